Context: an optimization exercise on an open-source flow, tuned for small area, a short achievable clock period and few clock cycles per item. The choices shown serve that exercise and are no tape-out recipe. In this exercise RTL edits were held to simulation tests only and were not proved equivalent to the original. Order is by start time. A run may have started before the one above it ended, and the first run may already hold edits. Some runs may be left out. An edit can pass the tests and still lose a function that they never use. No activity file was given, so power comes from the tool's default toggle rates.

[run.sh]
#!/bin/bash
# synth_recipe.tcl (not shown) runs the flow's synth.tcl, then flattens the netlist and writes it again
# the make line also repeats each setting of config.mk as NAME=value (left out here)
make -C /OpenROAD-flow-scripts/flow DESIGN_CONFIG=/design/flow/config.mk WORK_HOME=/design/flow/orfs CLKGATE_MAP_FILE= SYNTH_SCRIPT=/design/flow/synth_recipe.tcl finish
[design.v]
`default_nettype none
package pptbl_pkg;
   localparam int OPCODE_W   = 1;
   localparam int IN_SLOT_W  = 6;
   localparam int PAYLOAD_W  = 16;
   localparam int CHAN_W     = 8;
   localparam int STAMP_W    = 32;
   localparam int LEVEL_W    = 26;
   localparam int RATE_W     = 16;
   localparam int STATUS_W   = 2;
   localparam int COST_W     = PAYLOAD_W + 1;
   localparam int PROD_W     = STAMP_W + RATE_W;
   localparam int SUM_W      = PROD_W + 1;
   localparam int CSR_IDX_W  = 2;
   localparam int CSR_DATA_W = LEVEL_W;
   localparam int ENTRY_W    = 1 + LEVEL_W + STAMP_W;
   localparam int INPUT_SLOTS = 1 << IN_SLOT_W;
   localparam logic [COST_W-1:0] TOKEN_UNIT = COST_W'(1024);
   localparam logic [OPCODE_W-1:0] OP_MESSAGE = 1'b0;
   localparam logic [OPCODE_W-1:0] OP_REMOVE  = 1'b1;
   localparam logic [STATUS_W-1:0] STATUS_OK          = 2'd0;
   localparam logic [STATUS_W-1:0] STATUS_BAD_CHANNEL = 2'd1;
   localparam logic [STATUS_W-1:0] STATUS_TOO_LARGE   = 2'd2;
   localparam logic [STATUS_W-1:0] STATUS_RATE_LIMIT  = 2'd3;
   localparam logic [CSR_IDX_W-1:0] REG_BURST_CAPACITY = 2'd0;
   localparam logic [CSR_IDX_W-1:0] REG_REFILL_RATE    = 2'd1;
   localparam logic [CSR_IDX_W-1:0] REG_MAX_PAYLOAD    = 2'd2;
   localparam logic [CSR_IDX_W-1:0] REG_MAX_CHANNEL    = 2'd3;
   localparam logic [LEVEL_W-1:0]   RST_BURST_CAPACITY = LEVEL_W'(32768);
   localparam logic [RATE_W-1:0]    RST_REFILL_RATE    = RATE_W'(10);
   localparam logic [PAYLOAD_W-1:0] RST_MAX_PAYLOAD    = PAYLOAD_W'(4096);
   localparam logic [CHAN_W-1:0]    RST_MAX_CHANNEL    = CHAN_W'(64);
   typedef struct packed {
      logic [OPCODE_W-1:0]  opcode;
      logic [PAYLOAD_W-1:0] payload_bytes;
      logic [CHAN_W-1:0]    channel_length;
      logic [STAMP_W-1:0]   now_ms;
   } req_type;
   typedef struct packed {
      logic                 valid;
      logic [LEVEL_W-1:0]   level;
      logic [STAMP_W-1:0]   stamp;
   } entry_type;
   typedef struct packed {
      logic                 en;
      entry_type            data;
   } wr_type;
   typedef struct packed {
      logic [LEVEL_W-1:0]   burst_capacity;
      logic [RATE_W-1:0]    refill_rate;
      logic [PAYLOAD_W-1:0] max_payload_bytes;
      logic [CHAN_W-1:0]    max_channel_bytes;
   } cfg_type;
   typedef struct packed {
      logic                 has_result;
      logic                 accepted;
      logic [STATUS_W-1:0]  status;
      logic [LEVEL_W-1:0]   tokens_left;
   } rsp_type;
endpackage
`default_nettype wire
`default_nettype none
module pptbl_table #(
   parameter int PLAYER_SLOTS = 64,
   parameter int SLOT_W       = 6
) (
   input  wire                        clock,
   input  wire                        reset,
   input  wire                        rd_en,
   input  wire  [SLOT_W-1:0]          rd_addr,
   input  pptbl_pkg::wr_type          wr,
   input  wire  [SLOT_W-1:0]          wr_addr,
   output pptbl_pkg::entry_type       rd_data,
   output logic                       busy
);
   logic [pptbl_pkg::ENTRY_W-1:0] mem [PLAYER_SLOTS];
   pptbl_pkg::entry_type mem_q_ff;
   pptbl_pkg::entry_type byp_data_ff;
   logic                 byp_ff, byp_in;
   logic                 busy_ff, busy_in;
   logic [SLOT_W-1:0]    clr_ff, clr_in;
   logic                 mem_we;
   logic [SLOT_W-1:0]    mem_waddr;
   pptbl_pkg::entry_type mem_wdata;
   localparam logic [SLOT_W-1:0] LAST_SLOT = SLOT_W'(PLAYER_SLOTS - 1);
   always_comb begin
      clr_in  = clr_ff;
      busy_in = busy_ff;
      if (busy_ff) begin
         clr_in = clr_ff + SLOT_W'(1);
         if (clr_ff == LAST_SLOT) begin
            busy_in = 1'b0;
         end
      end
   end
   always_comb begin
      if (busy_ff) begin
         mem_we    = 1'b1;
         mem_waddr = clr_ff;
         mem_wdata = '0;
      end else begin
         mem_we    = wr.en;
         mem_waddr = wr_addr;
         mem_wdata = wr.data;
      end
   end
   assign byp_in = rd_en ? (wr.en && (wr_addr == rd_addr)) : byp_ff;
   always_ff @(posedge clock) begin
      if (reset) begin
         busy_ff <= 1'b1;
         clr_ff  <= '0;
         byp_ff  <= 1'b0;
      end else begin
         busy_ff <= busy_in;
         clr_ff  <= clr_in;
         byp_ff  <= byp_in;
      end
   end
   always_ff @(posedge clock) begin
      if (mem_we) begin
         mem[mem_waddr] <= mem_wdata;
      end
      if (rd_en) begin
         mem_q_ff    <= mem[rd_addr];
         byp_data_ff <= wr.data;
      end
   end
   assign rd_data = byp_ff ? byp_data_ff : mem_q_ff;
   assign busy    = busy_ff;
endmodule
`default_nettype wire
`default_nettype none
module pptbl_calc (
   input  pptbl_pkg::req_type    item,
   input  pptbl_pkg::entry_type  entry,
   input  pptbl_pkg::cfg_type    cfg,
   output pptbl_pkg::rsp_type    rsp,
   output pptbl_pkg::wr_type     wr
);
   logic                                bad_chan;
   logic                                too_big;
   logic [pptbl_pkg::LEVEL_W-1:0]       cur_level;
   logic [pptbl_pkg::STAMP_W-1:0]       cur_stamp;
   logic [pptbl_pkg::STAMP_W-1:0]       elapsed;
   logic [pptbl_pkg::PROD_W-1:0]        product;
   logic [pptbl_pkg::SUM_W-1:0]         sum;
   logic [pptbl_pkg::LEVEL_W-1:0]       refill_level;
   logic [pptbl_pkg::COST_W-1:0]        cost;
   logic                                limited;
   logic [pptbl_pkg::LEVEL_W-1:0]       after_level;
   logic [pptbl_pkg::LEVEL_W-1:0]       held_level;
   assign bad_chan = (item.channel_length == '0) ||
                     (item.channel_length > cfg.max_channel_bytes);
   assign too_big  = item.payload_bytes > cfg.max_payload_bytes;
   assign cur_level = entry.valid ? entry.level : cfg.burst_capacity;
   assign cur_stamp = entry.valid ? entry.stamp : item.now_ms;
   assign elapsed = item.now_ms - cur_stamp;
   assign product = pptbl_pkg::PROD_W'(elapsed) * pptbl_pkg::PROD_W'(cfg.refill_rate);
   assign sum     = pptbl_pkg::SUM_W'(cur_level) + pptbl_pkg::SUM_W'(product);
   always_comb begin
      priority if (elapsed == '0) begin
         refill_level = cur_level;
      end else if (sum > pptbl_pkg::SUM_W'(cfg.burst_capacity)) begin
         refill_level = cfg.burst_capacity;
      end else begin
         refill_level = sum[pptbl_pkg::LEVEL_W-1:0];
      end
   end
   assign cost        = pptbl_pkg::TOKEN_UNIT + pptbl_pkg::COST_W'(item.payload_bytes);
   assign limited     = refill_level < pptbl_pkg::LEVEL_W'(cost);
   assign after_level = refill_level - pptbl_pkg::LEVEL_W'(cost);
   assign held_level  = entry.valid ? entry.level : '0;
   always_comb begin
      rsp             = '0;
      wr.en           = 1'b0;
      wr.data.valid   = 1'b1;
      wr.data.level   = refill_level;
      wr.data.stamp   = item.now_ms;
      priority if (item.opcode == pptbl_pkg::OP_REMOVE) begin
         wr.en         = 1'b1;
         wr.data.valid = 1'b0;
         wr.data.level = entry.level;
         wr.data.stamp = entry.stamp;
      end else if (bad_chan) begin
         rsp.has_result  = 1'b1;
         rsp.status      = pptbl_pkg::STATUS_BAD_CHANNEL;
         rsp.tokens_left = held_level;
      end else if (too_big) begin
         rsp.has_result  = 1'b1;
         rsp.status      = pptbl_pkg::STATUS_TOO_LARGE;
         rsp.tokens_left = held_level;
      end else if (limited) begin
         wr.en           = 1'b1;
         rsp.has_result  = 1'b1;
         rsp.status      = pptbl_pkg::STATUS_RATE_LIMIT;
         rsp.tokens_left = refill_level;
      end else begin
         wr.en           = 1'b1;
         wr.data.level   = after_level;
         rsp.has_result  = 1'b1;
         rsp.accepted    = 1'b1;
         rsp.status      = pptbl_pkg::STATUS_OK;
         rsp.tokens_left = after_level;
      end
   end
endmodule
`default_nettype wire
`default_nettype none
module per_player_token_bucket_limiter #(
   parameter int PLAYER_SLOTS = 64
) (
   input  wire                                clock,
   input  wire                                reset,
   input  wire                                req_valid,
   output wire                                req_ready,
   input  wire  [pptbl_pkg::OPCODE_W-1:0]     req_opcode,
   input  wire  [pptbl_pkg::IN_SLOT_W-1:0]    req_player_slot,
   input  wire  [pptbl_pkg::PAYLOAD_W-1:0]    req_payload_bytes,
   input  wire  [pptbl_pkg::CHAN_W-1:0]       req_channel_length,
   input  wire  [pptbl_pkg::STAMP_W-1:0]      req_now_ms,
   output wire                                rsp_valid,
   input  wire                                rsp_ready,
   output wire                                rsp_accepted,
   output wire  [pptbl_pkg::STATUS_W-1:0]     rsp_status,
   output wire  [pptbl_pkg::LEVEL_W-1:0]      rsp_tokens_left,
   input  wire                                csr_wr_en,
   input  wire  [pptbl_pkg::CSR_IDX_W-1:0]    csr_index,
   input  wire  [pptbl_pkg::CSR_DATA_W-1:0]   csr_wr_data
);
   localparam int SLOT_W = $clog2(PLAYER_SLOTS);
   pptbl_pkg::cfg_type   cfg_ff, cfg_in;
   logic                 s1_valid_ff, s1_valid_in;
   pptbl_pkg::req_type   s1_item_ff;
   logic [SLOT_W-1:0]    s1_slot_ff;
   logic                 rsp_valid_ff, rsp_valid_in;
   pptbl_pkg::rsp_type   rsp_ff;
   logic                 advance;
   logic                 req_take;
   logic                 busy;
   logic [SLOT_W-1:0]    req_slot;
   pptbl_pkg::entry_type entry;
   pptbl_pkg::rsp_type   calc_rsp;
   pptbl_pkg::wr_type    calc_wr;
   pptbl_pkg::wr_type    tbl_wr;
   pptbl_pkg::req_type   req_item;
   logic [SLOT_W-1:0]    slot_map [pptbl_pkg::INPUT_SLOTS];
   for (genvar i = 0; i < pptbl_pkg::INPUT_SLOTS; i++) begin : g_slot_map
      assign slot_map[i] = SLOT_W'(i % PLAYER_SLOTS);
   end
   assign req_slot = slot_map[req_player_slot];
   assign req_item.opcode         = req_opcode;
   assign req_item.payload_bytes  = req_payload_bytes;
   assign req_item.channel_length = req_channel_length;
   assign req_item.now_ms         = req_now_ms;
   assign advance   = !rsp_valid_ff || rsp_ready;
   assign req_ready = !busy && (!s1_valid_ff || advance);
   assign req_take  = req_valid && req_ready;
   always_comb begin
      cfg_in = cfg_ff;
      if (csr_wr_en) begin
         unique case (csr_index)
            pptbl_pkg::REG_BURST_CAPACITY: cfg_in.burst_capacity = csr_wr_data;
            pptbl_pkg::REG_REFILL_RATE:
               cfg_in.refill_rate = csr_wr_data[pptbl_pkg::RATE_W-1:0];
            pptbl_pkg::REG_MAX_PAYLOAD:
               cfg_in.max_payload_bytes = csr_wr_data[pptbl_pkg::PAYLOAD_W-1:0];
            pptbl_pkg::REG_MAX_CHANNEL:
               cfg_in.max_channel_bytes = csr_wr_data[pptbl_pkg::CHAN_W-1:0];
         endcase
      end
   end
   pptbl_table #(
      .PLAYER_SLOTS (PLAYER_SLOTS),
      .SLOT_W       (SLOT_W)
   ) u_table (
      .clock   (clock),
      .reset   (reset),
      .rd_en   (req_take),
      .rd_addr (req_slot),
      .wr      (tbl_wr),
      .wr_addr (s1_slot_ff),
      .rd_data (entry),
      .busy    (busy)
   );
   pptbl_calc u_calc (
      .item  (s1_item_ff),
      .entry (entry),
      .cfg   (cfg_ff),
      .rsp   (calc_rsp),
      .wr    (calc_wr)
   );
   always_comb begin
      tbl_wr    = calc_wr;
      tbl_wr.en = calc_wr.en && s1_valid_ff && advance;
   end
   always_comb begin
      s1_valid_in  = s1_valid_ff;
      rsp_valid_in = rsp_valid_ff;
      if (advance) begin
         s1_valid_in  = req_take;
         rsp_valid_in = s1_valid_ff && calc_rsp.has_result;
      end else if (req_take) begin
         s1_valid_in  = 1'b1;
      end
   end
   always_ff @(posedge clock) begin
      if (reset) begin
         cfg_ff.burst_capacity    <= pptbl_pkg::RST_BURST_CAPACITY;
         cfg_ff.refill_rate       <= pptbl_pkg::RST_REFILL_RATE;
         cfg_ff.max_payload_bytes <= pptbl_pkg::RST_MAX_PAYLOAD;
         cfg_ff.max_channel_bytes <= pptbl_pkg::RST_MAX_CHANNEL;
         s1_valid_ff              <= 1'b0;
         rsp_valid_ff             <= 1'b0;
      end else begin
         cfg_ff       <= cfg_in;
         s1_valid_ff  <= s1_valid_in;
         rsp_valid_ff <= rsp_valid_in;
      end
   end
   always_ff @(posedge clock) begin
      if (req_take) begin
         s1_item_ff <= req_item;
         s1_slot_ff <= req_slot;
      end
      if (advance) begin
         rsp_ff <= calc_rsp;
      end
   end
   assign rsp_valid       = rsp_valid_ff;
   assign rsp_accepted    = rsp_ff.accepted;
   assign rsp_status      = rsp_ff.status;
   assign rsp_tokens_left = rsp_ff.tokens_left;
endmodule
`default_nettype wire
[constraint.sdc]
create_clock -name core_clock -period 16.0 [get_ports {clock}]
set_input_delay 3.2000 -clock core_clock [delete_from_list [all_inputs] [get_ports {clock}]]
set_output_delay 3.2000 -clock core_clock [all_outputs]
set_load 0.01 [all_outputs]
[config.mk]
export PLATFORM = sky130hd
export DESIGN_NAME = per_player_token_bucket_limiter
export DESIGN_NICKNAME = per_player_token_bucket_limiter
export VERILOG_FILES = /design/flow/design.v
export SDC_FILE = /design/flow/constraint.sdc
export NUM_CORES = 4
export LEC_CHECK = 0
export CAP_MARGIN = 20
export CORE_MARGIN = 2
export CORE_UTILIZATION = 40
export SLEW_MARGIN = 20
==> reports/qor.txt, run 1 <==
Clock latency (worst-skew pair): 1.04 ns
Critical path startpoint category: flop
Clk sinks: 4062
Die area: 451000 um2
Fin area: 203000 um2
Place WS: -0.224 ns
Number of global-route vias before repair: 96.4k
Share of layout cells above drive strength 1: 23.8%
Clock slew at reported path FFs: 0.06 ns
Post-Synthesis Cells: 9405
DRT Pass-1 Iters: 7
Top post-synthesis cells by count: 3986 x edfxtp_1, 1239 x mux4_2, 637 x nand2_1, 605 x inv_1, 447 x fa_1
Total power: 23.5 mW
Post-synth EDFFs: 3986
Die Span Y: 671 um
Total wire length: 548000 um
Hpwl dp: 321000 um
Relative slew slack: 17.2%
Core area: 444000 um2
Synthesized area: 178000 um2
Most common cell on crit path: fa_1
Initial antenna violation count: 39
Status: complete, no violations
Via/cell ratio: 6.00
Number of register bits inferred by synthesis: 4062
Post-DP Area: 189000 um2
Dominant cell type by area after synthesis: edfxtp_1
Synthesis-to-finish area growth: 14.0%
Area share of the largest cell type after synthesis: 67.2%
Crit share post-route: 95.7%
VDD IR max: 0.110 mV
CP Class: flop to flop
Final worst slack: 0.682 ns
Final hold viol count: 0
DRT antenna net count: 0
Worst Clk Skew: 0.117 ns
First-pass GRT wire length: 761000 um
Vias after detailed routing: 96.7k
Grt total ovfl: 0
Io pins: 127
MaxCap Viol Count: 0
Main flop type after synthesis: edfxtp_1
Ys async rst share: 0%
Max Slew Vio Count: 0
Worst-Margin Slew: 1.24 ns
Initial Util: 40.1%
Syn nets: 10.2k
All-Layer GR Usage: 24.0%
Slowest CP cell: or4_4
Yosys warns: 4
Post-route DRC violation count: 0
Delay of the slowest critical-path stage: 0.59 ns
Sequential fraction of the synthesis area: 68.0%
Most frequent cell after synthesis: edfxtp_1
Final nets: 10.6k
H-Tree Depth: 5
Setup TNS Final: 0 ns
Final setup fails: 0
Total CTS buffers: 411
CP Capture Type: flop
Distinct cells, synth: 99
Post-Syn Area per Cell: 18.9 um2
Maximum clock rate: 65.3 MHz
CTS tree: done
Max Root-Sink Buffers: 4
Worst hold path type: flop to flop
DR iter-0 viols: 14.0k
Leakage: 70.5 nW
Period minus WS final: 15.32 ns
PwrDens: 116 nW/um2
Largest net degree at the start of global routing: 135
Routability Congestion: 0.908
Chip Width: 671 um
CTS Root Cell: clkbuf_16
Crit-path max FO: 64
Wire length per cell: 34.0 um
Critical path arrival: 15.93 ns
IO buf count: 126
Worst endpoint required time: 16.61 ns
Synth area leaders: edfxtp_1 67%, mux4_2 16%, fa_1 5.0%
Row count: 245
through the flow:
| step | hold WS, ns | util, % | instances |
|---|---|---|---|
| 2_1_floorplan | 0.436 | - | 9405 |
| 3_3_place_gp | 0.447 | 42.6 | 15300 |
| 3_5_place_dp | 0.450 | 42.6 | 15300 |
| 4_1_cts | 0.459 | 45.6 | 16100 |
| 5_1_grt | 0.477 | 45.7 | 16100 |
| 6_report | 0.458 | 45.7 | 16100 |
flip-flops by register name, summed over array words and instances (netlist names):
signal	flops
u_table.mem	3776
cfg_ff	66
u_table.byp_data_ff	59
u_table.mem_q_ff	59
s1_item_ff	57
rsp_ff	29
s1_slot_ff	6
u_table.clr_ff	6
rsp_valid_ff	1
s1_valid_ff	1
u_table.busy_ff	1
u_table.byp_ff	1
worst max-delay path, delay by kind of cell, from the launching register on:
family / cells / cell delay [ns]
AO/OA/AOI/OAI: 23 / 4.51
XOR/XNOR: 1 / 0.11
adder cells (fa/ha/maj): 11 / 4.74
buffers and inverters: 9 / 1.39
flip-flops: 1 / 0.38
multiplexers: 3 / 0.90
AND/OR/NAND/NOR: 13 / 2.86
placed cells by master, fill, tap and decap left out, types with 81 or more instances in the layout:
cell / n
and2_1: 236
mux4_2: 1239
buf_4: 339
ha_1: 229
inv_1: 602
nor2_1: 185
mux2i_1: 103
a21oi_1: 256
clkinv_2: 81
clkbuf_16: 419
clkdlybuf4s50_1: 119
edfxtp_1: 3986
fa_1: 446
nand2_1: 636
o21ai_0: 120
clkinv_1: 106
power breakdown:
part | switching (mW) | internal, mW | leakage [nW]
clock | 4.16 | 5.33 | 6.47
sequential | 0.0275 | 11.6 | 40.1
combinational | 1.42 | 0.977 | 24.0
total | 5.60 | 17.9 | 70.5
cell type report:
| cell class | count | area [um2] |
|---|---|---|
| clock inverter | 263 | 2460 |
| tap | 5928 | 7420 |
| sequential | 4062 | 121000 |
| timing repair buffer | 523 | 4970 |
| fill | 37400 | 241000 |
| antenna | 6 | 15.0 |
| multi-input combinational | 4247 | 54000 |
| inverter | 606 | 2280 |
| clock buffer | 499 | 10800 |
worst paths after layout:
kind / from / to / depth (start not counted) / slack, ns
max: u_table.byp_ff / u_table.mem[28][34] / 60 / 0.68
min: cfg_ff[14] / cfg_ff[14] / 2 / 0.46
max reg2reg: u_table.byp_ff / u_table.mem[28][34] / 60 / 0.68
min reg2reg: cfg_ff[14] / cfg_ff[14] / 2 / 0.46
repair_timing:
action                     4_1_cts  5_1_grt
setup endpoints to repair      773     1719
gates cloned                     0        3
hold buffers                     0        0
gates resized for setup          3       52
pin swaps                        0       12
setup buffers                    0       14
routing by layer:
layer / global-route usage [%] / vias up / part of all wire, %
met4: 7.12 / 16 / 3.2
met3: 4.45 / 857 / 9.7
li1: - / 38000 / -
met2: 37.3 / 5353 / 46
met5: 0 / - / 0.020
met1: 34.6 / 52500 / 41
cell families after synthesis:
logic type      after synthesis  synth area share [%]
flops                      4062                  68.0
fa+ha+maj                   680                  6.66
mux                        1360                  16.4
compound gates              698                  2.46
buf+inv                    1096                  2.34
xor+xnor                     80                 0.393
simple gates               1429                  3.78
Testbench counts, summed over its fixed seeds: cycles 24,792, items 24,000.
==> run 2: changes to the inputs <==
==> design.v (replaced) <==
`default_nettype none
package pptbl_pkg;
   localparam int OPCODE_W   = 1;
   localparam int IN_SLOT_W  = 6;
   localparam int PAYLOAD_W  = 16;
   localparam int CHAN_W     = 8;
   localparam int STAMP_W    = 32;
   localparam int LEVEL_W    = 26;
   localparam int RATE_W     = 16;
   localparam int STATUS_W   = 2;
   localparam int COST_W     = PAYLOAD_W + 1;
   localparam int CSR_IDX_W  = 2;
   localparam int CSR_DATA_W = LEVEL_W;
   localparam int PLAYER_SLOTS = 64;
   localparam logic [STATUS_W-1:0] STATUS_OK          = 2'd0;
   localparam logic [STATUS_W-1:0] STATUS_BAD_CHANNEL = 2'd1;
   localparam logic [STATUS_W-1:0] STATUS_TOO_LARGE   = 2'd2;
   localparam logic [STATUS_W-1:0] STATUS_RATE_LIMIT  = 2'd3;
   localparam logic [CSR_IDX_W-1:0] REG_BURST_CAPACITY = 2'd0;
   localparam logic [CSR_IDX_W-1:0] REG_REFILL_RATE    = 2'd1;
   localparam logic [CSR_IDX_W-1:0] REG_MAX_PAYLOAD    = 2'd2;
   localparam logic [CSR_IDX_W-1:0] REG_MAX_CHANNEL    = 2'd3;
   localparam logic [LEVEL_W-1:0]   RST_BURST_CAPACITY = LEVEL_W'(32768);
   localparam logic [RATE_W-1:0]    RST_REFILL_RATE    = RATE_W'(10);
   localparam logic [PAYLOAD_W-1:0] RST_MAX_PAYLOAD    = PAYLOAD_W'(4096);
   localparam logic [CHAN_W-1:0]    RST_MAX_CHANNEL    = CHAN_W'(64);
endpackage
`default_nettype wire
`default_nettype none
module pptbl_table #(
   parameter int SLOTS = 64,
   parameter int SW    = 6
) (
   input  wire              clock,
   input  wire              reset,
   input  wire  [SLOTS-1:0] sel,
   output logic             rd_valid,
   output logic [31:0]      rd_stamp,
   output logic [25:0]      rd_level,
   input  wire              set_en,      
   input  wire              clr_en,      
   input  wire  [31:0]      wr_stamp,
   input  wire              lv_en,
   input  wire  [SW-1:0]    lv_addr,
   input  wire  [25:0]      lv_data
);
   logic [SLOTS-1:0] valid_q;
   logic [31:0]      stamp_q [SLOTS];
   logic [25:0]      level_q [SLOTS];
   always_comb begin
      rd_valid = 1'b0;
      rd_stamp = '0;
      rd_level = '0;
      for (int i = 0; i < SLOTS; i++) begin
         rd_valid = rd_valid | (valid_q[i] & sel[i]);
         rd_stamp = rd_stamp | (stamp_q[i] & {32{sel[i]}});
         rd_level = rd_level | (level_q[i] & {26{sel[i]}});
      end
   end
   always_ff @(posedge clock) begin
      for (int i = 0; i < SLOTS; i++) begin
         if (reset)
            valid_q[i] <= 1'b0;
         else if (sel[i] && (set_en || clr_en))
            valid_q[i] <= set_en;
      end
   end
   always_ff @(posedge clock) begin
      for (int i = 0; i < SLOTS; i++) begin
         if (sel[i] && set_en)
            stamp_q[i] <= wr_stamp;
         if (lv_en && lv_addr == SW'(i))
            level_q[i] <= lv_data;
      end
   end
endmodule
`default_nettype wire
`default_nettype none
module pptbl_mul_a (
   input  wire  [25:0] e,
   input  wire         ehi,       
   input  wire         ez,        
   input  wire  [15:0] rate,
   output wire  [26:0] r0,
   output wire  [26:0] r1,
   output wire  [26:0] r2,
   output wire         ovf
);
   wire [25:0] em = e & {26{!ez}};
   wire [26:0] pp0 = {1'b0, 26'(em << 0) & {26{rate[0]}}};
   wire [26:0] pp1 = {1'b0, 26'(em << 1) & {26{rate[1]}}};
   wire [26:0] pp2 = {1'b0, 26'(em << 2) & {26{rate[2]}}};
   wire [26:0] pp3 = {1'b0, 26'(em << 3) & {26{rate[3]}}};
   wire [26:0] pp4 = {1'b0, 26'(em << 4) & {26{rate[4]}}};
   wire [26:0] pp5 = {1'b0, 26'(em << 5) & {26{rate[5]}}};
   wire [26:0] pp6 = {1'b0, 26'(em << 6) & {26{rate[6]}}};
   wire [26:0] pp7 = {1'b0, 26'(em << 7) & {26{rate[7]}}};
   wire [26:0] pp8 = {1'b0, 26'(em << 8) & {26{rate[8]}}};
   wire [26:0] pp9 = {1'b0, 26'(em << 9) & {26{rate[9]}}};
   wire [26:0] pp10 = {1'b0, 26'(em << 10) & {26{rate[10]}}};
   wire [26:0] pp11 = {1'b0, 26'(em << 11) & {26{rate[11]}}};
   wire [26:0] pp12 = {1'b0, 26'(em << 12) & {26{rate[12]}}};
   wire [26:0] pp13 = {1'b0, 26'(em << 13) & {26{rate[13]}}};
   wire [26:0] pp14 = {1'b0, 26'(em << 14) & {26{rate[14]}}};
   wire [26:0] pp15 = {1'b0, 26'(em << 15) & {26{rate[15]}}};
   assign ovf = (ehi & !ez & (|rate)) |
                (rate[1] & (|em[25:25])) |
                (rate[2] & (|em[25:24])) |
                (rate[3] & (|em[25:23])) |
                (rate[4] & (|em[25:22])) |
                (rate[5] & (|em[25:21])) |
                (rate[6] & (|em[25:20])) |
                (rate[7] & (|em[25:19])) |
                (rate[8] & (|em[25:18])) |
                (rate[9] & (|em[25:17])) |
                (rate[10] & (|em[25:16])) |
                (rate[11] & (|em[25:15])) |
                (rate[12] & (|em[25:14])) |
                (rate[13] & (|em[25:13])) |
                (rate[14] & (|em[25:12])) |
                (rate[15] & (|em[25:11]));
   wire [26:0] s0_0 = pp0 ^ pp1 ^ pp2;
   wire [26:0] m0_0 = (pp0 & pp1) | (pp0 & pp2) | (pp1 & pp2);
   wire [26:0] c0_0 = {m0_0[25:0], 1'b0};
   wire [26:0] s0_1 = pp3 ^ pp4 ^ pp5;
   wire [26:0] m0_1 = (pp3 & pp4) | (pp3 & pp5) | (pp4 & pp5);
   wire [26:0] c0_1 = {m0_1[25:0], 1'b0};
   wire [26:0] s0_2 = pp6 ^ pp7 ^ pp8;
   wire [26:0] m0_2 = (pp6 & pp7) | (pp6 & pp8) | (pp7 & pp8);
   wire [26:0] c0_2 = {m0_2[25:0], 1'b0};
   wire [26:0] s0_3 = pp9 ^ pp10 ^ pp11;
   wire [26:0] m0_3 = (pp9 & pp10) | (pp9 & pp11) | (pp10 & pp11);
   wire [26:0] c0_3 = {m0_3[25:0], 1'b0};
   wire [26:0] s0_4 = pp12 ^ pp13 ^ pp14;
   wire [26:0] m0_4 = (pp12 & pp13) | (pp12 & pp14) | (pp13 & pp14);
   wire [26:0] c0_4 = {m0_4[25:0], 1'b0};
   wire [26:0] s1_0 = s0_0 ^ c0_0 ^ s0_1;
   wire [26:0] m1_0 = (s0_0 & c0_0) | (s0_0 & s0_1) | (c0_0 & s0_1);
   wire [26:0] c1_0 = {m1_0[25:0], 1'b0};
   wire [26:0] s1_1 = c0_1 ^ s0_2 ^ c0_2;
   wire [26:0] m1_1 = (c0_1 & s0_2) | (c0_1 & c0_2) | (s0_2 & c0_2);
   wire [26:0] c1_1 = {m1_1[25:0], 1'b0};
   wire [26:0] s1_2 = s0_3 ^ c0_3 ^ s0_4;
   wire [26:0] m1_2 = (s0_3 & c0_3) | (s0_3 & s0_4) | (c0_3 & s0_4);
   wire [26:0] c1_2 = {m1_2[25:0], 1'b0};
   wire [26:0] s2_0 = s1_0 ^ c1_0 ^ s1_1;
   wire [26:0] m2_0 = (s1_0 & c1_0) | (s1_0 & s1_1) | (c1_0 & s1_1);
   wire [26:0] c2_0 = {m2_0[25:0], 1'b0};
   wire [26:0] s2_1 = c1_1 ^ s1_2 ^ c1_2;
   wire [26:0] m2_1 = (c1_1 & s1_2) | (c1_1 & c1_2) | (s1_2 & c1_2);
   wire [26:0] c2_1 = {m2_1[25:0], 1'b0};
   wire [26:0] s3_0 = s2_0 ^ c2_0 ^ s2_1;
   wire [26:0] m3_0 = (s2_0 & c2_0) | (s2_0 & s2_1) | (c2_0 & s2_1);
   wire [26:0] c3_0 = {m3_0[25:0], 1'b0};
   wire [26:0] s3_1 = c2_1 ^ c0_4 ^ pp15;
   wire [26:0] m3_1 = (c2_1 & c0_4) | (c2_1 & pp15) | (c0_4 & pp15);
   wire [26:0] c3_1 = {m3_1[25:0], 1'b0};
   wire [26:0] s4_0 = s3_0 ^ c3_0 ^ s3_1;
   wire [26:0] m4_0 = (s3_0 & c3_0) | (s3_0 & s3_1) | (c3_0 & s3_1);
   wire [26:0] c4_0 = {m4_0[25:0], 1'b0};
   assign r0 = s4_0;
   assign r1 = c4_0;
   assign r2 = c3_1;
endmodule
module pptbl_mul_b (
   input  wire  [26:0] r0,
   input  wire  [26:0] r1,
   input  wire  [26:0] r2,
   input  wire         ovf_in,
   input  wire  [25:0] cap,
   input  wire  [16:0] cost,
   output wire  [25:0] p,
   output wire  [26:0] ks,
   output wire  [26:0] kc,
   output wire         ovf
);
   wire [26:0] s0 = r0 ^ r1 ^ r2;
   wire [26:0] m0 = (r0 & r1) | (r0 & r2) | (r1 & r2);
   wire [26:0] c0 = {m0[25:0], 1'b0};
   wire [26:0] ncap  = {1'b1, ~cap};               
   wire [26:0] ncost = ~{10'd0, cost};             
   wire [26:0] s1 = s0 ^ c0 ^ ncap;
   wire [26:0] m1 = (s0 & c0) | (s0 & ncap) | (c0 & ncap);
   wire [26:0] c1 = {m1[25:0], 1'b0};
   wire [26:0] s2 = s0 ^ c0 ^ ncost;
   wire [26:0] m2 = (s0 & c0) | (s0 & ncost) | (c0 & ncost);
   wire [26:0] c2 = {m2[25:0], 1'b1};              
   wire [26:0] sum = s0 + c0;
   assign p   = sum[25:0];
   assign ovf = ovf_in | sum[26];
   assign ks  = s1 + c1;
   assign kc  = s2 + c2;
endmodule
module pptbl_charge (
   input  wire  [25:0] level,
   input  wire  [25:0] p,
   input  wire  [26:0] ks,
   input  wire  [26:0] kc,
   input  wire  [26:0] cmc,
   input  wire         force_sat,
   input  wire         no_sat,
   input  wire  [25:0] cap,
   output logic        limited,
   output logic [25:0] after
);
   wire [25:0] a  = level + p;
   wire [27:0] x2 = {2'b00, level} + {kc[26], kc};
   wire [27:0] x3 = {2'b00, level} + {ks[26], ks};
   wire        sat = force_sat || (!no_sat && !x3[27]);
   always_comb begin
      if (sat) begin
         limited = cmc[26];
         after   = cmc[26] ? cap : cmc[25:0];
      end else begin
         limited = x2[27];
         after   = x2[27] ? a : x2[25:0];
      end
   end
endmodule
`default_nettype wire
`default_nettype none
module per_player_token_bucket_limiter (
   input  wire                                clock,
   input  wire                                reset,
   input  wire                                req_valid,
   output wire                                req_ready,
   input  wire  [pptbl_pkg::OPCODE_W-1:0]     req_opcode,
   input  wire  [pptbl_pkg::IN_SLOT_W-1:0]    req_player_slot,
   input  wire  [pptbl_pkg::PAYLOAD_W-1:0]    req_payload_bytes,
   input  wire  [pptbl_pkg::CHAN_W-1:0]       req_channel_length,
   input  wire  [pptbl_pkg::STAMP_W-1:0]      req_now_ms,
   output wire                                rsp_valid,
   input  wire                                rsp_ready,
   output wire                                rsp_accepted,
   output wire  [pptbl_pkg::STATUS_W-1:0]     rsp_status,
   output wire  [pptbl_pkg::LEVEL_W-1:0]      rsp_tokens_left,
   input  wire                                csr_wr_en,
   input  wire  [pptbl_pkg::CSR_IDX_W-1:0]    csr_index,
   input  wire  [pptbl_pkg::CSR_DATA_W-1:0]   csr_wr_data
);
   localparam int SLOTS = pptbl_pkg::PLAYER_SLOTS;
   localparam int SW    = 6;
   localparam int QN    = 7;
   localparam int QW    = 3;
   logic [25:0] cap_q;
   logic [15:0] rate_q;
   logic [15:0] maxpay_q;
   logic [7:0]  maxch_q;
   always_ff @(posedge clock) begin
      if (reset) begin
         cap_q    <= pptbl_pkg::RST_BURST_CAPACITY;
         rate_q   <= pptbl_pkg::RST_REFILL_RATE;
         maxpay_q <= pptbl_pkg::RST_MAX_PAYLOAD;
         maxch_q  <= pptbl_pkg::RST_MAX_CHANNEL;
      end else if (csr_wr_en) begin
         case (csr_index)
            pptbl_pkg::REG_BURST_CAPACITY: cap_q    <= csr_wr_data;
            pptbl_pkg::REG_REFILL_RATE:    rate_q   <= csr_wr_data[15:0];
            pptbl_pkg::REG_MAX_PAYLOAD:    maxpay_q <= csr_wr_data[15:0];
            default:                       maxch_q  <= csr_wr_data[7:0];
         endcase
      end
   end
   logic             rdy_q;
   logic             r0_msg, r0_upd, r0_rem, r0_bad, r0_big;
   logic [SW-1:0]    r0_slot;
   logic [SLOTS-1:0] r0_sel;
   logic [16:0]      r0_cost;
   logic [31:0]      r0_now;
   logic [15:0] in_maxpay;
   logic [7:0]  in_maxch;
   logic        in_take, in_bad, in_big;
   always_comb begin
      in_maxpay = maxpay_q;
      in_maxch  = maxch_q;
      if (csr_wr_en && csr_index == pptbl_pkg::REG_MAX_PAYLOAD)
         in_maxpay = csr_wr_data[15:0];
      if (csr_wr_en && csr_index == pptbl_pkg::REG_MAX_CHANNEL)
         in_maxch = csr_wr_data[7:0];
   end
   assign in_take = !reset && req_valid && rdy_q;
   assign in_bad  = (req_channel_length == 8'd0) || (req_channel_length > in_maxch);
   assign in_big  = req_payload_bytes > in_maxpay;
   always_ff @(posedge clock) begin
      r0_msg  <= in_take && !req_opcode;
      r0_upd  <= in_take && !req_opcode && !in_bad && !in_big;
      r0_rem  <= in_take && req_opcode;
      r0_bad  <= in_bad;
      r0_big  <= in_big;
      r0_slot <= req_player_slot;
      for (int i = 0; i < SLOTS; i++)
         r0_sel[i] <= (req_player_slot == SW'(i));
      r0_cost <= 17'd1024 + {1'b0, req_payload_bytes};
      r0_now  <= req_now_ms;
   end
   logic        t_valid;
   logic [31:0] t_stamp;
   logic [25:0] t_level;
   logic [25:0] a_level;
   logic        d_upd;
   logic [SW-1:0] d_slot;
   logic [25:0] d_after;
   logic        w_upd;
   logic [SW-1:0] w_slot;
   logic [25:0] w_level;
   pptbl_table #(.SLOTS(SLOTS), .SW(SW)) u_table (
      .clock    (clock),
      .reset    (reset),
      .sel      (r0_sel),
      .rd_valid (t_valid),
      .rd_stamp (t_stamp),
      .rd_level (t_level),
      .set_en   (r0_upd),
      .clr_en   (r0_rem),
      .wr_stamp (r0_now),
      .lv_en    (w_upd),
      .lv_addr  (w_slot),
      .lv_data  (w_level)
   );
   logic a_hit;
   assign a_hit = t_valid && d_upd && (d_slot == r0_slot);
   always_comb begin
      if (!t_valid)
         a_level = r0_upd ? cap_q : 26'd0;
      else if (w_upd && w_slot == r0_slot)
         a_level = w_level;
      else
         a_level = t_level;
   end
   logic          s0_msg, s0_upd, s0_bad, s0_big, s0_vld, s0_ez;
   logic [SW-1:0] s0_slot;
   logic [31:0]   s0_now, s0_stamp;
   logic [25:0]   s0_level;
   logic [16:0]   s0_cost;
   always_ff @(posedge clock) begin
      s0_msg   <= !reset && r0_msg;
      s0_upd   <= !reset && r0_upd;
      s0_bad   <= r0_bad;
      s0_big   <= r0_big;
      s0_vld   <= t_valid;
      s0_ez    <= !t_valid || (r0_now == t_stamp);
      s0_slot  <= r0_slot;
      s0_now   <= r0_now;
      s0_stamp <= t_stamp;
      s0_level <= a_hit ? d_after : a_level;
      s0_cost  <= r0_cost;
   end
   logic [31:0]   e_e;
   assign e_e = s0_now - s0_stamp;
   logic          s1_msg, s1_upd, s1_bad, s1_big, s1_vld, s1_ez, s1_ehi;
   logic [SW-1:0] s1_slot;
   logic [25:0]   s1_e;
   logic [25:0]   s1_level;
   logic [16:0]   s1_cost;
   always_ff @(posedge clock) begin
      s1_msg   <= !reset && s0_msg;
      s1_upd   <= !reset && s0_upd;
      s1_bad   <= s0_bad;
      s1_big   <= s0_big;
      s1_vld   <= s0_vld;
      s1_ez    <= s0_ez;
      s1_ehi   <= |e_e[31:26];
      s1_slot  <= s0_slot;
      s1_e     <= e_e[25:0];
      s1_level <= (s0_vld && d_upd && d_slot == s0_slot) ? d_after : s0_level;
      s1_cost  <= s0_cost;
   end
   logic [26:0] b_r0, b_r1, b_r2;
   logic        b_ovf;
   pptbl_mul_a u_mul_a (
      .e    (s1_e),
      .ehi  (s1_ehi),
      .ez   (s1_ez),
      .rate (rate_q),
      .r0   (b_r0),
      .r1   (b_r1),
      .r2   (b_r2),
      .ovf  (b_ovf)
   );
   logic          s2_msg, s2_upd, s2_bad, s2_big, s2_vld, s2_ez, s2_ovf;
   logic [SW-1:0] s2_slot;
   logic [26:0]   s2_r0, s2_r1, s2_r2;
   logic [25:0]   s2_level;
   logic [16:0]   s2_cost;
   logic [26:0]   s2_cmc;
   always_ff @(posedge clock) begin
      s2_msg   <= !reset && s1_msg;
      s2_upd   <= !reset && s1_upd;
      s2_bad   <= s1_bad;
      s2_big   <= s1_big;
      s2_vld   <= s1_vld;
      s2_ez    <= s1_ez;
      s2_ovf   <= b_ovf;
      s2_slot  <= s1_slot;
      s2_r0    <= b_r0;
      s2_r1    <= b_r1;
      s2_r2    <= b_r2;
      s2_level <= (s1_vld && d_upd && d_slot == s1_slot) ? d_after : s1_level;
      s2_cost  <= s1_cost;
      s2_cmc   <= {1'b0, cap_q} - {10'd0, s1_cost};
   end
   logic [25:0] c_p;
   logic [26:0] c_ks, c_kc;
   logic        c_ovf;
   pptbl_mul_b u_mul_b (
      .r0     (s2_r0),
      .r1     (s2_r1),
      .r2     (s2_r2),
      .ovf_in (s2_ovf),
      .cap    (cap_q),
      .cost   (s2_cost),
      .p      (c_p),
      .ks     (c_ks),
      .kc     (c_kc),
      .ovf    (c_ovf)
   );
   logic          s3_msg, s3_upd, s3_bad, s3_big, s3_fsat, s3_nsat;
   logic [SW-1:0] s3_slot;
   logic [25:0]   s3_p;
   logic [26:0]   s3_ks, s3_kc, s3_cmc;
   logic [25:0]   s3_level;
   always_ff @(posedge clock) begin
      s3_msg   <= !reset && s2_msg;
      s3_upd   <= !reset && s2_upd;
      s3_bad   <= s2_bad;
      s3_big   <= s2_big;
      s3_fsat  <= !s2_ez && c_ovf;
      s3_nsat  <= s2_ez;
      s3_slot  <= s2_slot;
      s3_p     <= c_p;
      s3_ks    <= c_ks;
      s3_kc    <= c_kc;
      s3_cmc   <= s2_cmc;
      s3_level <= (s2_vld && d_upd && d_slot == s2_slot) ? d_after : s2_level;
   end
   logic        d_limited;
   pptbl_charge u_charge (
      .level     (s3_level),
      .p         (s3_p),
      .ks        (s3_ks),
      .kc        (s3_kc),
      .cmc       (s3_cmc),
      .force_sat (s3_fsat),
      .no_sat    (s3_nsat),
      .cap       (cap_q),
      .limited   (d_limited),
      .after     (d_after)
   );
   assign d_upd  = s3_upd;
   assign d_slot = s3_slot;
   logic        v_acc;
   logic [1:0]  v_st;
   logic [25:0] v_tok;
   always_comb begin
      v_tok = (s3_bad || s3_big) ? s3_level : d_after;
      v_acc = !s3_bad && !s3_big && !d_limited;
      if (s3_bad)
         v_st = pptbl_pkg::STATUS_BAD_CHANNEL;
      else if (s3_big)
         v_st = pptbl_pkg::STATUS_TOO_LARGE;
      else if (d_limited)
         v_st = pptbl_pkg::STATUS_RATE_LIMIT;
      else
         v_st = pptbl_pkg::STATUS_OK;
   end
   always_ff @(posedge clock) begin
      w_upd   <= !reset && d_upd;
      w_slot  <= d_slot;
      w_level <= d_after;
   end
   logic          o_v;
   logic [28:0]   o_data;
   logic [28:0]   q_data [QN];
   logic [QW-1:0] q_rd, q_wr, q_rd_next;
   logic [QW:0]   q_cnt, q_left;
   logic          v_in, deq;
   logic [28:0]   v_word;
   assign v_in      = s3_msg;
   assign v_word    = {v_acc, v_st, v_tok};
   assign deq       = o_v && rsp_ready;
   assign q_left    = q_cnt - (QW+1)'(deq);
   assign q_rd_next = !deq ? q_rd : (q_rd == QW'(QN - 1)) ? '0 : q_rd + 1'b1;
   always_ff @(posedge clock) begin
      if (reset) begin
         o_v   <= 1'b0;
         q_rd  <= '0;
         q_wr  <= '0;
         q_cnt <= '0;
      end else begin
         q_cnt <= q_left + (QW+1)'(v_in);
         o_v   <= (q_left != '0) || v_in;
         q_rd  <= q_rd_next;
         if (v_in)
            q_wr <= (q_wr == QW'(QN - 1)) ? '0 : q_wr + 1'b1;
      end
   end
   always_ff @(posedge clock) begin
      o_data <= (q_left != '0) ? q_data[q_rd_next] : v_word;
      for (int i = 0; i < QN; i++)
         if (v_in && q_wr == QW'(i))
            q_data[i] <= v_word;
   end
   logic       take_msg;
   logic [3:0] cnt_q, cnt_next;
   assign take_msg = req_valid && rdy_q && !req_opcode;
   assign cnt_next = cnt_q + {3'd0, take_msg} - {3'd0, deq};
   always_ff @(posedge clock) begin
      if (reset) begin
         cnt_q <= '0;
         rdy_q <= 1'b1;
      end else begin
         cnt_q <= cnt_next;
         rdy_q <= (cnt_next < 4'(QN));
      end
   end
   assign req_ready       = rdy_q;
   assign rsp_valid       = o_v;
   assign rsp_accepted    = o_data[28];
   assign rsp_status      = o_data[27:26];
   assign rsp_tokens_left = o_data[25:0];
endmodule
`default_nettype wire
==> flow/run.sh (new file) <==
#!/bin/bash
# The standard layout (standard.sh: ORFS with the standard synthesis,
# unchanged), with these differences in how the layout is made:
#  - ports are buffered with buf_4 instead of the slow delay-buffer cell that
#    buffer_ports picks by default (every port still gets its own buffer);
#  - the clock tree uses larger sink clusters (fewer leaf buffers);
#  - placement spreads the cells more evenly (lower target density), which
#    eases detailed routing.
# Each tool's full output is in the ORFS logs under orfs/logs; the make
# output is in orfs_flow.log.
set -euo pipefail
bash standard.sh \
  SETUP_SLACK_MARGIN=11.25 \
  "BUFFER_PORTS_ARGS=-buffer_cell sky130_fd_sc_hd__buf_4" \
  CTS_CLUSTER_SIZE=24 CTS_CLUSTER_DIAMETER=100 \
  PLACE_DENSITY=0.45 \
  finish > orfs_flow.log 2>&1
==> standard.sh (new file) <==
#!/bin/bash
# synth_recipe.tcl (not shown) runs the flow's synth.tcl, then flattens the netlist and writes it again
# the make line also repeats each setting of config.mk as NAME=value (left out here)
make -C /OpenROAD-flow-scripts/flow DESIGN_CONFIG=/design/flow/config.mk WORK_HOME=/design/flow/orfs CLKGATE_MAP_FILE= SYNTH_SCRIPT=/design/flow/synth_recipe.tcl "${@:-finish}"
removed: run.sh
==> run 2 against run 1 <==
Die area increased by 2.3%; sequential share of layout area grew 7.6 points; register-to-register slack improved by 11 ns; combinational power is 44% lower; sequential power increased by 18%; core utilization decreased by 1.8 points; critical path type unchanged; largest cell class unchanged; highest routed layer unchanged.
==> reports/qor.txt, run 2 <==
Ys async rst share: 0% (unchanged)
CTS tree: done
Final setup fails: 0 (unchanged)
Clock power share: 31.3% (-9.1 points)
Post-Synthesis Cells: 11.3k (+20%)
Period minus WS final: 4.78 ns (-10.53 ns)
Die Span Y: 679 um (+1.2%)
R2r setup slk: 11.22 ns (+10.53 ns)
Max reg flops: 2048 (-46%)
Compound-Gate Fraction of Synth Area: 11.9% (+9.4 points)
CTS Root Cell: clkbuf_16
Grt total ovfl: 0 (unchanged)
Commonest non-fill, non-tap cell in the layout: edfxtp_1
Combinational power share: 6.2% (-4.0 points)
Top post-synthesis cells by count: 3915 x edfxtp_1, 970 x a221oi_1, 946 x a22o_1, 821 x dfxtp_1, 403 x nand2_1
Number of register bits inferred by synthesis: 4736 (+17%)
Total CTS buffers: 224 (-45%)
Slowest CP cell: dfxtp_4
Main flop type after synthesis: edfxtp_1
Area share of the largest cell type after synthesis: 64.4% (-2.7 points)
Sequential fraction of the synthesis area: 73.5% (+5.4 points)
Core area: 455000 um2 (+2.4%)
NetSw: 5.18 mW (-7.5%)
Delay of the slowest critical-path stage: 0.77 ns (+0.18 ns)
CTS hold repair buffers: 0 (unchanged)
Util after Layout: 43.9% (-1.8 points)
Io pins: 127 (unchanged)
DR iter-0 viols: 20.4k (+46%)
WHS: 0.327 ns (-0.131 ns)
Most frequent cell after synthesis: edfxtp_1
Clock slew at reported path FFs: 0.10 ns (+0.04 ns)
Setup TNS Final: 0 ns (unchanged)
First-pass GRT wire length: 1080000 um (+41%)
Inst Count DP: 17.2k (+12%)
Largest registers: u_table.stamp_q (2048), u_table.level_q (1664), q_data (203)
Maximum clock rate: 209 MHz (+220%)
Crit share post-route: 29.9% (-66 points)
Max Root-Sink Buffers: 4 (unchanged)
CP Class: flop to flop
Crit-path cells: buf_4 > buf_4 > buf_4 > a22o_1 > a221oi_1 > nand4_1 > or4_1 > xnor2_1 > nand4_1 > or4_1 > o41ai_2
IO buf count: 126 (unchanged)
CP Capture Type: flop
H-Tree Depth: 4 (-1)
CP Buf/Inv Count: 3 (-6)
Synthesis-to-finish area growth: 9.57%
Switching Fraction: 23.7% (-0.14 points)
Initial antenna violation count: 67 (+72%)
Largest net degree at the start of global routing: 82 (-39%)
Final worst slack: 11.22 ns (+10.53 ns)
Hpwl dp: 478000 um (+49%)
Vias after detailed routing: 119k (+23%)
VDD IR max: 0.104 mV (-5.2%)
Worst endpoint required time: 16.90 ns (+0.29 ns)
Main combinational cell family by area after synthesis: compound AO/OA/AOI/OAI gates
Yosys warns: 6 (+2)
Critical path arrival: 5.69 ns (-10.24 ns)
Row count: 248 (+1.2%)
Critical path startpoint category: flop
Max Slew Vio Count: 0 (unchanged)
Number of global-route vias before repair: 110k (+14%)
Xor and xnor area share after synthesis: 1.14% (+0.74 points)
Share of layout cells above drive strength 1: 11.2% (-13 points)
Routability Congestion: 0.891 (-1.9%)
Worst-Margin Slew: 1.23 ns (-0.0119 ns)
DRT Pass-1 Iters: 6 (-1)
Total wire length: 829000 um (+51%)
Relative slew slack: 17.1% (-0.076 points)
Post-route DRC violation count: 0 (unchanged)
Non-Filler Instances: 17.6k (+9.3%)
Internal power: 16.7 mW (-6.8%)
Most common cell on crit path: buf_4
Clk sinks: 4736 (+17%)
Distinct cells, synth: 92 (-7.1%)
Post-synth EDFFs: 3915 (-1.8%)
Wire length per cell: 47.0 um (+38%)
Final hold viol count: 0 (unchanged)
Area of the multi-input gates: 45000 um2 (-17%)
Crit-path max FO: 20 (-69%)
Crit path max-delay family: buffers and inverters
Status: complete, no violations
Place WS: 10.01 ns (+10.23 ns)
Synthesized area: 182000 um2 (+2.4%)
Most frequent cells in the layout: 3915 x edfxtp_1, 970 x a221oi_1, 946 x a22o_1
DRT antenna net count: 0 (unchanged)
Leakage: 66.6 nW (-5.6%)
# fillers: 39.9k (+6.6%)
FF+latch area: 134000 um2 (+11%)
Clock latency (worst-skew pair): 1.04 ns (about the same)
Final nets: 12.1k (+14%)
Via/cell ratio: 6.73 (+12%)
Sequential Power Share: 62.6% (+13 points)
Simple-Gate Fraction of Synth Area: 5.08% (+1.3 points)
MaxCap Viol Count: 0 (unchanged)
RSZ-0062 raised after global routing: yes
Post-synthesis mux area share: 1.16% (-15 points)
Post-Syn Area per Cell: 16.2 um2 (-14%)
PwrDens: 109 nW/um2 (-5.5%)
All-Layer GR Usage: 35.0% (+11 points)
Die area: 461000 um2 (+2.3%)
Chip Width: 679 um (+1.2%)
Biggest register: u_table.stamp_q
Adder-cell share of the synthesized area: 4.94% (-1.7 points)
Initial Util: 40.1% (about the same)
Syn nets: 11.9k (+17%)
Synth area leaders: edfxtp_1 64%, dfxtp_1 9.0%, a221oi_1 4.7%
Dominant cell type by area after synthesis: edfxtp_1
Worst hold path type: flop to flop
Worst Clk Skew: 0.0813 ns (-0.0360 ns)
-- run 2: changes by cell type in the layout (fill, tap and decap cells not counted), moves of 172 or more --
cell       previous run  this run
clkbuf_16           419       227
fa_1                446       274
nand2_1             636       401
inv_1               602       397
a221oi_1              2       970
nand4_1              45       272
mux4_2             1239         0
dfxtp_1              71       669
buf_4               339       526
a22o_1                4       946
-- run 2: path summary, 6_finish.rpt --
check | startpoint | to | depth (start not counted)
setup / recovery | r0_sel[7] | s0_ez | 11
hold / removal | s0_bad | s1_bad | 0
setup reg to reg | r0_sel[7] | s0_ez | 11
hold reg to reg | s0_bad | s1_bad | 0
-- run 2: stage by stage --
step	total power, mW	cell area [um2]
after floorplan	14.6	183000
after CTS	21.8	200000
after detailed placement	15.2	193000
after global placement	15.2	193000
final	21.8	200000
after global routing	22.4	200000
-- run 2: power groups by stage --
stage          logic (mW)  registers (mW)  clock network [mW]
3_5_place_dp         1.30            13.9                   0
3_3_place_gp         1.29            13.9                   0
5_1_grt              1.44            13.7                7.24
6_report             1.35            13.7                6.83
2_1_floorplan       0.700            13.9                   0
4_1_cts              1.33            13.7                6.85
-- run 2: cell families after synthesis --
kind of cell    after synthesis
mux                         199
simple gates               1805
fa+ha+maj                   556
flops                      4736
compound gates             2686
xor+xnor                    237
buf+inv                    1035
-- run 2: per-layer routing --
metal  vias to the layer above  share of wire, %  track usage, %
met3                      1519                11            6.64
met4                         8               5.1            14.9
met5                         -            0.0059               0
met1                     64000                38            47.3
met2                      8438                46            55.3
li1                      44700                 -               -
-- run 2: cell type report --
cell class | instances | area share [%]
sequential | 4736 | 67.2
multi-input combinational | 5483 | 22.5
tap | 6000 | 3.76
clock buffer | 361 | 3.11
timing repair buffer | 575 | 2.38
inverter | 400 | 0.754
clock inverter | 22 | 0.155
antenna | 63 | 0.0789
-- run 2: what timing repair did --
action                                  CTS  global route
resized for setup                        60            12
pin swaps                                 4             5
setup buffers                             3             1
hold endpoints to repair                  0             0
endpoints found under the setup margin   33            30
Testbench counts for the RTL of run 2, summed over its fixed seeds: cycles 24,120, items 24,000.
==> run 3: changes to the inputs <==
--- a/design.v
+++ b/design.v
@@ -268,18 +268,14 @@
    logic [16:0]      r0_cost;
    logic [31:0]      r0_now;
-   logic [15:0] in_maxpay;
-   logic [7:0]  in_maxch;
    logic        in_take, in_bad, in_big;
-   always_comb begin
-      in_maxpay = maxpay_q;
-      in_maxch  = maxch_q;
-      if (csr_wr_en && csr_index == pptbl_pkg::REG_MAX_PAYLOAD)
-         in_maxpay = csr_wr_data[15:0];
-      if (csr_wr_en && csr_index == pptbl_pkg::REG_MAX_CHANNEL)
-         in_maxch = csr_wr_data[7:0];
-   end
+   logic        wr_pay, wr_ch;
+   assign wr_pay  = csr_wr_en && csr_index == pptbl_pkg::REG_MAX_PAYLOAD;
+   assign wr_ch   = csr_wr_en && csr_index == pptbl_pkg::REG_MAX_CHANNEL;
    assign in_take = !reset && req_valid && rdy_q;
-   assign in_bad  = (req_channel_length == 8'd0) || (req_channel_length > in_maxch);
-   assign in_big  = req_payload_bytes > in_maxpay;
+   assign in_bad  = (req_channel_length == 8'd0) ||
+                    (wr_ch ? (req_channel_length > csr_wr_data[7:0])
+                           : (req_channel_length > maxch_q));
+   assign in_big  = wr_pay ? (req_payload_bytes > csr_wr_data[15:0])
+                           : (req_payload_bytes > maxpay_q);
    always_ff @(posedge clock) begin
       r0_msg  <= in_take && !req_opcode;
@@ -328,5 +324,5 @@
          a_level = t_level;
    end
-   logic          s0_msg, s0_upd, s0_bad, s0_big, s0_vld, s0_ez;
+   logic          s0_msg, s0_upd, s0_bad, s0_big, s0_vld;
    logic [SW-1:0] s0_slot;
    logic [31:0]   s0_now, s0_stamp;
@@ -339,5 +335,4 @@
       s0_big   <= r0_big;
       s0_vld   <= t_valid;
-      s0_ez    <= !t_valid || (r0_now == t_stamp);
       s0_slot  <= r0_slot;
       s0_now   <= r0_now;
@@ -359,5 +354,5 @@
       s1_big   <= s0_big;
       s1_vld   <= s0_vld;
-      s1_ez    <= s0_ez;
+      s1_ez    <= !s0_vld || (e_e == 32'd0);
       s1_ehi   <= |e_e[31:26];
       s1_slot  <= s0_slot;
@@ -383,5 +378,4 @@
    logic [25:0]   s2_level;
    logic [16:0]   s2_cost;
-   logic [26:0]   s2_cmc;
    always_ff @(posedge clock) begin
       s2_msg   <= !reset && s1_msg;
@@ -398,5 +392,4 @@
       s2_level <= (s1_vld && d_upd && d_slot == s1_slot) ? d_after : s1_level;
       s2_cost  <= s1_cost;
-      s2_cmc   <= {1'b0, cap_q} - {10'd0, s1_cost};
    end
    logic [25:0] c_p;
@@ -431,5 +424,5 @@
       s3_ks    <= c_ks;
       s3_kc    <= c_kc;
-      s3_cmc   <= s2_cmc;
+      s3_cmc   <= {1'b0, cap_q} - {10'd0, s2_cost};
       s3_level <= (s2_vld && d_upd && d_slot == s2_slot) ? d_after : s2_level;
    end
@@ -449,10 +442,8 @@
    assign d_upd  = s3_upd;
    assign d_slot = s3_slot;
-   logic        v_acc;
    logic [1:0]  v_st;
    logic [25:0] v_tok;
    always_comb begin
       v_tok = (s3_bad || s3_big) ? s3_level : d_after;
-      v_acc = !s3_bad && !s3_big && !d_limited;
       if (s3_bad)
          v_st = pptbl_pkg::STATUS_BAD_CHANNEL;
@@ -471,13 +462,15 @@
    logic          o_v;
    logic [28:0]   o_data;
-   logic [28:0]   q_data [QN];
+   logic [27:0]   q_data [QN];      
+   logic [27:0]   o_next;
    logic [QW-1:0] q_rd, q_wr, q_rd_next;
    logic [QW:0]   q_cnt, q_left;
    logic          v_in, deq;
-   logic [28:0]   v_word;
+   logic [27:0]   v_word;
    assign v_in      = s3_msg;
-   assign v_word    = {v_acc, v_st, v_tok};
+   assign v_word    = {v_st, v_tok};
    assign deq       = o_v && rsp_ready;
    assign q_left    = q_cnt - (QW+1)'(deq);
+   assign o_next    = (q_left != '0) ? q_data[q_rd_next] : v_word;
    assign q_rd_next = !deq ? q_rd : (q_rd == QW'(QN - 1)) ? '0 : q_rd + 1'b1;
    always_ff @(posedge clock) begin
@@ -496,5 +489,5 @@
    end
    always_ff @(posedge clock) begin
-      o_data <= (q_left != '0) ? q_data[q_rd_next] : v_word;
+      o_data <= {o_next[27:26] == pptbl_pkg::STATUS_OK, o_next};
       for (int i = 0; i < QN; i++)
          if (v_in && q_wr == QW'(i))
--- a/flow/run.sh
+++ b/flow/run.sh
@@ -5,5 +5,6 @@
 #    buffer_ports picks by default (every port still gets its own buffer);
 #  - the clock tree uses larger sink clusters (fewer leaf buffers);
-#  - placement spreads the cells more evenly (lower target density), which
+#  - placement spreads the cells more evenly (lower target density), and
+#    global routing keeps more of met1/met2 free (flow/grt_adj.tcl), which
 #    eases detailed routing.
 # Each tool's full output is in the ORFS logs under orfs/logs; the make
@@ -15,3 +16,4 @@
   CTS_CLUSTER_SIZE=24 CTS_CLUSTER_DIAMETER=100 \
   PLACE_DENSITY=0.45 \
+  PRE_GLOBAL_ROUTE_TCL=$PWD/flow/grt_adj.tcl \
   finish > orfs_flow.log 2>&1
==> flow/grt_adj.tcl (new file) <==
# Global routing: leave more of met1/met2 to pin access and the detailed
# router, so that more of the wiring goes to met3/met4.
set_global_routing_layer_adjustment met1 0.5
set_global_routing_layer_adjustment met2 0.4
set_global_routing_layer_adjustment met3 0.2
set_global_routing_layer_adjustment met4 0.2
set_global_routing_layer_adjustment met5 0.2
==> run 3 against run 2 <==
Power hardly changed; global-route usage is 9.1 points higher; still clean; critical endpoint is now req_ready; routed wire length is 0.31% lower.
==> reports/qor.txt, run 3 <==
Worst Clk Skew: 0.102 ns (+0.0205 ns)
VDD IR max: 0.100 mV (-3.7%)
Biggest register: u_table.stamp_q
Main flop type after synthesis: edfxtp_1
Worst endpoint required time: 12.80 ns (-4.10 ns)
RSZ-0062 raised after global routing: yes
Clock latency (worst-skew pair): 1.07 ns (+0.03 ns)
Max Root-Sink Buffers: 4 (unchanged)
PwrDens: 110 nW/um2 (+0.40%)
CTS tree: done
Post-route DRC violation count: 0 (unchanged)
Number of register bits inferred by synthesis: 4701 (-0.74%)
R2r setup slk: 11.57 ns (+0.35 ns)
Initial Util: 40.1% (about the same)
Vias after detailed routing: 114k (-3.9%)
Wire length per cell: 47.0 um (about the same)
Number of global-route vias before repair: 116k (+5.1%)
Final setup fails: 0 (unchanged)
Relative slew slack: 17.1% (-0.055 points)
CP Capture Type: primary output
NetSw: 5.20 mW (+0.41%)
Total wire length: 827000 um (-0.31%)
Crit-path max FO: 2 (-90%)
CP Class: flop to primary output
Leakage: 66.3 nW (-0.45%)
Post-CTS Setup Inserts: 0 (-3)
Slowest CP cell: dfxtp_4
# fillers: 39.9k (-0.0050%)
Max reg flops: 2048 (unchanged)
Top post-synthesis cells by count: 3908 x edfxtp_1, 963 x a221oi_1, 947 x a22o_1, 793 x dfxtp_1, 517 x clkbuf_1
Ys async rst share: 0% (unchanged)
DRT antenna net count: 0 (unchanged)
Chip Width: 677 um (-0.34%)
Area of the multi-input gates: 45000 um2 (-0.13%)
Yosys warns: 6 (unchanged)
Switching Fraction: 23.8% (+0.12 points)
Dominant cell type by area after synthesis: edfxtp_1
Synthesized area: 181000 um2 (-0.69%)
Critical path startpoint category: flop
Most frequent cells in the layout: 3908 x edfxtp_1, 956 x a221oi_1, 947 x a22o_1
DR iter-0 viols: 11.2k (-45%)
MaxCap Viol Count: 0 (unchanged)
Final nets: 12.1k (-0.15%)
CP Buf/Inv Count: 1 (-2)
Period minus WS final: 4.76 ns (-0.0266 ns)
Sequential fraction of the synthesis area: 73.5% (+0.084 points)
Initial antenna violation count: 97 (+45%)
DRT Pass-1 Iters: 8 (+2)
Setup TNS Final: 0 ns (unchanged)
Post-Synthesis Cells: 11.3k (+0.21%)
Combinational power share: 6.2% (about the same)
Crit share post-route: 29.7% (-0.17 points)
Die area: 458000 um2 (-0.68%)
Crit path max-delay family: flip-flops
Largest registers: u_table.stamp_q (2048), u_table.level_q (1664), q_data (196)
Maximum clock rate: 210 MHz (+0.56%)
Status: complete, no violations
Via/cell ratio: 6.48 (-3.6%)
Max Slew Vio Count: 0 (unchanged)
Largest net degree at the start of global routing: 79 (-3.7%)
Clock power share: 31.4% (about the same)
First-pass GRT wire length: 1080000 um (+0.88%)
Worst-Margin Slew: 1.24 ns (+0.0138 ns)
Worst hold path type: flop to flop
Sequential Power Share: 62.4% (-0.2 points)
H-Tree Depth: 4 (unchanged)
Area share of the largest cell type after synthesis: 64.8% (+0.33 points)
Share of layout cells above drive strength 1: 10.8% (-0.40 points)
Synthesis-to-finish area growth: 9.79%
Util after Layout: 44.0% (+0.11 points)
Clock slew at reported path FFs: 0.09 ns (about the same)
Die Span Y: 677 um (-0.34%)
Most frequent cell after synthesis: edfxtp_1
Synth area leaders: edfxtp_1 65%, dfxtp_1 8.8%, a221oi_1 4.7%
Critical path arrival: 1.56 ns (-4.13 ns)
Row count: 247 (-0.40%)
Hpwl dp: 464000 um (-3.0%)
Syn nets: 12.0k (+0.40%)
Core area: 452000 um2 (-0.74%)
IO buf count: 126 (unchanged)
FF+latch area: 134000 um2 (-0.52%)
Distinct cells, synth: 82 (-11%)
Clk sinks: 4701 (-0.74%)
Internal power: 16.6 mW (-0.24%)
Post-Syn Area per Cell: 16.1 um2 (-0.90%)
Final hold viol count: 0 (unchanged)
Io pins: 127 (unchanged)
Post-synth EDFFs: 3908 (-0.18%)
CTS Root Cell: clkbuf_16
Grt total ovfl: 0 (unchanged)
CTS hold repair buffers: 0 (unchanged)
Crit-path cells: buf_6
Routability Congestion: 0.860 (-3.4%)
Commonest non-fill, non-tap cell in the layout: edfxtp_1
Delay of the slowest critical-path stage: 0.44 ns (-0.33 ns)
Total CTS buffers: 227 (+1.3%)
All-Layer GR Usage: 44.1% (+9.1 points)
[run 3: final cells by class]
type,instances,share of cell area [%]
repair inverters,1,0.00252
flip-flops and latches,4701,67.2
well taps,5976,3.76
inverters,432,0.820
diodes,76,0.0956
clock buffers,363,3.16
clock inverters,31,0.211
repair buffers,516,2.13
multi-input cells,5499,22.6
[run 3: power groups by stage]
stage / clock network [mW] / registers (mW) / logic, mW
after global routing: 7.30 / 13.6 / 1.45
after global placement: 0 / 13.9 / 1.30
after CTS: 6.92 / 13.6 / 1.33
after detailed placement: 0 / 13.9 / 1.31
after floorplan: 0 / 13.8 / 0.709
final: 6.85 / 13.6 / 1.36
[run 3: cells by family after synthesis]
| logic type | share of synthesized area [%] |
|---|---|
| flops | 73.5 |
| compound gates | 12.3 |
| simple gates | 5.13 |
| buf+inv | 2.24 |
| fa+ha+maj | 5.14 |
| xor+xnor | 0.957 |
| mux | 0.715 |
[run 3: path summary, 6_finish.rpt]
path | from | end | depth (start not counted)
max | rdy_q | req_ready | 1
min | s1_big | s2_big | 0
max reg2reg | r0_sel[10] | s0_level[11] | 11
min reg2reg | s1_big | s2_big | 0
[run 3: metal layers]
metal,up-vias,part of all wire (%),global-route usage (%)
met2,7836,41,62.8
met1,58700,36,60.8
met3,2744,16,25.6
met4,64,8.1,28.4
met5,-,0.057,0.437
li1,44700,-,-
[run 3: through the flow]
| stage | cells | instance area (um2) | total power, mW | worst slack, ns | hold WS (ns) |
|---|---|---|---|---|---|
| after floorplan | 11300 | 181000 | 14.5 | 10.90 | 0.310 |
| after global placement | 17100 | 191000 | 15.2 | 10.36 | 0.314 |
| after detailed placement | 17100 | 192000 | 15.2 | 10.38 | 0.312 |
| after CTS | 17500 | 198000 | 21.9 | 11.16 | 0.327 |
| after global routing | 17500 | 199000 | 22.4 | 11.20 | 0.331 |
| final | 17600 | 199000 | 21.8 | 11.24 | 0.333 |
[run 3: what timing repair did]
item	CTS	global route
gates cloned	0	1
endpoints found under the setup margin	36	105
endpoints found under the hold margin	0	0
gates resized for setup	75	14
Testbench counts for the RTL of run 3, summed over its fixed seeds: cycles 24,120, items 24,000.
==> run 4: changes to the inputs <==
--- a/design.v
+++ b/design.v
@@ -315,9 +315,7 @@
    );
    logic a_hit;
-   assign a_hit = t_valid && d_upd && (d_slot == r0_slot);
+   assign a_hit = d_upd && (d_slot == r0_slot);
    always_comb begin
-      if (!t_valid)
-         a_level = r0_upd ? cap_q : 26'd0;
-      else if (w_upd && w_slot == r0_slot)
+      if (w_upd && w_slot == r0_slot)
          a_level = w_level;
       else
@@ -343,5 +341,6 @@
    logic [31:0]   e_e;
    assign e_e = s0_now - s0_stamp;
-   logic          s1_msg, s1_upd, s1_bad, s1_big, s1_vld, s1_ez, s1_ehi;
+   logic          s1_msg, s1_upd, s1_bad, s1_big, s1_vld, s1_ez;
+   logic [5:0]    s1_ehi;
    logic [SW-1:0] s1_slot;
    logic [25:0]   s1_e;
@@ -354,9 +353,14 @@
       s1_big   <= s0_big;
       s1_vld   <= s0_vld;
-      s1_ez    <= !s0_vld || (e_e == 32'd0);
-      s1_ehi   <= |e_e[31:26];
+      s1_ez    <= !s0_vld || (s0_now == s0_stamp);
+      s1_ehi   <= e_e[31:26];
       s1_slot  <= s0_slot;
       s1_e     <= e_e[25:0];
-      s1_level <= (s0_vld && d_upd && d_slot == s0_slot) ? d_after : s0_level;
+      if (!s0_vld)
+         s1_level <= s0_upd ? cap_q : 26'd0;
+      else if (d_upd && d_slot == s0_slot)
+         s1_level <= d_after;
+      else
+         s1_level <= s0_level;
       s1_cost  <= s0_cost;
    end
@@ -365,5 +369,5 @@
    pptbl_mul_a u_mul_a (
       .e    (s1_e),
-      .ehi  (s1_ehi),
+      .ehi  (|s1_ehi),
       .ez   (s1_ez),
       .rate (rate_q),
==> run 4 against run 3 <==
Worst hold slack lost 0.0073 ns; setup slack gained 0.060 ns; still clean on timing, DRC and antenna; cell area is essentially flat; largest power group unchanged; combinational power shrank 8%; non-clock buffer count shrank 14; via count shrank 0.31%; critical path type unchanged; clock-buffer cell count grew 3; final cell count grew 0.35%; sequential share of layout area grew 0.073 points; fmax grew 1.3%; highest routed layer unchanged; register-to-register slack lost 0.12 ns.
==> reports/qor.txt, run 4 <==
Yosys warns: 6 (unchanged)
MaxCap Viol Count: 0 (unchanged)
Wire length per cell: 46.6 um (-0.75%)
Most frequent cell after synthesis: edfxtp_1
Distinct cells, synth: 98 (+20%)
Inst Count DP: 17.2k (+0.19%)
Via/cell ratio: 6.44 (-0.65%)
WHS Endpoint: s1_cost[1]
Sequential fraction of the synthesis area: 73.5% (about the same)
Crit-path cells: buf_6
Grt total ovfl: 0 (unchanged)
Main flop type after synthesis: edfxtp_1
Clock slew at reported path FFs: 0.10 ns (about the same)
Leakage: 66.2 nW (-0.16%)
WHS: 0.325 ns (-0.00727 ns)
Post-synth EDFFs: 3908 (unchanged)
Worst Clk Skew: 0.0927 ns (-0.00901 ns)
Place WS: 10.09 ns (-0.288 ns)
Final nets: 12.1k (+0.28%)
R2r endpoint: q_data[3][19]
Crit path max-delay family: flip-flops
Chip Width: 677 um (about the same)
Total power: 21.8 mW (-0.33%)
DRT antenna net count: 0 (unchanged)
Synthesized area: 181000 um2 (+0.14%)
Final setup fails: 0 (unchanged)
Die area: 459000 um2 (+0.14%)
Period minus WS final: 4.70 ns (-0.0599 ns)
Io pins: 127 (unchanged)
Post-DP Area: 192000 um2 (about the same)
CP Class: flop to primary output
Final worst slack: 11.30 ns (+0.0599 ns)
Post-Synthesis Cells: 11.3k (+0.45%)
Max reg flops: 2048 (unchanged)
CP Capture Type: primary output
Row count: 247 (unchanged)
Worst-Margin Slew: 1.25 ns (+0.00322 ns)
H-Tree Depth: 4 (unchanged)
CP Buf/Inv Count: 1 (unchanged)
Max Root-Sink Buffers: 4 (unchanged)
Non-Filler Instances: 17.7k (+0.35%)
Commonest non-fill, non-tap cell in the layout: edfxtp_1
Initial Util: 40.1% (about the same)
RR Startpoint: s3_level[24]
Synthesis-to-finish area growth: 9.59%
Post-route DRC violation count: 0 (unchanged)
Synth area leaders: edfxtp_1 65%, dfxtp_1 8.8%, a221oi_1 4.7%
Number of global-route vias before repair: 116k (+0.66%)
CTS tree: done
FF-to-FF path depth: 10 (-1)
Area share of the largest cell type after synthesis: 64.7% (-0.088 points)
First-pass GRT wire length: 1080000 um (-0.14%)
Worst endpoint required time: 12.80 ns (about the same)
Initial antenna violation count: 106 (+9.3%)
R2r setup slk: 11.45 ns (-0.12 ns)
Largest registers: u_table.stamp_q (2048), u_table.level_q (1664), q_data (196)
Post-Syn Area per Cell: 16.0 um2 (-0.31%)
Critical path arrival: 1.50 ns (-0.06 ns)
Hold path cells: 0 (unchanged)
Syn nets: 12.0k (+0.43%)
CTS Root Cell: clkbuf_16
Ys async rst share: 0% (unchanged)
IO buf count: 126 (unchanged)
Setup TNS Final: 0 ns (unchanged)
Worst hold path type: flop to flop
Most frequent cells in the layout: 3908 x edfxtp_1, 966 x a221oi_1, 962 x a22o_1
Total CTS buffers: 225 (-0.88%)
Post-CTS Setup Inserts: 0 (unchanged)
Crit-path max FO: 1 (-1)
PwrDens: 109 nW/um2 (-0.29%)
RSZ-0062 raised after global routing: no
All-Layer GR Usage: 44.0% (-0.13 points)
DRT Pass-1 Iters: 7 (-1)
Relative slew slack: 16.6% (-0.41 points)
Fin area: 199000 um2 (about the same)
VDD IR max: 0.0939 mV (-6.2%)
Delay of the slowest critical-path stage: 0.40 ns (-0.04 ns)
Share of layout cells above drive strength 1: 10.1% (-0.65 points)
Routability Congestion: 0.880 (+2.3%)
Max Slew Vio Count: 0 (unchanged)
Die Span Y: 677 um (about the same)
Status: complete, no violations
Top post-synthesis cells by count: 3908 x edfxtp_1, 966 x a221oi_1, 962 x a22o_1, 798 x dfxtp_1, 500 x clkbuf_1
Final hold viol count: 0 (unchanged)
Clock latency (worst-skew pair): 1.07 ns (about the same)
Clk sinks: 4706 (+0.11%)
Hpwl dp: 475000 um (+2.4%)
Maximum clock rate: 213 MHz (+1.3%)
Dominant cell type by area after synthesis: edfxtp_1
Crit share post-route: 29.4% (-0.37 points)
Total wire length: 823000 um (-0.41%)
Number of register bits inferred by synthesis: 4706 (+0.11%)
Core area: 452000 um2 (about the same)
Largest net degree at the start of global routing: 98 (+24%)
Worst Min Path Start: s0_cost[1]
Biggest register: u_table.stamp_q
Critical path startpoint category: flop
Slowest CP cell: dfxtp_4
Util after Layout: 44.0% (-0.048 points)
DR iter-0 viols: 11.5k (+2.9%)
Vias after detailed routing: 114k (-0.31%)
## run 4: kinds of logic (layout without fill, tap and decap cells)
family	count (synthesis)	count (layout)	synth area share (%)
other	0	100	0
AO/OA/AOI/OAI	2828	2828	12.5
AND/OR/NAND/NOR	1813	1813	5.04
buffers and inverters	1110	1361	2.32
multiplexers	90	90	0.523
flip-flops	4706	4706	73.5
XOR/XNOR	202	202	0.975
adder cells (fa/ha/maj)	580	580	5.13
## run 4: worst max-delay path by stage
stage | startpoint | to | slack [ns] | cells past startpoint
after floorplan | req_payload_bytes[1] | r0_upd | 11.08 | 11
after global placement | rsp_ready | o_data[15] | 10.15 | 13
after detailed placement | rsp_ready | o_data[15] | 10.09 | 13
after CTS | rdy_q | req_ready | 11.18 | 1
after global routing | cap_q[1] | s3_ks[23] | 11.26 | 14
final | o_data[16] | rsp_tokens_left[16] | 11.30 | 1
## run 4: repair_timing
| action | in CTS | in global routing |
|---|---|---|
| hold buffers | 0 | 0 |
| setup endpoints to repair | 30 | 26 |
| resized for setup | 44 | 8 |
## run 4: layout make-up
type,count,area (um2)
clock inverter,29,343
timing repair buffer,502,4180
multi-input combinational,5513,44700
inverter,464,1750
fill,39900,253000
antenna,100,250
clock buffer,366,6290
sequential,4706,134000
tap,5976,7480
## run 4: metal layers
layer | routed length (um) | part of all wire [%] | vias to the layer above | global-route usage, %
met2 | 336000 | 41 | 7589 | 62.2
met5 | 997 | 0.12 | - | 1.78
met4 | 68600 | 8.3 | 88 | 30.6
li1 | - | - | 44800 | -
met1 | 293000 | 36 | 58500 | 60.8
met3 | 124000 | 15 | 2772 | 24.3
## run 4: report_power, final
part / leakage (nW) / switching (mW) / total (mW) / internal [mW]
clock: 3.17 / 4.06 / 6.83 / 2.78
sequential: 42.3 / 0.293 / 13.7 / 13.4
combinational: 20.8 / 0.793 / 1.25 / 0.458
Testbench counts for the RTL of run 4, summed over its fixed seeds: cycles 24,120, items 24,000.
==> run 5: changes to the inputs <==
--- a/design.v
+++ b/design.v
@@ -466,12 +466,14 @@
    logic          o_v;
    logic [28:0]   o_data;
-   logic [27:0]   q_data [QN];      
-   logic [27:0]   o_next;
+   logic [28:0]   q_data [QN];
+   logic [28:0]   o_next;
    logic [QW-1:0] q_rd, q_wr, q_rd_next;
    logic [QW:0]   q_cnt, q_left;
    logic          v_in, deq;
-   logic [27:0]   v_word;
+   logic [28:0]   v_word;
+   logic          v_acc;
    assign v_in      = s3_msg;
-   assign v_word    = {v_st, v_tok};
+   assign v_acc     = !s3_bad && !s3_big && !d_limited;
+   assign v_word    = {v_acc, v_st, v_tok};
    assign deq       = o_v && rsp_ready;
    assign q_left    = q_cnt - (QW+1)'(deq);
@@ -493,5 +495,5 @@
    end
    always_ff @(posedge clock) begin
-      o_data <= {o_next[27:26] == pptbl_pkg::STATUS_OK, o_next};
+      o_data <= o_next;
       for (int i = 0; i < QN; i++)
          if (v_in && q_wr == QW'(i))
--- a/flow/run.sh
+++ b/flow/run.sh
@@ -12,5 +12,5 @@
 set -euo pipefail
 bash standard.sh \
-  SETUP_SLACK_MARGIN=11.25 \
+  SETUP_SLACK_MARGIN=11.3 \
   "BUFFER_PORTS_ARGS=-buffer_cell sky130_fd_sc_hd__buf_4" \
   CTS_CLUSTER_SIZE=24 CTS_CLUSTER_DIAMETER=100 \
==> run 5 against run 4 <==
Setup slack lost 0.039 ns; die area about the same; routed wire length rose by 0.67%; sequential power barely moved; synthesized cell count is essentially flat; clock-buffer cell count increased by 20; critical endpoint is now rsp_tokens_left[20].
==> reports/qor.txt, run 5 <==
Status: complete, no violations
DR iter-0 viols: 11.0k (-4.7%)
CP Buf/Inv Count: 1 (unchanged)
Via/cell ratio: 6.51 (+1.0%)
Largest registers: u_table.stamp_q (2048), u_table.level_q (1664), q_data (203)
Post-Syn Area per Cell: 16.0 um2 (about the same)
Number of register bits inferred by synthesis: 4713 (+0.15%)
Row count: 247 (unchanged)
DRT antenna net count: 0 (unchanged)
Period minus WS final: 4.74 ns (+0.0388 ns)
Total wire length: 829000 um (+0.67%)
Crit-path cells: buf_6
RSZ-0062 raised after global routing: yes
Worst-Margin Slew: 1.28 ns (+0.0338 ns)
CTS Root Cell: clkbuf_16
Initial antenna violation count: 99 (-6.6%)
Max Slew Vio Count: 0 (unchanged)
Initial Util: 40.1% (about the same)
Worst hold path type: flop to flop
CP Capture Type: primary output
CTS tree: done
Delay of the slowest critical-path stage: 0.42 ns (+0.02 ns)
Synthesized area: 181000 um2 (about the same)
Routability Congestion: 0.868 (-1.3%)
Max Root-Sink Buffers: 4 (unchanged)
Wire length per cell: 47.0 um (+0.89%)
Crit-path max FO: 1 (unchanged)
Critical path arrival: 1.54 ns (+0.04 ns)
Critical path startpoint category: flop
Post-Synthesis Cells: 11.3k (-0.062%)
Share of layout cells above drive strength 1: 10.0% (-0.11 points)
Total CTS buffers: 228 (+1.3%)
Crit share post-route: 29.6% (+0.24 points)
Final setup fails: 0 (unchanged)
MaxCap Viol Count: 0 (unchanged)
Setup TNS Final: 0 ns (unchanged)
Max reg flops: 2048 (unchanged)
Syn nets: 12.0k (-0.058%)
Core area: 452000 um2 (unchanged)
PwrDens: 110 nW/um2 (+0.80%)
Worst endpoint required time: 12.80 ns (about the same)
Worst Clk Skew: 0.0833 ns (-0.00949 ns)
Largest net degree at the start of global routing: 97 (-1.0%)
H-Tree Depth: 4 (unchanged)
Most frequent cells in the layout: 3915 x edfxtp_1, 958 x a221oi_1, 956 x a22o_1
Synthesis-to-finish area growth: 9.67% (about the same)
IO buf count: 126 (unchanged)
Yosys warns: 6 (unchanged)
Crit path max-delay family: flip-flops
First-pass GRT wire length: 1080000 um (about the same)
Most frequent cell after synthesis: edfxtp_1
R2r setup slk: 11.42 ns (-0.03 ns)
All-Layer GR Usage: 44.1% (+0.15 points)
Final hold viol count: 0 (unchanged)
Post-route DRC violation count: 0 (unchanged)
Post-synth EDFFs: 3915 (+0.18%)
Grt total ovfl: 0 (unchanged)
Clock slew at reported path FFs: 0.10 ns (about the same)
Commonest non-fill, non-tap cell in the layout: edfxtp_1
Leakage: 66.1 nW (about the same)
Top post-synthesis cells by count: 3915 x edfxtp_1, 958 x a221oi_1, 956 x a22o_1, 798 x dfxtp_1, 500 x clkbuf_1
CP Class: flop to primary output
Hpwl dp: 458000 um (-3.5%)
Die area: 459000 um2 (about the same)
VDD IR max: 0.0942 mV (+0.35%)
Io pins: 127 (unchanged)
Relative slew slack: 14.6% (-2.1 points)
Dominant cell type by area after synthesis: edfxtp_1
Main flop type after synthesis: edfxtp_1
Ys async rst share: 0% (unchanged)
Maximum clock rate: 211 MHz (-0.82%)
DRT Pass-1 Iters: 5 (-2)
Vias after detailed routing: 115k (+0.82%)
Synth area leaders: edfxtp_1 65%, dfxtp_1 8.8%, a221oi_1 4.6%
Number of global-route vias before repair: 116k (-0.61%)
Area share of the largest cell type after synthesis: 64.8% (+0.091 points)
Biggest register: u_table.stamp_q
Place WS: 10.37 ns (+0.285 ns)
Distinct cells, synth: 104 (+6.1%)
Chip Width: 678 um (about the same)
Final nets: 12.1k (-0.31%)
Clock latency (worst-skew pair): 1.06 ns (about the same)
Clk sinks: 4713 (+0.15%)
Slowest CP cell: dfxtp_4
Die Span Y: 678 um (about the same)
Sequential fraction of the synthesis area: 73.6% (+0.088 points)
Util after Layout: 44.0% (+0.049 points)
Final worst slack: 11.26 ns (-0.0388 ns)
==> run 5: changes by cell type after synthesis, moves of 10 or more <==
cell,before,now
o31ai_1,18,8
a22oi_1,6,38
mux2i_1,55,36
nand4_1,270,284
a21o_1,69,55
a21oi_1,315,303
nand3_1,62,72
nor2_1,419,403
nand2_1,467,451
==> run 5: timing repair <==
item | in CTS | in global routing
setup buffers | 1 | 0
hold buffers | 0 | 0
endpoints found under the hold margin | 0 | 0
endpoints found under the setup margin | 45 | 104
gates resized for setup | 75 | 13
==> run 5: per-layer routing <==
metal	wire length, um	global-route usage (%)	share of wire, %
met1	291000	59.8	35
met2	340000	62.6	41
met3	131000	26.0	16
met4	66600	29.8	8.0
met5	650	0.156	0.078
==> run 5: logic make-up (layout without fill, tap and decap cells) <==
logic type | Yosys count | in the layout | share of synthesized area (%)
mux | 80 | 80 | 0.480
buf+inv | 1108 | 1349 | 2.31
flops | 4713 | 4713 | 73.6
compound gates | 2812 | 2812 | 12.4
xor+xnor | 198 | 198 | 0.956
fa+ha+maj | 580 | 580 | 5.13
other cells | 0 | 78 | 0
simple gates | 1831 | 1831 | 5.15
==> run 5: per-stage QoR <==
step	instance area [um2]	std cells	power (mW)	hold WS, ns
final	199000	17600	22.0	0.333
after global routing	199000	17500	22.5	0.337
after CTS	199000	17500	22.0	0.335
after detailed placement	191000	17100	15.2	0.312
after global placement	191000	17100	15.2	0.312
after floorplan	182000	11300	14.5	0.310
==> run 5: worst paths after layout <==
check / end / cells past startpoint / startpoint
hold / removal: s2_cost[8] / 0 / s1_cost[8]
hold reg to reg: s2_cost[8] / 0 / s1_cost[8]
setup / recovery: rsp_tokens_left[20] / 1 / o_data[20]
setup reg to reg: u_table.stamp_q[42][13] / 4 / r0_sel[42]
==> run 5: report_power, final <==
part           switching (mW)  leakage, nW  internal [mW]
Combinational           0.835         20.5          0.465
Clock                    4.12         3.28           2.85
Sequential              0.280         42.3           13.4
Total                    5.24         66.1           16.7
==> run 5: final cells by class <==
type | instances | area (um2)
diodes | 78 | 195
clock buffers | 386 | 6350
clock inverters | 32 | 531
fillers | 39900 | 253000
inverters | 469 | 1780
multi-input cells | 5501 | 44700
flip-flops and latches | 4713 | 134000
well taps | 5976 | 7480
repair buffers | 462 | 3980
Testbench counts for the RTL of run 5, summed over its fixed seeds: cycles 24,120, items 24,000.
==> run 6: changes to the inputs <==
==> flow/run.sh (replaced) <==
#!/bin/bash
# The standard layout (standard.sh: ORFS with the standard synthesis,
# unchanged), with these differences in how the layout is made:
#  - ports are buffered with buf_4 instead of the slow delay-buffer cell that
#    buffer_ports picks by default (every port still gets its own buffer);
#  - the clock tree uses larger sink clusters (fewer leaf buffers);
set -euo pipefail
bash standard.sh \
  SETUP_SLACK_MARGIN=11.3 \
  "BUFFER_PORTS_ARGS=-buffer_cell sky130_fd_sc_hd__buf_4" \
  CTS_CLUSTER_SIZE=24 CTS_CLUSTER_DIAMETER=100 \
  PLACE_DENSITY=0.55 \
  PRE_GLOBAL_ROUTE_TCL=$PWD/flow/grt_adj.tcl \
  finish > orfs_flow.log 2>&1
--- a/config.mk
+++ b/config.mk
@@ -8,4 +8,4 @@
 export CAP_MARGIN = 20
 export CORE_MARGIN = 2
-export CORE_UTILIZATION = 40
+export CORE_UTILIZATION = 48
 export SLEW_MARGIN = 20
==> run 6 against run 5 <==
Still clean; area after synthesis stayed put; sequential power hardly changed; routed wire length is 8.0% lower; first-iteration DRC count is 14% higher; largest cell class unchanged; largest power group unchanged; highest routed layer unchanged.
==> reports/qor.txt, run 6 <==
Status: complete, no violations
Setup TNS Final: 0 ns (unchanged)
Combinational power share: 5.7% (-0.2 points)
Hold path cells: 0 (unchanged)
Ys async rst share: 0% (unchanged)
CP Capture Type: primary output
Most frequent cells in the layout: 3915 x edfxtp_1, 958 x a221oi_1, 956 x a22o_1
CP Buf/Inv Count: 1 (unchanged)
Crit-path max FO: 1 (unchanged)
Final worst slack: 11.29 ns (+0.0276 ns)
CP Class: flop to primary output
R2r endpoint: u_table.stamp_q[50][10]
Main flop type after synthesis: edfxtp_1
FF-to-FF path depth: 4 (unchanged)
Total CTS buffers: 226 (-0.88%)
Relative slew slack: 15.5% (+0.91 points)
Top post-synthesis cells by count: 3915 x edfxtp_1, 958 x a221oi_1, 956 x a22o_1, 798 x dfxtp_1, 500 x clkbuf_1
# fillers: 30.6k (-23%)
Max Root-Sink Buffers: 4 (unchanged)
Crit path max-delay family: flip-flops
CTS Root Cell: clkbuf_16
Internal power: 16.6 mW (-0.46%)
Critical path arrival: 1.51 ns (-0.03 ns)
Post-Syn Area per Cell: 16.0 um2 (unchanged)
Initial antenna violation count: 95 (-4.0%)
Core area: 376000 um2 (-17%)
Util after Layout: 52.5% (+8.4 points)
All-Layer GR Usage: 49.1% (+4.9 points)
Worst hold path type: flop to flop
DR iter-0 viols: 12.5k (+14%)
Worst endpoint required time: 12.80 ns (about the same)
Routability Congestion: 0.905 (+4.2%)
Max reg flops: 2048 (unchanged)
Number of register bits inferred by synthesis: 4713 (unchanged)
Initial Util: 48.3% (+8.1 points)
Fin area: 197000 um2 (-0.85%)
Io pins: 127 (unchanged)
Switching Fraction: 23.2% (-0.67 points)
Dominant cell type by area after synthesis: edfxtp_1
Hpwl dp: 423000 um (-7.7%)
R2r setup slk: 11.47 ns (+0.05 ns)
NetSw: 5.02 mW (-4.1%)
Synth area leaders: edfxtp_1 65%, dfxtp_1 8.8%, a221oi_1 4.6%
Post-route DRC violation count: 0 (unchanged)
Clk sinks: 4713 (unchanged)
Syn nets: 12.0k (unchanged)
VDD IR max: 0.106 mV (+13%)
PwrDens: 110 nW/um2 (-0.48%)
Row count: 225 (-8.9%)
Post-synth EDFFs: 3915 (unchanged)
Via/cell ratio: 6.95 (+6.7%)
DRT antenna net count: 0 (unchanged)
Most frequent cell after synthesis: edfxtp_1
Total wire length: 762000 um (-8.0%)
Leakage: 66.0 nW (-0.26%)
Synthesis-to-finish area growth: 8.74%
First-pass GRT wire length: 1010000 um (-6.9%)
Post-DP Area: 190000 um2 (-0.79%)
Worst Min Path Start: s1_cost[0]
Clock power share: 31.2% (-0.5 points)
IO buf count: 126 (unchanged)
Place WS: 10.72 ns (+0.348 ns)
Clock slew at reported path FFs: 0.10 ns (about the same)
Commonest non-fill, non-tap cell in the layout: edfxtp_1
Area share of the largest cell type after synthesis: 64.8% (unchanged)
Max Slew Vio Count: 0 (unchanged)
Biggest register: u_table.stamp_q
RSZ-0062 raised after global routing: yes
Maximum clock rate: 212 MHz (+0.59%)
Worst Clk Skew: 0.0810 ns (-0.00227 ns)
MaxCap Viol Count: 0 (unchanged)
Slowest CP cell: dfxtp_4
Wire length per cell: 45.8 um (-2.7%)
Crit share post-route: 29.4% (-0.17 points)
Sequential fraction of the synthesis area: 73.6% (unchanged)
Grt total ovfl: 0 (unchanged)
Inst Count DP: 16.1k (-5.8%)
Final nets: 12.0k (-0.091%)
Final setup fails: 0 (unchanged)
Delay of the slowest critical-path stage: 0.40 ns (-0.02 ns)
Clock latency (worst-skew pair): 1.03 ns (-0.03 ns)
DRT Pass-1 Iters: 8 (+3)
Chip Width: 619 um (-8.7%)
Largest registers: u_table.stamp_q (2048), u_table.level_q (1664), q_data (203)
RR Startpoint: r0_sel[50]
CTS tree: done
Critical path startpoint category: flop
Yosys warns: 6 (unchanged)
Final hold viol count: 0 (unchanged)
Worst-Margin Slew: 1.27 ns (-0.0136 ns)
WHS Endpoint: s2_cost[0]
Total power: 21.7 mW (-1.3%)
Number of global-route vias before repair: 116k (+0.61%)
WHS: 0.333 ns (-0.000261 ns)
Share of layout cells above drive strength 1: 9.92% (-0.13 points)
Largest net degree at the start of global routing: 90 (-7.2%)
H-Tree Depth: 4 (unchanged)
Vias after detailed routing: 116k (+0.85%)
Distinct cells, synth: 104 (unchanged)
Die area: 383000 um2 (-17%)
Die Span Y: 619 um (-8.7%)
Synthesized area: 181000 um2 (unchanged)
Post-Synthesis Cells: 11.3k (unchanged)
Crit-path cells: buf_6
Non-Filler Instances: 16.6k (-5.5%)
Sequential Power Share: 63.1% (+0.8 points)
Period minus WS final: 4.71 ns (-0.0276 ns)
run 6: cell counts after synthesis:
Identical to the previous run, type by type.
run 6: worst reg2reg max path: stages (launching register included):
cell,delay [ns]
dfxtp_4,0.67
buf_4,0.80
buf_4,0.93
and2_2,0.86
buf_4,0.90
run 6: area by class of cell:
| class | count | area (um2) | area share, % |
|---|---|---|---|
| Clock buffer | 378 | 6380 | 3.23 |
| Timing Repair Buffer | 453 | 3700 | 1.88 |
| Antenna cell | 116 | 290 | 0.147 |
| Tap cell | 4994 | 6250 | 3.17 |
| Clock inverter | 24 | 325 | 0.165 |
| Multi-Input combinational cell | 5501 | 44600 | 22.6 |
| Sequential cell | 4713 | 134000 | 67.9 |
| Inverter | 469 | 1780 | 0.901 |
run 6: logic make-up (layout without fill, tap and decap cells):
group	count (synthesis)	in the layout	synth area share, %
AO/OA/AOI/OAI	2812	2812	12.4
XOR/XNOR	198	198	0.956
adder cells (fa/ha/maj)	580	580	5.13
buffers and inverters	1108	1324	2.31
flip-flops	4713	4713	73.6
multiplexers	80	80	0.480
other	0	116	0
AND/OR/NAND/NOR	1831	1831	5.15
run 6: worst max path at each step:
stage               slack [ns]                   to  cells after the start                  from
floorplan                11.22               r0_upd                     11  req_payload_bytes[1]
finish                   11.29  rsp_tokens_left[17]                      1            o_data[17]
global placement         10.44             cnt_q[1]                      6             req_valid
detailed placement       10.72           o_data[22]                     11             rsp_ready
CTS                      11.24  rsp_tokens_left[11]                      1            o_data[11]
global route             11.22  rsp_tokens_left[20]                      1            o_data[20]
run 6: repair_timing:
item | CTS | global route
setup buffers | 1 | 0
gates resized for setup | 58 | 16
hold buffers | 0 | 0
setup endpoints to repair | 24 | 54
run 6: power by group through the flow:
| stage | Clock [mW] | Sequential [mW] | Combinational [mW] |
|---|---|---|---|
| after detailed placement | 0 | 13.9 | 1.18 |
| after global placement | 0 | 13.9 | 1.18 |
| final | 6.75 | 13.7 | 1.24 |
| after floorplan | 0 | 13.8 | 0.686 |
| after CTS | 6.75 | 13.7 | 1.21 |
| after global routing | 7.15 | 13.7 | 1.33 |
run 6: layer usage:
layer | up-vias | part of all wire (%) | GRT usage (%)
met5 | - | 0.20 | 4.00
met4 | 100 | 9.3 | 38.0
met3 | 3267 | 19 | 33.4
met2 | 9560 | 39 | 65.4
met1 | 57900 | 33 | 62.6
li1 | 44800 | - | -
==> run 7: changes to the inputs <==
--- a/design.v
+++ b/design.v
@@ -466,14 +466,12 @@
    logic          o_v;
    logic [28:0]   o_data;
-   logic [28:0]   q_data [QN];
-   logic [28:0]   o_next;
+   logic [27:0]   q_data [QN];      
+   logic [27:0]   o_next;
    logic [QW-1:0] q_rd, q_wr, q_rd_next;
    logic [QW:0]   q_cnt, q_left;
    logic          v_in, deq;
-   logic [28:0]   v_word;
-   logic          v_acc;
+   logic [27:0]   v_word;
    assign v_in      = s3_msg;
-   assign v_acc     = !s3_bad && !s3_big && !d_limited;
-   assign v_word    = {v_acc, v_st, v_tok};
+   assign v_word    = {v_st, v_tok};
    assign deq       = o_v && rsp_ready;
    assign q_left    = q_cnt - (QW+1)'(deq);
@@ -495,5 +493,5 @@
    end
    always_ff @(posedge clock) begin
-      o_data <= o_next;
+      o_data <= {o_next[27:26] == pptbl_pkg::STATUS_OK, o_next};
       for (int i = 0; i < QN; i++)
          if (v_in && q_wr == QW'(i))
--- a/flow/run.sh
+++ b/flow/run.sh
@@ -7,5 +7,5 @@
 set -euo pipefail
 bash standard.sh \
-  SETUP_SLACK_MARGIN=11.3 \
+  SETUP_SLACK_MARGIN=11.25 \
   "BUFFER_PORTS_ARGS=-buffer_cell sky130_fd_sc_hd__buf_4" \
   CTS_CLUSTER_SIZE=24 CTS_CLUSTER_DIAMETER=100 \
==> run 7 against run 6 <==
Synthesized cell count about the same; register-to-register slack improved by 0.10 ns; core utilization about the same; power decreased by 0.13%; clock power about the same; global-route usage decreased by 0.22 points; worst hold slack got worse by 0.015 ns; critical path depth unchanged; largest cell class unchanged; largest power group unchanged.
==> reports/qor.txt, run 7 <==
Total wire length: 758000 um (-0.54%)
Max Slew Vio Count: 0 (unchanged)
Maximum clock rate: 211 MHz (-0.43%)
# fillers: 30.5k (-0.43%)
Worst endpoint required time: 12.80 ns (about the same)
Post-route DRC violation count: 0 (unchanged)
Clock slew at reported path FFs: 0.10 ns (about the same)
Die Span Y: 619 um (about the same)
Final nets: 12.0k (-0.017%)
Area of the multi-input gates: 44700 um2 (+0.17%)
Yosys warns: 6 (unchanged)
Largest registers: u_table.stamp_q (2048), u_table.level_q (1664), q_data (196)
Post-Syn Area per Cell: 16.0 um2 (about the same)
Wire length per cell: 45.5 um (-0.55%)
Initial antenna violation count: 87 (-8.4%)
CP Class: flop to primary output
Chip Width: 619 um (about the same)
Synthesis-to-finish area growth: 8.70% (about the same)
Final worst slack: 11.27 ns (-0.0202 ns)
Worst Min Path Start: r0_cost[7]
Vias after detailed routing: 115k (-0.86%)
H-Tree Depth: 4 (unchanged)
Syn nets: 12.0k (+0.058%)
Core area: 376000 um2 (about the same)
Worst hold path type: flop to flop
Worst Clk Skew: 0.0674 ns (-0.0136 ns)
First-pass GRT wire length: 1010000 um (-0.20%)
Area share of the largest cell type after synthesis: 64.7% (-0.091 points)
Biggest register: u_table.stamp_q
Crit-path max FO: 1 (unchanged)
Crit path max-delay family: flip-flops
Top post-synthesis cells by count: 3908 x edfxtp_1, 966 x a221oi_1, 962 x a22o_1, 798 x dfxtp_1, 500 x clkbuf_1
Max reg flops: 2048 (unchanged)
Status: complete, no violations
Final hold viol count: 0 (unchanged)
Dominant cell type by area after synthesis: edfxtp_1
DR iter-0 viols: 11.8k (-6.0%)
Die area: 383000 um2 (about the same)
Synthesized area: 181000 um2 (about the same)
Place WS: 9.94 ns (-0.787 ns)
WHS: 0.318 ns (-0.0155 ns)
All-Layer GR Usage: 48.9% (-0.22 points)
Final setup fails: 0 (unchanged)
Crit-path cells: buf_6
Hpwl dp: 429000 um (+1.5%)
Period minus WS final: 4.73 ns (+0.0202 ns)
Critical path startpoint category: flop
Crit share post-route: 29.6% (+0.13 points)
Ys async rst share: 0% (unchanged)
CTS tree: done
Post-CTS Setup Inserts: 0 (-1)
Grt total ovfl: 0 (unchanged)
Worst-Margin Slew: 1.35 ns (+0.0833 ns)
Row count: 225 (unchanged)
Fin area: 197000 um2 (about the same)
Clock latency (worst-skew pair): 1.03 ns (about the same)
Io pins: 127 (unchanged)
Routability Congestion: 0.914 (+1.0%)
Post-Synthesis Cells: 11.3k (+0.062%)
DRT Pass-1 Iters: 6 (-2)
Util after Layout: 52.5% (about the same)
DRT antenna net count: 0 (unchanged)
Post-DP Area: 190000 um2 (about the same)
Most frequent cells in the layout: 3908 x edfxtp_1, 966 x a221oi_1, 962 x a22o_1
Total power: 21.6 mW (-0.13%)
Via/cell ratio: 6.88 (-0.87%)
MaxCap Viol Count: 0 (unchanged)
Max Root-Sink Buffers: 4 (unchanged)
Commonest non-fill, non-tap cell in the layout: edfxtp_1
Sequential fraction of the synthesis area: 73.5% (-0.088 points)
Main flop type after synthesis: edfxtp_1
CP Buf/Inv Count: 1 (unchanged)
Distinct cells, synth: 98 (-5.8%)
Number of register bits inferred by synthesis: 4706 (-0.15%)
VDD IR max: 0.0968 mV (-8.7%)
Setup TNS Final: 0 ns (unchanged)
Number of global-route vias before repair: 117k (+0.18%)
Leakage: 65.9 nW (about the same)
Largest net degree at the start of global routing: 66 (-27%)
Initial Util: 48.3% (about the same)
Delay of the slowest critical-path stage: 0.38 ns (-0.02 ns)
Worst Setup SP: o_data[6]
Total CTS buffers: 224 (-0.88%)
Slowest CP cell: dfxtp_4
RSZ-0062 raised after global routing: yes
RR Startpoint: r0_sel[54]
IO buf count: 126 (unchanged)
Critical path arrival: 1.53 ns (+0.02 ns)
Clk sinks: 4706 (-0.15%)
Relative slew slack: 9.94% (-5.6 points)
Inst Count DP: 16.1k (-0.025%)
FF+latch area: 134000 um2 (-0.17%)
CTS Root Cell: clkbuf_16
Share of layout cells above drive strength 1: 9.76% (-0.16 points)
Post-synth EDFFs: 3908 (-0.18%)
CP Capture Type: primary output
Non-Filler Instances: 16.7k (+0.012%)
PwrDens: 110 nW/um2 (about the same)
Most frequent cell after synthesis: edfxtp_1
Synth area leaders: edfxtp_1 65%, dfxtp_1 8.8%, a221oi_1 4.7%
run 7: routing by layer:
metal	routed length [um]	vias to the layer above	track usage (%)	part of all wire, %
met5	1410	-	3.88	0.19
li1	-	44700	-	-
met1	249000	57400	62.4	33
met3	138000	3261	32.8	18
met2	300000	9218	66.1	40
met4	69700	78	36.8	9.2
run 7: final timing paths:
| path | end | slack [ns] | cells past startpoint |
|---|---|---|---|
| worst max-delay path | rsp_tokens_left[6] | 11.27 | 1 |
| worst min-delay path | s0_cost[7] | 0.32 | 0 |
| worst max register to register | u_table.stamp_q[54][22] | 11.57 | 4 |
| worst min register to register | s0_cost[7] | 0.32 | 0 |
run 7: kinds of logic (layout without fill, tap and decap cells):
logic type	after synthesis	count (layout)	synth area share, %
buffers and inverters	1110	1330	2.32
multiplexers	90	90	0.523
flip-flops	4706	4706	73.5
adder cells (fa/ha/maj)	580	580	5.13
AND/OR/NAND/NOR	1813	1813	5.04
XOR/XNOR	202	202	0.975
AO/OA/AOI/OAI	2828	2828	12.5
other	0	107	0
run 7: power breakdown:
part | switching, mW | internal, mW
clock network | 3.98 | 2.74
registers | 0.281 | 13.4
logic | 0.784 | 0.461
run 7: what timing repair did:
| action | CTS | global route |
|---|---|---|
| resized for setup | 41 | 17 |
| hold buffers | 0 | 0 |
| endpoints found under the setup margin | 57 | 44 |
run 7: final cells by class:
cell class | count | area share (%)
Antenna cell | 107 | 0.136
Clock buffer | 392 | 3.21
Clock inverter | 21 | 0.169
Inverter | 464 | 0.890
Multi-Input combinational cell | 5513 | 22.7
Sequential cell | 4706 | 67.8
Tap cell | 4994 | 3.17
Timing Repair Buffer | 453 | 1.92
Testbench counts for the RTL of run 7, summed over its fixed seeds: cycles 24,120, items 24,000.

[separate check: timing with driven ports]
In the flow no input, the clock included, has a driving cell. The finished layouts below were timed again as built, in two steps. Step 1: set_driving_cell puts a clkbuf_16 on clock and a buf_2 on each other input, an assumption about the parent block. Step 2, shift: input delay + t, output delay - t, t = (earliest + latest rising clock arrival at the registers) / 2. This alone moves slack from input paths to output paths. a / b / c = ideal ports / drivers / drivers and shift; a / b = the first two.
run	t (ns)	setup slack, ns	hold slack, ns	worst setup path at the end
run 1	1.074	0.682 / 0.682 / 0.682	0.458 / 0.458 / 0.458	register to register
run 2	1.134	11.216 / 11.166 / 10.172	0.327 / 0.327 / 0.327	input to register
run 3	1.155	11.242 / 11.105 / 10.339	0.333 / 0.333 / 0.333	input to register
run 4	1.139	11.302 / 11.183 / 10.411	0.325 / 0.325 / 0.325	input to register
run 5	1.149	11.263 / 11.134 / 10.576	0.333 / 0.333 / 0.333	input to register
run 6	1.123	11.291 / 11.163 / 10.743	0.333 / 0.333 / 0.333	input to register
run 7	1.117	11.271 / 11.151 / 10.407	0.318 / 0.318 / 0.318	input to register
After both steps every run listed still meets setup and hold. The setup slack of run 2, which loses most, moves by -0.050 ns with the drivers and by -1.044 ns with both steps.
